What follows belongs to an exercise in optimizing a design on an open flow for small area, a short achievable clock period and few clock cycles per item; a production flow would make more cautious choices. RTL that was checked went through simulation tests only; none was proved equivalent to the original. Order is by start time. A run may have started before the one above it ended, and the first run may already hold edits. Not every run is shown, and edits may drop behaviour that the tests do not exercise. For run 1, only the layout was checked, not whether the RTL still works. Power is estimated from default activity; no workload was simulated.

===== flow/run.sh =====
#!/bin/bash
# synth_recipe.tcl (not shown) runs the flow's synth.tcl, then flattens the netlist and writes it again
# the make line also repeats each setting of config.mk as NAME=value (left out here)
make -C /OpenROAD-flow-scripts/flow DESIGN_CONFIG=/design/flow/config.mk WORK_HOME=/design/flow/orfs CLKGATE_MAP_FILE= SYNTH_SCRIPT=/design/flow/synth_recipe.tcl finish

===== flow/config.mk =====
export PLATFORM = sky130hd
export DESIGN_NAME = gray_histogram
export DESIGN_NICKNAME = gray_histogram
export VERILOG_FILES = /design/flow/design.v
export SDC_FILE = /design/flow/constraint.sdc
export NUM_CORES = 4
export LEC_CHECK = 0
export ABC_CLOCK_PERIOD_IN_PS = 3500
export CAP_MARGIN = 20
export CORE_MARGIN = 2
export CORE_UTILIZATION = 35
export SETUP_SLACK_MARGIN = 2.5
export SLEW_MARGIN = 20
export SYNTH_MEMORY_MAX_BITS = 8192

===== flow/constraint.sdc =====
create_clock -name core_clock -period 6.0 [get_ports {clock}]
set_input_delay 1.2000 -clock core_clock [delete_from_list [all_inputs] [get_ports {clock}]]
set_output_delay 1.2000 -clock core_clock [all_outputs]
set_load 0.01 [all_outputs]

===== flow/design.v =====
package gray_histogram_pkg;
  localparam int NUM_BINS = 256;
  localparam int NUM_PIX  = 256 * 256;
  localparam int LO_W       = 12;
  localparam int HI_ENTRIES = NUM_PIX >> LO_W;
endpackage
import gray_histogram_pkg::*;
module histogram_bin_ram
#(
  parameter int LW = 12,
  parameter int AW = 8
) (
  input  logic          clock,
  input  logic          clr,
  input  logic          we,
  input  logic [AW-1:0] wr_addr,
  input  logic [LW-1:0] wr_data,
  input  logic [AW-1:0] rd_addr,
  output logic [LW-1:0] rd_data
);
  localparam int NB = 1 << AW;
  logic [LW-1:0] mem [NB];
  logic [LW-1:0] wd;
  assign wd = clr ? '0 : wr_data;
  for (genvar i = 0; i < NB; i++) begin : g_bin
    always_ff @(posedge clock) begin
      if (clr || (we && wr_addr == AW'(i))) mem[i] <= wd;
    end
  end
  always_comb begin
    rd_data = '0;
    for (int i = 0; i < NB; i++)
      rd_data |= {LW{rd_addr == AW'(i)}} & mem[i];
  end
endmodule
module histogram_hi_table
#(
  parameter int HW = 5,
  parameter int NE = 16,
  parameter int AW = 8
) (
  input  logic          clock,
  input  logic          clr,
  input  logic          we,
  input  logic [AW-1:0] wr_addr,
  input  logic [HW-1:0] wr_data,
  input  logic [AW-1:0] rd_addr,
  output logic [HW-1:0] rd_data
);
  logic [AW-1:0] tag [NE];
  logic [HW-1:0] hi  [NE];
  logic [NE-1:0] used, wmatch, first_free, wsel;
  always_comb begin
    logic seen;
    seen = 1'b0;
    for (int e = 0; e < NE; e++) begin
      used[e]       = |hi[e];
      wmatch[e]     = used[e] && tag[e] == wr_addr;
      first_free[e] = !used[e] && !seen;
      seen          = seen | !used[e];
    end
    wsel = (|wmatch) ? wmatch : first_free;
  end
  for (genvar e = 0; e < NE; e++) begin : g_ent
    always_ff @(posedge clock) begin
      if (clr) begin
        hi[e] <= '0;
      end else if (we && wsel[e]) begin
        tag[e] <= wr_addr;
        hi[e]  <= wr_data;
      end
    end
  end
  always_comb begin
    rd_data = '0;
    for (int e = 0; e < NE; e++)
      rd_data |= {HW{used[e] && tag[e] == rd_addr}} & hi[e];
  end
endmodule
import gray_histogram_pkg::*;
module gray_histogram
#(
  parameter int IMG_W  = 256,
  parameter int IMG_H  = 256,
  parameter int ADDR_W = 16,
  parameter int PIX_W  = 8,
  parameter int CNT_W  = 17
) (
  input  logic              clock,
  input  logic              reset,
  input  logic              io_start,
  output logic              io_busy,
  output logic              io_done,
  output logic [ADDR_W-1:0] io_gray_addr,
  input  logic [PIX_W-1:0]  io_gray_data,
  input  logic [PIX_W-1:0]  io_hist_addr,
  output logic [CNT_W-1:0]  io_hist_data
);
  localparam int N    = IMG_W * IMG_H;
  localparam int HI_W = CNT_W - LO_W;
  logic             go;         
  logic             fetch;      
  logic             s_v;        
  logic             clr;        
  logic             r_v;        
  logic             r_z;        
  logic [PIX_W-1:0] r_bin;
  logic             fwd_hit;    
  logic [CNT_W-1:0] fwd_val;    
  logic [CNT_W-1:0] rd;
  logic [CNT_W-1:0] base, inc;
  logic [PIX_W-1:0] rd_addr;
  logic [LO_W-1:0]  lo_rd;
  logic [HI_W-1:0]  hi_rd;
  assign go = !io_busy && !io_done && io_start;
  always_ff @(posedge clock) begin
    if (reset) begin
      io_busy      <= 1'b0;
      io_done      <= 1'b0;
      fetch        <= 1'b0;
      s_v          <= 1'b0;
      r_v          <= 1'b0;
      clr          <= 1'b0;
      io_gray_addr <= '0;
    end else begin
      clr <= go;
      s_v <= go || fetch;
      r_v <= s_v;
      if (go) begin
        io_busy <= 1'b1;
        fetch   <= 1'b1;
      end
      if (go || fetch) begin
        io_gray_addr <= io_gray_addr + 1'b1;
        if (io_gray_addr == ADDR_W'(N - 1)) fetch <= 1'b0;
      end
      if (r_v && !s_v) begin
        io_busy <= 1'b0;
        io_done <= 1'b1;
      end
      if (io_done && !io_start) io_done <= 1'b0;
    end
  end
  assign rd_addr = s_v ? io_gray_data : io_hist_addr;
  always_ff @(posedge clock) begin
    rd      <= {hi_rd, lo_rd};
    r_bin   <= io_gray_data;
    r_z     <= clr;
    fwd_hit <= s_v && r_v && io_gray_data == r_bin;
    fwd_val <= inc;
  end
  assign io_hist_data = rd;
  assign base = fwd_hit ? fwd_val : (r_z ? '0 : rd);
  assign inc  = base + CNT_W'(1);
  histogram_bin_ram #(
    .LW(LO_W),
    .AW(PIX_W)
  ) u_bins (
    .clock  (clock),
    .clr    (clr),
    .we     (r_v),
    .wr_addr(r_bin),
    .wr_data(inc[LO_W-1:0]),
    .rd_addr(rd_addr),
    .rd_data(lo_rd)
  );
  histogram_hi_table #(
    .HW(HI_W),
    .NE(HI_ENTRIES),
    .AW(PIX_W)
  ) u_hi (
    .clock  (clock),
    .clr    (clr),
    .we     (r_v && inc[LO_W-1:0] == '0),
    .wr_addr(r_bin),
    .wr_data(inc[CNT_W-1:LO_W]),
    .rd_addr(rd_addr),
    .rd_data(hi_rd)
  );
endmodule

==> flow_summary.yaml, run 1 <==
status:
  status: "stopped before the end"
  lastStage: "global routing"
  error: "[ERROR GRT-0232] Routing congestion too high. Check the congestion heatmap in the GUI."
clock_tree:
  clock-sinks: 3346
  cts_root_buf: "clkbuf_16"
  cts_hold_buf: 0
  htreeDepth: 5
  cts_buffer_depth: 4
  cts_buffers: 352
logic_synthesis:
  netlist_area_um2: 129000
  seq_area_frac_synth_pct: 76.9
  synthesis.nets: 7828
  synthArstFlopShare_pct: 0
  ys_ff_latch: 3346
  syn_avg_cell_area_um2: 16.5
  synthCells: 7806
  synth-edff-count: 3200
  synth_cell_types: 73
  synth_warnings: 6
  synth-main-ff-cell: "edfxtp_1"
placed_design:
  gp_congestion: 1.34
  port_buffers: 53
  dp_hpwl_mm: 685
  dpl-instance-area_um2: 150000
  post-place-ws_ns: -0.944
floorplan:
  die_x_um: 611
  start_util_pct: 35.2
  die_h_um: 611
  num_rows: 222
  pin_count: 54
grt:
  track_usage_pct: 56.3
  grt-ovfl-total: 3
  grt_max_degree: 230
[through the flow]
stage / utilization, % / cells / setup TNS, ns
floorplan: - / 7806 / 0
global placement: 40.8 / 13600 / -11.71
detailed placement: 41.0 / 13700 / -3.40
CTS: 45.3 / 14500 / 0
[worst max path at each step]
stage,from,endpoint,slack [ns],cells after the start
CTS,s_v,rd[4],1.92,12
global placement,io_gray_data[5],rd[0],-2.16,13
floorplan,fwd_hit,u_bins.mem[0][10],1.32,12
detailed placement,io_gray_data[3],rd[4],-0.94,12
[Yosys cell counts (all sizes together), types with 130 or more instances]
library cell	number	area share, %
nor4	130	0.65
xnor2	165	1.1
nand4	228	1.1
and3	306	1.5
a22oi	1141	6.7
a21o	160	0.93
edfxtp	3200	75
dfxtp	146	2.3
clkbuf	363	1.1
nand2	195	0.57
nand3	211	0.82
nor2	226	0.68
[layer usage]
metal  overflow  track usage, %
met1          0            53.5
met3          0            51.9
met2          3            64.8
met5          0            43.6
met4          0            55.0
[logic make-up after synthesis]
family	Yosys count	synth area share, %
and+or+nand+nor	1771	7.77
muxes	92	0.715
xor gates and xnor gates	291	1.98
buffers and inverters	452	1.42
adders and majority gates	3	0.0291
DFF	3346	76.9
AOI/OAI and AO/OA	1851	11.2
[power groups by stage]
stage,logic [uW],clock network (uW),registers [uW]
2_1_floorplan,2380,0,31600
3_3_place_gp,7950,0,32000
3_5_place_dp,8090,0,32000
4_1_cts,8400,22300,31600
[repair_timing]
item,CTS
setup buffers,170
resized for setup,603
setup endpoints to repair,3101
pin swaps,122
endpoints found under the hold margin,0
gates cloned,5
==> run 2, diff against run 1 <==
--- a/flow/design.v
+++ b/flow/design.v
@@ -8,30 +8,42 @@
 module histogram_bin_ram
 #(
   parameter int LW = 12,
-  parameter int AW = 8
+  parameter int AW = 8,
+  parameter int GW = 2    
 ) (
   input  logic          clock,
   input  logic          clr,
   input  logic          we,
   input  logic [AW-1:0] wr_addr,
   input  logic [LW-1:0] wr_data,
-  input  logic [AW-1:0] rd_addr,
-  output logic [LW-1:0] rd_data
+  input  logic [AW-1:0] rd_addr,    
+  output logic [LW-1:0] rd_data     
 );
   localparam int NB = 1 << AW;
+  localparam int NG = 1 << GW;
+  localparam int GS = NB / NG;
+  localparam int SW = AW - GW;
   logic [LW-1:0] mem [NB];
   logic [LW-1:0] wd;
+  logic [LW-1:0] grp_q [NG];
+  logic [GW-1:0] gsel_q;
   assign wd = clr ? '0 : wr_data;
   for (genvar i = 0; i < NB; i++) begin : g_bin
     always_ff @(posedge clock) begin
       if (clr || (we && wr_addr == AW'(i))) mem[i] <= wd;
     end
   end
-  always_comb begin
-    rd_data = '0;
-    for (int i = 0; i < NB; i++)
-      rd_data |= {LW{rd_addr == AW'(i)}} & mem[i];
-  end
+  for (genvar g = 0; g < NG; g++) begin : g_grp
+    logic [LW-1:0] sel;
+    always_comb begin
+      sel = '0;
+      for (int j = 0; j < GS; j++)
+        sel |= {LW{rd_addr[SW-1:0] == SW'(j)}} & mem[g * GS + j];
+    end
+    always_ff @(posedge clock) grp_q[g] <= sel;
+  end
+  always_ff @(posedge clock) gsel_q <= rd_addr[AW-1:SW];
+  assign rd_data = grp_q[gsel_q];
 endmodule
 module histogram_hi_table
 #(
@@ -100,32 +112,35 @@
   localparam int HI_W = CNT_W - LO_W;
   logic             go;         
   logic             fetch;      
-  logic             s_v;        
   logic             clr;        
-  logic             r_v;        
-  logic             r_z;        
-  logic [PIX_W-1:0] r_bin;
-  logic             fwd_hit;    
-  logic [CNT_W-1:0] fwd_val;    
+  logic             v0, v1, v2, v3;
+  logic             z1, z2;     
+  logic [PIX_W-1:0] p1, p2, p3;
+  logic             h1, h2;     
+  logic [CNT_W-1:0] f1, f2;     
   logic [CNT_W-1:0] rd;
   logic [CNT_W-1:0] base, inc;
   logic [PIX_W-1:0] rd_addr;
   logic [LO_W-1:0]  lo_rd;
-  logic [HI_W-1:0]  hi_rd;
+  logic [HI_W-1:0]  hi_rd, hi_q;
   assign go = !io_busy && !io_done && io_start;
   always_ff @(posedge clock) begin
     if (reset) begin
       io_busy      <= 1'b0;
       io_done      <= 1'b0;
       fetch        <= 1'b0;
-      s_v          <= 1'b0;
-      r_v          <= 1'b0;
       clr          <= 1'b0;
+      v0           <= 1'b0;
+      v1           <= 1'b0;
+      v2           <= 1'b0;
+      v3           <= 1'b0;
       io_gray_addr <= '0;
     end else begin
       clr <= go;
-      s_v <= go || fetch;
-      r_v <= s_v;
+      v0  <= go || fetch;
+      v1  <= v0;
+      v2  <= v1;
+      v3  <= v2;
       if (go) begin
         io_busy <= 1'b1;
         fetch   <= 1'b1;
@@ -134,23 +149,29 @@
         io_gray_addr <= io_gray_addr + 1'b1;
         if (io_gray_addr == ADDR_W'(N - 1)) fetch <= 1'b0;
       end
-      if (r_v && !s_v) begin
+      if (v2 && !v1) begin
         io_busy <= 1'b0;
         io_done <= 1'b1;
       end
       if (io_done && !io_start) io_done <= 1'b0;
     end
   end
-  assign rd_addr = s_v ? io_gray_data : io_hist_addr;
+  assign rd_addr = v0 ? io_gray_data : io_hist_addr;
   always_ff @(posedge clock) begin
-    rd      <= {hi_rd, lo_rd};
-    r_bin   <= io_gray_data;
-    r_z     <= clr;
-    fwd_hit <= s_v && r_v && io_gray_data == r_bin;
-    fwd_val <= inc;
-  end
-  assign io_hist_data = rd;
-  assign base = fwd_hit ? fwd_val : (r_z ? '0 : rd);
+    hi_q <= hi_rd;
+    p1   <= io_gray_data;
+    z1   <= clr;
+    rd   <= io_hist_data;
+    p2   <= p1;
+    z2   <= z1;
+    h1   <= v1 && v2 && p1 == p2;
+    h2   <= v1 && v3 && p1 == p3;
+    p3   <= p2;
+    f1   <= inc;
+    f2   <= f1;
+  end
+  assign io_hist_data = {hi_q, lo_rd};
+  assign base = h1 ? f1 : h2 ? f2 : z2 ? '0 : rd;
   assign inc  = base + CNT_W'(1);
   histogram_bin_ram #(
     .LW(LO_W),
@@ -158,8 +179,8 @@
   ) u_bins (
     .clock  (clock),
     .clr    (clr),
-    .we     (r_v),
-    .wr_addr(r_bin),
+    .we     (v2),
+    .wr_addr(p2),
     .wr_data(inc[LO_W-1:0]),
     .rd_addr(rd_addr),
     .rd_data(lo_rd)
@@ -171,8 +192,8 @@
   ) u_hi (
     .clock  (clock),
     .clr    (clr),
-    .we     (r_v && inc[LO_W-1:0] == '0),
-    .wr_addr(r_bin),
+    .we     (v2 && inc[LO_W-1:0] == '0),
+    .wr_addr(p2),
     .wr_data(inc[CNT_W-1:LO_W]),
     .rd_addr(rd_addr),
     .rd_data(hi_rd)
--- a/flow/config.mk
+++ b/flow/config.mk
@@ -5,10 +5,10 @@
 export SDC_FILE = /design/flow/constraint.sdc
 export NUM_CORES = 4
 export LEC_CHECK = 0
-export ABC_CLOCK_PERIOD_IN_PS = 3500
 export CAP_MARGIN = 20
 export CORE_MARGIN = 2
-export CORE_UTILIZATION = 35
+export CORE_UTILIZATION = 25
+export CTS_BUF_LIST = sky130_fd_sc_hd__clkbuf_8
 export SETUP_SLACK_MARGIN = 2.5
 export SLEW_MARGIN = 20
 export SYNTH_MEMORY_MAX_BITS = 8192
==> run 2 against run 1 <==
The run now finishes clean. Synthesized area is 1.2% lower. Synthesized cell count is 6.1% lower.
==> flow_summary.yaml, run 2 <==
status:
  status: "no timing/DRC/antenna violations"
sta:
  finalHoldViolCount: 0
  totalNegativeSetupSlack_ns: 0
  maxSlewViolCount: 0
  min_period_over_period_pct: 63.2
  hold_ws_ns: 0.293
  max-slew-margin-rel_pct: 14.0
  rsz0062_at_grt: "true"
  max_freq_mhz: 264
  min_period_ns: 3.79
  final-setup-viol-count: 0
  finalClockSkew_ns: 0.124
  worstMarginPinSlew_ns: 1.29
logic_synthesis:
  synth.top_cell.area_share_pct: 75.6
  synthCells: 7332
  muxShareOfSynthArea_pct: 0.519
  synthAdderAreaFrac_pct: 0.0295
  seq_area_frac_synth_pct: 79.3
  ys_ff_latch: 3438
  yosysMostFrequentCell: "edfxtp_1"
  synthSimpleGateAreaFrac_pct: 4.91
  yosysTopAreaCell: "edfxtp_1"
  synth_cell_types: 67
  synth-xor-area-share_pct: 2.06
  netlist_top_cells_count: "edfxtp_1 (3200), a221oi_1 (580), a22o_1 (569)"
  synth-compound-area-share_pct: 11.8
  synth-edff-count: 3200
  synth_area_leaders: "edfxtp_1 (76%), a221oi_1 (4.0%), a22o_1 (3.9%)"
  synth_warnings: 7
  syn_avg_cell_area_um2: 17.3
  synth-main-ff-cell: "edfxtp_1"
  synthArstFlopShare_pct: 0
  synthesis.nets: 7354
  netlist_area_um2: 127000
  synth_comb_area_leader: "compound AO/OA/AOI/OAI gates"
routing:
  vias: 87400
  drc: 0
  vias_per_cell: 5.68
  drt.antenna.violating_nets: 0
  routed_wl_mm: 555
  wl_per_cell_um: 36.1
  dr.pass1.iters: 9
  drt_iter0_drc: 18800
finish:
  utilization_pct: 30.6
  fin_cells: 15400
  syn_to_final_growth_pct: 21.8
  reg_top3: "u_bins.mem (3072), u_hi.tag (128), u_hi.hi (80)"
  largest_reg_flops: 3072
  final_cell_mix: "edfxtp_1 (3200), clkbuf_8 (594), a22o_1 (567), a221oi_1 (530), buf_4 (502)"
  final_common_cell: "edfxtp_1"
  drive_above_1_share_pct: 21.8
  regMostFlops: "u_bins.mem"
  fin_nets: 8233
floorplan:
  start_util_pct: 25.1
  die_area_um2: 514000
  coreArea_um2: 506000
  die_h_um: 717
  die_x_um: 717
  pin_count: 54
  num_rows: 261
clock_tree:
  cts_root_buf: "clkbuf_8"
  cts_buffers: 557
  clock-sinks: 3438
  cts_tree: "built"
  cts_hold_buf: 0
  path_clk_slew_ns: 0.07
  htreeDepth: 6
  cts_buffer_depth: 4
  clkLatencyLatePin_ns: 1.16
pwr:
  p_leak_uw: 0.0511
  fin_total_pwr_uw: 58400
  p_int_uw: 42000
  clkPwrFrac_pct: 33.0
  p_sw_uw: 16400
  combPwrFrac_pct: 12.1
  ir_drop_mv: 0.289
  seqPwrFrac_pct: 55.0
  switching_share_pct: 28.0
  powerDensity_nw_per_um2: 377
run:
  maxCapViolCount: 0
setup_path:
  cp-end-kind: "output port"
  crit_slowest_cell: "mux4_2"
  ff2ff_path_depth: 4
  start_kind: "register"
  path_cells: "buf_12 > mux4_2 > buf_6"
  r2r-start: "v2"
  r2r_end: "u_bins.mem[174][0]"
  path_class: "reg2out"
  crit_end: "io_hist_data[0]"
  worstPathRequired_ns: 4.80
  worstPathMaxFanout: 5
  cp-startpoint: "u_bins.gsel_q[0]"
  slowest_delay_ns: 0.70
  critPathArrivalTime_ns: 2.59
  r2r_slack_ns: 2.30
grt:
  grt_pass1_wl_mm: 710
  grt_pass1_vias: 79200
  grt_max_degree: 193
  track_usage_pct: 20.2
  antenna_found_initial: 40
  grt-ovfl-total: 0
placed_design:
  gp_congestion: 0.918
  port_buffers: 53
  dp.cells: 14200
  dp_hpwl_mm: 314
min_path:
  hold_class: "in2reg"
run 2: cell types whose count changed after synthesis, sizes merged, moves of 102 or more:
cell / change
a221oi: +495
and3: -293
nand3: -134
nand2: +242
a22o: +473
a21o: -157
a22oi: -724
o21ai: +102
run 2: layer usage:
| layer | GRT usage, % | vias up | wire (um) |
|---|---|---|---|
| li1 | - | 32300 | - |
| met1 | 24.7 | 44000 | 184000 |
| met2 | 30.0 | 8955 | 235000 |
| met3 | 7.37 | 2109 | 92600 |
| met4 | 12.8 | 32 | 43800 |
| met5 | 0.280 | - | 590 |
run 2: area by class of cell:
| type | count | area [um2] |
|---|---|---|
| Clock buffer | 594 | 8180 |
| Timing Repair Buffer | 758 | 8090 |
| Clock inverter | 401 | 2040 |
| Multi-Input combinational cell | 3438 | 27200 |
| Tap cell | 6706 | 8390 |
| Sequential cell | 3438 | 101000 |
| Fill cell | 48900 | 351000 |
| Inverter | 18 | 81.3 |
| Antenna cell | 32 | 80.1 |
run 2: kinds of logic after synthesis:
| family | count (synthesis) |
|---|---|
| buffers and inverters | 461 |
| AOI/OAI and AO/OA | 1837 |
| DFF | 3438 |
| xor gates and xnor gates | 299 |
| and+or+nand+nor | 1243 |
| muxes | 51 |
| adders and majority gates | 3 |
run 2: worst min-delay path by stage:
stage	start	endpoint	slack, ns	depth (start not counted)
global placement	z1	z2	0.31	0
floorplan	z1	z2	0.31	0
global route	z1	z2	0.34	0
finish	io_gray_data[0]	p1[0]	0.29	1
CTS	z1	z2	0.33	0
detailed placement	z1	z2	0.32	0
run 2: stage by stage:
stage / worst slack [ns] / area [um2]
after floorplan: 1.16 / 127000
after global placement: 0.514 / 140000
after detailed placement: 0.556 / 141000
after CTS: 2.24 / 153000
after global routing: 2.22 / 155000
final: 2.21 / 155000
run 2: critical path: cells and delay by family, from the launching register on:
kind / cells / cell delay (ns)
buffers and inverters: 2 / 0.35
DFF: 1 / 0.42
muxes: 1 / 0.70
run 2: what timing repair did:
action                      CTS  global route
resized for setup           266           169
gates cloned                  7            16
pin swaps                    44            60
setup buffers                82           101
setup endpoints to repair  2493          1198
run 2: power groups by stage:
| stage | Combinational, uW | Clock (uW) | Sequential, uW |
|---|---|---|---|
| after global routing | 7000 | 20200 | 32200 |
| final | 7050 | 19200 | 32100 |
| after global placement | 5880 | 0 | 32400 |
| after floorplan | 2510 | 0 | 32100 |
| after CTS | 6330 | 19100 | 32000 |
| after detailed placement | 6010 | 0 | 32500 |
Testbench counts for the RTL of run 2, summed over its fixed seeds: cycles 526,360, images 8.
==> run 3, diff against run 2 <==
--- a/flow/design.v
+++ b/flow/design.v
@@ -5,6 +5,18 @@
   localparam int HI_ENTRIES = NUM_PIX >> LO_W;
 endpackage
 import gray_histogram_pkg::*;
+module histogram_predec
+#(
+  parameter int W = 3
+) (
+  input  logic           en,
+  input  logic [W-1:0]   a,
+  output logic [2**W-1:0] y
+);
+  for (genvar k = 0; k < 2**W; k++) begin : g_y
+    assign y[k] = en && a == W'(k);
+  end
+endmodule
 module histogram_bin_ram
 #(
   parameter int LW = 12,
@@ -16,34 +28,54 @@
   input  logic          we,
   input  logic [AW-1:0] wr_addr,
   input  logic [LW-1:0] wr_data,
-  input  logic [AW-1:0] rd_addr,    
+  input  logic          rd_sel,     
+  input  logic [AW-1:0] rd_addr_a,  
+  input  logic [AW-1:0] rd_addr_b,
   output logic [LW-1:0] rd_data     
 );
   localparam int NB = 1 << AW;
   localparam int NG = 1 << GW;
   localparam int GS = NB / NG;
-  localparam int SW = AW - GW;
+  localparam int W0 = 3;
+  localparam int W1 = AW - W0 - GW;
   logic [LW-1:0] mem [NB];
   logic [LW-1:0] wd;
   logic [LW-1:0] grp_q [NG];
-  logic [GW-1:0] gsel_q;
+  logic [NB-1:0] word;
   assign wd = clr ? '0 : wr_data;
   for (genvar i = 0; i < NB; i++) begin : g_bin
     always_ff @(posedge clock) begin
       if (clr || (we && wr_addr == AW'(i))) mem[i] <= wd;
     end
+  end
+  logic [2**W0-1:0] a0, b0;
+  logic [2**W1-1:0] a1, b1;
+  logic [NG-1:0]    a2, b2;
+  histogram_predec #(.W(W0)) u_pa0 (.en(1'b1),    .a(rd_addr_a[W0-1:0]),        .y(a0));
+  histogram_predec #(.W(W1)) u_pa1 (.en(1'b1),    .a(rd_addr_a[W0+W1-1:W0]),    .y(a1));
+  histogram_predec #(.W(GW)) u_pa2 (.en(rd_sel),  .a(rd_addr_a[AW-1:W0+W1]),    .y(a2));
+  histogram_predec #(.W(W0)) u_pb0 (.en(1'b1),    .a(rd_addr_b[W0-1:0]),        .y(b0));
+  histogram_predec #(.W(W1)) u_pb1 (.en(1'b1),    .a(rd_addr_b[W0+W1-1:W0]),    .y(b1));
+  histogram_predec #(.W(GW)) u_pb2 (.en(!rd_sel), .a(rd_addr_b[AW-1:W0+W1]),    .y(b2));
+  for (genvar i = 0; i < NB; i++) begin : g_word
+    localparam int I0 = i % (2**W0);
+    localparam int I1 = (i / (2**W0)) % (2**W1);
+    localparam int I2 = i / (2**(W0+W1));
+    assign word[i] = (a0[I0] && a1[I1] && a2[I2]) || (b0[I0] && b1[I1] && b2[I2]);
   end
   for (genvar g = 0; g < NG; g++) begin : g_grp
     logic [LW-1:0] sel;
     always_comb begin
       sel = '0;
       for (int j = 0; j < GS; j++)
-        sel |= {LW{rd_addr[SW-1:0] == SW'(j)}} & mem[g * GS + j];
+        sel |= {LW{word[g * GS + j]}} & mem[g * GS + j];
     end
     always_ff @(posedge clock) grp_q[g] <= sel;
   end
-  always_ff @(posedge clock) gsel_q <= rd_addr[AW-1:SW];
-  assign rd_data = grp_q[gsel_q];
+  always_comb begin
+    rd_data = '0;
+    for (int g = 0; g < NG; g++) rd_data |= grp_q[g];
+  end
 endmodule
 module histogram_hi_table
 #(
@@ -120,7 +152,6 @@
   logic [CNT_W-1:0] f1, f2;     
   logic [CNT_W-1:0] rd;
   logic [CNT_W-1:0] base, inc;
-  logic [PIX_W-1:0] rd_addr;
   logic [LO_W-1:0]  lo_rd;
   logic [HI_W-1:0]  hi_rd, hi_q;
   assign go = !io_busy && !io_done && io_start;
@@ -156,7 +187,6 @@
       if (io_done && !io_start) io_done <= 1'b0;
     end
   end
-  assign rd_addr = v0 ? io_gray_data : io_hist_addr;
   always_ff @(posedge clock) begin
     hi_q <= hi_rd;
     p1   <= io_gray_data;
@@ -182,8 +212,10 @@
     .we     (v2),
     .wr_addr(p2),
     .wr_data(inc[LO_W-1:0]),
-    .rd_addr(rd_addr),
-    .rd_data(lo_rd)
+    .rd_sel   (v0),
+    .rd_addr_a(io_gray_data),
+    .rd_addr_b(io_hist_addr),
+    .rd_data  (lo_rd)
   );
   histogram_hi_table #(
     .HW(HI_W),
@@ -195,7 +227,7 @@
     .we     (v2 && inc[LO_W-1:0] == '0),
     .wr_addr(p2),
     .wr_data(inc[CNT_W-1:LO_W]),
-    .rd_addr(rd_addr),
+    .rd_addr(v0 ? io_gray_data : io_hist_addr),
     .rd_data(hi_rd)
   );
 endmodule
--- a/flow/config.mk
+++ b/flow/config.mk
@@ -9,6 +9,8 @@
 export CORE_MARGIN = 2
 export CORE_UTILIZATION = 25
 export CTS_BUF_LIST = sky130_fd_sc_hd__clkbuf_8
+export CTS_CLUSTER_DIAMETER = 40
+export CTS_CLUSTER_SIZE = 20
 export SETUP_SLACK_MARGIN = 2.5
 export SLEW_MARGIN = 20
 export SYNTH_MEMORY_MAX_BITS = 8192
==> run 3 against run 2 <==
Final cell count grew 2.4%. Count of clock-buffer cells in the layout shrank 176. Combinational power shrank about 20%. Synthesized area grew 2.1%. Global-route usage grew 0.33 points. Non-clock buffer count grew 42. Final area grew 1.3%. Critical endpoint is now io_hist_data[2].
==> flow_summary.yaml, run 3 <==
status:
  status: "no timing/DRC/antenna violations"
routing:
  vias_per_cell: 5.63
  vias: 88700
  drt.antenna.violating_nets: 0
  dr.pass1.iters: 8
  routed_wl_mm: 569
  wl_per_cell_um: 36.1
  drt_iter0_drc: 16600
  drc: 0
floorplan:
  die_area_um2: 525000
  pin_count: 54
  die_h_um: 725
  num_rows: 264
  start_util_pct: 25.1
  die_x_um: 725
  coreArea_um2: 517000
setup_path:
  cp-end-kind: "output port"
  r2r-start: "v2"
  ff2ff_path_depth: 3
  path_class: "reg2out"
  worstPathMaxFanout: 2
  r2r_slack_ns: 2.39
  critPathArrivalTime_ns: 2.47
  worstPathRequired_ns: 4.80
  r2r_end: "u_bins.mem[84][1]"
  start_kind: "register"
grt:
  grt_pass1_vias: 81400
  track_usage_pct: 20.5
  grt_max_degree: 161
  grt-ovfl-total: 0
  grt_pass1_wl_mm: 742
  antenna_found_initial: 36
logic_synthesis:
  yosysTopAreaCell: "edfxtp_1"
  syn_avg_cell_area_um2: 16.9
  netlist_top_cells_count: "edfxtp_1 (3200), a22oi_1 (716), a221oi_1 (431), a22o_1 (431), nand2_1 (428)"
  synth_cell_types: 70
  synth-edff-count: 3200
  synthCells: 7678
  synth_warnings: 7
  synth-main-ff-cell: "edfxtp_1"
  netlist_area_um2: 130000
  synthArstFlopShare_pct: 0
  seq_area_frac_synth_pct: 77.6
  synthesis.nets: 7700
  ys_ff_latch: 3436
  synth_area_leaders: "edfxtp_1 (74%), a22oi_1 (4.1%), dfxtp_1 (3.6%)"
  synth.top_cell.area_share_pct: 74.0
  yosysMostFrequentCell: "edfxtp_1"
sta:
  totalNegativeSetupSlack_ns: 0
  maxSlewViolCount: 0
  worstMarginPinSlew_ns: 1.28
  max-slew-margin-rel_pct: 14.9
  min_period_over_period_pct: 61.1
  max_freq_mhz: 273
  finalClockSkew_ns: 0.0962
  final-setup-viol-count: 0
  rsz0062_at_grt: "true"
  min_period_ns: 3.67
  finalHoldViolCount: 0
  setup_ws_ns: 2.33
clock_tree:
  cts_buffer_depth: 4
  cts_tree: "built"
  cts_buffers: 412
  htreeDepth: 5
  cts_hold_buf: 0
  cts_root_buf: "clkbuf_8"
  clkLatencyLatePin_ns: 1.20
  path_clk_slew_ns: 0.09
  clock-sinks: 3436
pwr:
  fin_total_pwr_uw: 55700
  ir_drop_mv: 0.464
  powerDensity_nw_per_um2: 355
  p_leak_uw: 0.0520
run:
  maxCapViolCount: 0
placed_design:
  gp_congestion: 1.00
  port_buffers: 53
  dp.cells: 14800
  dp_hpwl_mm: 355
  post-place-ws_ns: 0.355
finish:
  reg_top3: "u_bins.mem (3072), u_hi.tag (128), u_hi.hi (80)"
  fin_nets: 8460
  final_common_cell: "edfxtp_1"
  regMostFlops: "u_bins.mem"
  syn_to_final_growth_pct: 20.9
  drive_above_1_share_pct: 24.0
  utilization_pct: 30.4
  final_cell_mix: "edfxtp_1 (3200), a22oi_1 (716), buf_4 (666), a22o_1 (431), clkbuf_8 (418)"
  fin_cells: 15700
  largest_reg_flops: 3072
min_path:
  min_delay_path_depth: 0
  hold_class: "reg2reg"
  whs_endpoint: "z2"
  hold_start: "z1"
run 3: kinds of logic (layout without fill, tap and decap cells):
| logic type | count (synthesis) | count (layout) | synth area share (%) |
|---|---|---|---|
| compound gates | 2146 | 2146 | 13.1 |
| xor+xnor | 298 | 298 | 2.01 |
| fa+ha+maj | 3 | 3 | 0.0289 |
| buf+inv | 474 | 1591 | 1.49 |
| flops | 3436 | 3436 | 77.6 |
| mux | 89 | 89 | 0.709 |
| other cells | 0 | 29 | 0 |
| simple gates | 1232 | 1240 | 5.05 |
run 3: how the worst max path moves through the flow:
| stage | to | slack, ns | from |
|---|---|---|---|
| after floorplan | u_bins.mem[0][8] | 1.23 | h2 |
| after global placement | u_bins.grp_q[1][6] | 0.41 | io_hist_addr[7] |
| after detailed placement | u_bins.grp_q[1][6] | 0.36 | io_hist_addr[7] |
| after CTS | u_hi.tag[1][5] | 2.35 | h2 |
| after global routing | io_hist_data[8] | 2.37 | u_bins.grp_q[0][8] |
| final | io_hist_data[2] | 2.33 | u_bins.grp_q[1][2] |
run 3: layer usage:
metal	track usage, %	up-vias	share of wire [%]
li1	-	33400	-
met1	25.3	45000	34
met2	30.3	8310	42
met3	7.60	1945	15
met4	12.7	48	7.6
met5	0	-	0.060
run 3: critical path, cell delays in order, from the launching register on:
cell,delay [ns]
dfxtp_4,0.42
or4_4,0.65
buf_6,0.17
run 3: stage by stage:
| step | area, um2 | hold WS (ns) |
|---|---|---|
| 3_3_place_gp | 144000 | 0.310 |
| 3_5_place_dp | 144000 | 0.313 |
| 5_1_grt | 157000 | 0.336 |
| 2_1_floorplan | 130000 | 0.310 |
| 6_report | 157000 | 0.326 |
| 4_1_cts | 156000 | 0.326 |
run 3: power breakdown:
group | total, uW | switching (uW) | internal [uW]
registers | 31100 | 762 | 30300
clock network | 18900 | 10100 | 8840
logic | 5670 | 4600 | 1080
total | 55700 | 15400 | 40200
run 3: cell type report:
cell class	instances	area [um2]
fill	50600	360000
sequential	3436	101000
multi-input combinational	3776	30800
tap	6916	8650
timing repair buffer	800	7000
clock buffer	418	5750
clock inverter	361	3790
antenna	29	72.6
inverter	12	48.8
run 3: timing repair:
action                                   CTS  global route
pin swaps                                 37            35
endpoints found under the setup margin  3520          1011
setup buffers                             65            76
gates cloned                              11             4
gates resized for setup                  358           122
Testbench counts for the RTL of run 3, summed over its fixed seeds: cycles 526,360, images 8.
==> run 4, diff against run 3 <==
--- a/flow/config.mk
+++ b/flow/config.mk
@@ -8,9 +8,10 @@
 export CAP_MARGIN = 20
 export CORE_MARGIN = 2
 export CORE_UTILIZATION = 25
-export CTS_BUF_LIST = sky130_fd_sc_hd__clkbuf_8
+export CTS_BUF_LIST = sky130_fd_sc_hd__clkbuf_8 sky130_fd_sc_hd__clkbuf_16
 export CTS_CLUSTER_DIAMETER = 40
 export CTS_CLUSTER_SIZE = 20
+export PLACE_DENSITY = 0.7
 export SETUP_SLACK_MARGIN = 2.5
 export SLEW_MARGIN = 20
 export SYNTH_MEMORY_MAX_BITS = 8192
==> run 4 against run 3 <==
Still clean on timing, DRC and antenna. Combinational power down 4.2%. Final area increased by 1.6%. Critical path depth rose by 7. Clock skew rose by 0.0036 ns. Maximum frequency is 0.96% higher. Largest power group unchanged. Highest routed layer unchanged.
==> flow_summary.yaml, run 4 <==
pwr:
  p_sw_uw: 16100
  switching_share_pct: 25.9
  powerDensity_nw_per_um2: 389
  p_int_uw: 46000
  clkPwrFrac_pct: 41.1
  p_leak_uw: 0.0533
  combPwrFrac_pct: 8.7
  seqPwrFrac_pct: 50.2
  ir_drop_mv: 0.378
floorplan:
  die_x_um: 725
  coreArea_um2: 517000
  num_rows: 264
  die_h_um: 725
  pin_count: 54
  die_area_um2: 525000
  start_util_pct: 25.1
logic_synthesis:
  yosysMostFrequentCell: "edfxtp_1"
  synthArstFlopShare_pct: 0
  synthSimpleGateAreaFrac_pct: 5.05
  synth-compound-area-share_pct: 13.1
  synth-main-ff-cell: "edfxtp_1"
  synthesis.nets: 7700
  muxShareOfSynthArea_pct: 0.709
  synth-edff-count: 3200
  synth_comb_area_leader: "compound AO/OA/AOI/OAI gates"
  synth_area_leaders: "edfxtp_1 (74%), a22oi_1 (4.1%), dfxtp_1 (3.6%)"
  netlist_top_cells_count: "edfxtp_1 (3200), a22oi_1 (716), a221oi_1 (431), a22o_1 (431), nand2_1 (428)"
  synth.top_cell.area_share_pct: 74.0
  ys_ff_latch: 3436
  synth_cell_types: 70
  syn_avg_cell_area_um2: 16.9
  synth-xor-area-share_pct: 2.01
  seq_area_frac_synth_pct: 77.6
  synthAdderAreaFrac_pct: 0.0289
  synthCells: 7678
  yosysTopAreaCell: "edfxtp_1"
  synth_warnings: 7
  netlist_area_um2: 130000
finish:
  syn_to_final_growth_pct: 22.9
  reg_top3: "u_bins.mem (3072), u_hi.tag (128), u_hi.hi (80)"
  drive_above_1_share_pct: 21.3
  regMostFlops: "u_bins.mem"
  final_cell_mix: "edfxtp_1 (3200), a22oi_1 (716), buf_4 (586), a22o_1 (431), clkbuf_16 (410)"
  largest_reg_flops: 3072
  final_common_cell: "edfxtp_1"
  fin_nets: 8353
setup_path:
  start_kind: "primary input"
  r2r_end: "u_bins.mem[82][1]"
  cp-end-kind: "register"
  path_class: "in2reg"
  ff2ff_path_depth: 5
  critPathArrivalTime_ns: 4.45
  r2r-start: "p2[2]"
  worstPathMaxFanout: 11
  worstPathRequired_ns: 6.82
  r2r_slack_ns: 2.39
placed_design:
  dp_hpwl_mm: 338
  gp_congestion: 1.01
  port_buffers: 53
sta:
  max_freq_mhz: 275
  totalNegativeSetupSlack_ns: 0
  max-slew-margin-rel_pct: 16.7
  finalClockSkew_ns: 0.0997
  min_period_ns: 3.63
  rsz0062_at_grt: "true"
  finalHoldViolCount: 0
  hold_ws_ns: 0.328
  maxSlewViolCount: 0
  min_period_over_period_pct: 60.5
  worstMarginPinSlew_ns: 1.25
  final-setup-viol-count: 0
clock_tree:
  clkLatencyLatePin_ns: 1.01
  cts_buffers: 402
  cts_hold_buf: 0
  cts_buffer_depth: 4
  clock-sinks: 3436
  cts_root_buf: "clkbuf_16"
  htreeDepth: 5
  cts_tree: "built"
  path_clk_slew_ns: 0.07
grt:
  grt-ovfl-total: 0
  grt_max_degree: 167
  grt_pass1_vias: 82100
  grt_pass1_wl_mm: 716
  antenna_found_initial: 32
  track_usage_pct: 19.5
routing:
  drt_iter0_drc: 17900
  dr.pass1.iters: 10
  routed_wl_mm: 545
  vias_per_cell: 5.69
  drt.antenna.violating_nets: 0
  vias: 89000
  wl_per_cell_um: 34.8
  drc: 0
min_path:
  hold_start: "z1"
  hold_class: "reg2reg"
  whs_endpoint: "z2"
  min_delay_path_depth: 0
status:
  status: "no timing/DRC/antenna violations"
run:
  maxCapViolCount: 0
run 4: worst max-delay path by stage:
stage | start | to | slack [ns] | cells past startpoint
6_report | io_gray_data[3] | u_bins.grp_q[3][7] | 2.37 | 9
3_3_place_gp | io_gray_data[6] | u_bins.grp_q[0][7] | 0.79 | 8
2_1_floorplan | h2 | u_bins.mem[0][8] | 1.23 | 10
4_1_cts | h2 | u_hi.tag[11][1] | 2.45 | 13
5_1_grt | u_hi.hi[5][0] | u_hi.tag[3][2] | 2.43 | 9
3_5_place_dp | io_gray_data[0] | u_bins.grp_q[1][3] | 0.73 | 8
run 4: timing repair:
action / CTS / global route
gates cloned: 2 / 6
setup buffers: 43 / 36
resized for setup: 273 / 95
endpoints found under the setup margin: 2985 / 556
pin swaps: 30 / 36
run 4: layout make-up:
class	count	area, um2
Inverter	12	48.8
Sequential cell	3436	101000
Clock inverter	339	3830
Timing Repair Buffer	707	6210
Fill cell	49700	358000
Multi-Input combinational cell	3772	29500
Clock buffer	415	10300
Antenna cell	33	82.6
Tap cell	6916	8650
run 4: kinds of logic after synthesis:
| kind of cell | count (synthesis) |
|---|---|
| compound gates | 2146 |
| xor+xnor | 298 |
| fa+ha+maj | 3 |
| buf+inv | 474 |
| flops | 3436 |
| mux | 89 |
| simple gates | 1232 |
run 4: through the flow:
step                      worst slack (ns)  power [uW]  area, um2  instances  utilization [%]
final                                 2.37       62100     160000      15600             30.8
after global routing                  2.43       63000     159000      15600             30.8
after CTS                             2.45       61500     159000      15600             30.7
after detailed placement             0.728       36400     143000      14800             27.7
after global placement               0.789       36200     143000      14700             27.7
after floorplan                       1.23       33500     130000       7678                -
run 4: power by group through the flow:
stage               clock, uW  sequential, uW  combinational [uW]
CTS                     25300           31100                5090
detailed placement          0           31600                4880
floorplan                   0           31400                2100
finish                  25500           31200                5430
global route            26400           31300                5420
global placement            0           31500                4740
run 4: metal layers:
layer	share of wire [%]	global-route usage [%]	up-vias
li1	-	-	33200
met1	33	23.2	44200
met2	42	28.4	9350
met3	17	8.67	2226
met4	8.4	13.1	30
met5	0.083	0.327	-
run 4: critical path: stages:
cell and delay [ns]:
clkdlybuf4s15_2 0.35, and3b_2 0.42, nand2_1 0.31, o22ai_1 0.23
buf_4 0.26, a22o_1 0.25, a221oi_1 0.21, nand4_1 0.51
or4_1 0.70
==> run 5, diff against run 4 <==
--- a/flow/config.mk
+++ b/flow/config.mk
@@ -7,11 +7,10 @@
 export LEC_CHECK = 0
 export CAP_MARGIN = 20
 export CORE_MARGIN = 2
-export CORE_UTILIZATION = 25
-export CTS_BUF_LIST = sky130_fd_sc_hd__clkbuf_8 sky130_fd_sc_hd__clkbuf_16
+export CORE_UTILIZATION = 40
+export CTS_BUF_LIST = sky130_fd_sc_hd__clkbuf_8
 export CTS_CLUSTER_DIAMETER = 40
 export CTS_CLUSTER_SIZE = 20
-export PLACE_DENSITY = 0.7
 export SETUP_SLACK_MARGIN = 2.5
 export SLEW_MARGIN = 20
 export SYNTH_MEMORY_MAX_BITS = 8192
==> run 5 against run 4 <==
Via count is 0.26% higher. Core utilization is 17 points higher. Register-to-register slack hardly changed. Final area is 2.9% lower.
==> flow_summary.yaml, run 5 <==
status:
  status: "no timing/DRC/antenna violations"
pwr:
  ir_drop_mv: 0.369
  fin_total_pwr_uw: 56000
  powerDensity_nw_per_um2: 361
  p_leak_uw: 0.0526
sta:
  max-slew-margin-rel_pct: 13.4
  maxSlewViolCount: 0
  worstMarginPinSlew_ns: 1.30
  hold_ws_ns: 0.321
  final-setup-viol-count: 0
  min_period_ns: 3.64
  min_period_over_period_pct: 60.6
  finalHoldViolCount: 0
  finalClockSkew_ns: 0.137
  setup_ws_ns: 2.36
  rsz0062_at_grt: "true"
  max_freq_mhz: 275
logic_synthesis:
  yosysTopAreaCell: "edfxtp_1"
  synthCells: 7678
  netlist_area_um2: 130000
  seq_area_frac_synth_pct: 77.6
  synth-main-ff-cell: "edfxtp_1"
  syn_avg_cell_area_um2: 16.9
  synth-edff-count: 3200
  netlist_top_cells_count: "edfxtp_1 (3200), a22oi_1 (716), a221oi_1 (431), a22o_1 (431), nand2_1 (428)"
  synthesis.nets: 7700
  synth_warnings: 7
  synth_area_leaders: "edfxtp_1 (74%), a22oi_1 (4.1%), dfxtp_1 (3.6%)"
  synth.top_cell.area_share_pct: 74.0
  ys_ff_latch: 3436
  yosysMostFrequentCell: "edfxtp_1"
  synth_cell_types: 70
  synthArstFlopShare_pct: 0
grt:
  grt_pass1_vias: 82600
  grt_max_degree: 157
  grt-ovfl-total: 0
  grt_pass1_wl_mm: 768
  antenna_found_initial: 34
  track_usage_pct: 34.8
min_path:
  hold_start: "z1"
  hold_class: "reg2reg"
  whs_endpoint: "z2"
  min_delay_path_depth: 0
floorplan:
  coreArea_um2: 324000
  die_area_um2: 329000
  die_x_um: 574
  start_util_pct: 40.1
  pin_count: 54
  die_h_um: 574
  num_rows: 209
finish:
  largest_reg_flops: 3072
  drive_above_1_share_pct: 25.0
  fin_cells: 13200
  reg_top3: "u_bins.mem (3072), u_hi.tag (128), u_hi.hi (80)"
  syn_to_final_growth_pct: 19.3
  fin_nets: 8533
  final_common_cell: "edfxtp_1"
  final_cell_mix: "edfxtp_1 (3200), a22oi_1 (715), buf_4 (701), a22o_1 (431), clkbuf_8 (426)"
  regMostFlops: "u_bins.mem"
setup_path:
  r2r-start: "p2[5]"
  crit_slowest_cell: "or4_1"
  path_class: "in2reg"
  r2r_slack_ns: 2.40
  path_cells: "clkdlybuf4s15_2 > nor3b_1 > buf_4 > nand2_1 > o22ai_1 > buf_12 > a22o_1 > a221oi_2 > nand4_1 > or4_1"
  cp-end-kind: "register"
  worstPathMaxFanout: 12
  ff2ff_path_depth: 5
  r2r_end: "u_bins.mem[224][0]"
  slowest_delay_ns: 0.64
  crit_family: "simple AND/OR/NAND/NOR gates"
  cp.buffers_inverters: 3
  worstPathRequired_ns: 7.00
  critPathArrivalTime_ns: 4.63
  start_kind: "primary input"
routing:
  drc: 0
  vias: 89200
  routed_wl_mm: 593
  drt.antenna.violating_nets: 0
  wl_per_cell_um: 44.9
  vias_per_cell: 6.75
  drt_iter0_drc: 17400
  dr.pass1.iters: 10
clock_tree:
  path_clk_slew_ns: 0.08
  cts_hold_buf: 0
  htreeDepth: 5
  cts_tree: "built"
  clock-sinks: 3436
  cts_root_buf: "clkbuf_8"
  cts_buffer_depth: 4
  clkLatencyLatePin_ns: 1.19
  cts_buffers: 411
placed_design:
  dp.cells: 12300
  gp_congestion: 1.07
  port_buffers: 53
  dp_hpwl_mm: 372
  post-place-ws_ns: -0.305
run:
  maxCapViolCount: 0
## run 5: cell type report
type / count / area [um2]
Fill cell: 27200 / 169000
Sequential cell: 3436 / 101000
Multi-Input combinational cell: 3773 / 30600
Timing Repair Buffer: 877 / 8220
Clock buffer: 426 / 5860
Tap cell: 4325 / 5410
Clock inverter: 346 / 3790
Antenna cell: 24 / 60.1
Inverter: 12 / 45.0
## run 5: kinds of logic after synthesis
group                      synth area share (%)
DFF                                        77.6
and+or+nand+nor                            5.05
AOI/OAI and AO/OA                          13.1
muxes                                     0.709
adders and majority gates                0.0289
buffers and inverters                      1.49
xor gates and xnor gates                   2.01
## run 5: routing by layer
| metal | part of all wire [%] | wire (um) | GRT usage, % | up-vias |
|---|---|---|---|---|
| met4 | 7.9 | 46800 | 21.6 | 26 |
| li1 | - | - | - | 33500 |
| met2 | 42 | 251000 | 50.8 | 8355 |
| met3 | 15 | 91600 | 12.9 | 1836 |
| met5 | 0.035 | 210 | 0 | - |
| met1 | 34 | 204000 | 43.9 | 45500 |
## run 5: worst max path at each step
stage                        startpoint            endpoint  slack [ns]  cells past startpoint
floorplan                            h2    u_bins.mem[0][8]        1.23                     10
global placement        io_hist_addr[0]  u_bins.grp_q[0][6]       -0.50                     10
detailed placement      io_hist_addr[0]  u_bins.grp_q[0][0]       -0.31                      8
CTS                     io_hist_addr[7]  u_bins.grp_q[0][0]        2.26                      9
global route        u_bins.grp_q[1][11]    io_hist_data[11]        2.37                      2
finish                  io_gray_data[5]  u_bins.grp_q[3][1]        2.36                     10
## run 5: repair_timing
item | CTS | global route
cloned | 7 | 4
setup endpoints to repair | 2826 | 690
pin swaps | 40 | 43
setup buffers | 76 | 55
resized for setup | 362 | 107
## run 5: per-stage QoR
| step | area [um2] | TNS, ns | util [%] |
|---|---|---|---|
| after global routing | 155000 | 0 | 47.8 |
| after CTS | 154000 | 0 | 47.5 |
| after floorplan | 130000 | 0 | - |
| after detailed placement | 142000 | -0.593 | 44.0 |
| final | 155000 | 0 | 47.8 |
| after global placement | 142000 | -1.22 | 43.9 |
## run 5: power by group
group          leakage [uW]  internal, uW  switching [uW]
Clock               0.00487          9200            9890
Combinational        0.0157          1090            4670
Sequential           0.0320         30300             780
Total                0.0526         40600           15300
==> run 6, diff against run 5 <==
--- a/flow/config.mk
+++ b/flow/config.mk
@@ -7,7 +7,7 @@
 export LEC_CHECK = 0
 export CAP_MARGIN = 20
 export CORE_MARGIN = 2
-export CORE_UTILIZATION = 40
+export CORE_UTILIZATION = 33
 export CTS_BUF_LIST = sky130_fd_sc_hd__clkbuf_8
 export CTS_CLUSTER_DIAMETER = 40
 export CTS_CLUSTER_SIZE = 20
==> run 6 against run 5 <==
Final cell count up 6.1%. Core utilization down 8.5 points. Total power up 0.73%. Hold slack better by 0.010 ns. Sequential cell count unchanged. Critical path type unchanged. Largest power group unchanged. Highest routed layer unchanged.
==> flow_summary.yaml, run 6 <==
clock_tree:
  path_clk_slew_ns: 0.08
  clkLatencyLatePin_ns: 1.22
  clock-sinks: 3436
  cts_tree: "built"
  cts_hold_buf: 0
  cts_buffer_depth: 4
  cts_root_buf: "clkbuf_8"
  htreeDepth: 5
  cts_buffers: 412
floorplan:
  coreArea_um2: 392000
  start_util_pct: 33.1
  num_rows: 230
  die_h_um: 631
  die_area_um2: 399000
  die_x_um: 631
  pin_count: 54
logic_synthesis:
  synth.top_cell.area_share_pct: 74.0
  synth-main-ff-cell: "edfxtp_1"
  synth_cell_types: 70
  synth-edff-count: 3200
  synth_area_leaders: "edfxtp_1 (74%), a22oi_1 (4.1%), dfxtp_1 (3.6%)"
  netlist_top_cells_count: "edfxtp_1 (3200), a22oi_1 (716), a221oi_1 (431), a22o_1 (431), nand2_1 (428)"
  yosysTopAreaCell: "edfxtp_1"
  ys_ff_latch: 3436
  syn_avg_cell_area_um2: 16.9
  yosysMostFrequentCell: "edfxtp_1"
  seq_area_frac_synth_pct: 77.6
  synthesis.nets: 7700
  netlist_area_um2: 130000
  synthArstFlopShare_pct: 0
  synth_warnings: 7
  synthCells: 7678
sta:
  rsz0062_at_grt: "true"
  max_freq_mhz: 272
  maxSlewViolCount: 0
  min_period_ns: 3.67
  finalHoldViolCount: 0
  worstMarginPinSlew_ns: 1.28
  max-slew-margin-rel_pct: 14.7
  finalClockSkew_ns: 0.106
  final-setup-viol-count: 0
  totalNegativeSetupSlack_ns: 0
  min_period_over_period_pct: 61.2
finish:
  seq_area_um2: 101000
  fillCellCount: 35400
  largest_reg_flops: 3072
  final_common_cell: "edfxtp_1"
  syn_to_final_growth_pct: 18.8
  reg_top3: "u_bins.mem (3072), u_hi.tag (128), u_hi.hi (80)"
  final_cell_mix: "edfxtp_1 (3200), a22oi_1 (716), buf_4 (633), a22o_1 (431), clkbuf_8 (425)"
  fin_nets: 8430
  regMostFlops: "u_bins.mem"
  drive_above_1_share_pct: 23.0
  multi_input_area_um2: 30000
placed_design:
  gp_congestion: 1.02
  dp_hpwl_mm: 367
  port_buffers: 53
status:
  status: "no timing/DRC/antenna violations"
routing:
  drc: 0
  vias: 89600
  vias_per_cell: 6.39
  wl_per_cell_um: 41.2
  routed_wl_mm: 578
  drt.antenna.violating_nets: 0
  drt_iter0_drc: 17600
  dr.pass1.iters: 8
grt:
  grt-ovfl-total: 0
  track_usage_pct: 27.8
  grt_max_degree: 136
  antenna_found_initial: 47
  grt_pass1_wl_mm: 753
  grt_pass1_vias: 83000
pwr:
  powerDensity_nw_per_um2: 365
  clkPwrFrac_pct: 34.5
  p_int_uw: 40800
  combPwrFrac_pct: 10.3
  ir_drop_mv: 0.321
  p_sw_uw: 15600
  p_leak_uw: 0.0519
  switching_share_pct: 27.6
  fin_total_pwr_uw: 56400
  seqPwrFrac_pct: 55.2
setup_path:
  critPathArrivalTime_ns: 4.62
  cp-end-kind: "register"
  cp-startpoint: "io_hist_addr[6]"
  r2r-start: "v0"
  ff2ff_path_depth: 10
  path_class: "in2reg"
  worstPathMaxFanout: 16
  start_kind: "primary input"
  worstPathRequired_ns: 6.94
min_path:
  hold_class: "reg2reg"
  min_delay_path_depth: 0
  hold_start: "z1"
run:
  maxCapViolCount: 0
run 6: layer usage:
layer / up-vias / track usage [%] / wire length [um]
met1: 45700 / 35.0 / 202000
met2: 8547 / 40.8 / 245000
met3: 1912 / 9.93 / 87200
met5: - / 0 / 239
met4: 30 / 17.3 / 44000
li1: 33300 / - / -
run 6: critical path: stages:
cell	delay, ns
dlygate4sd2_1	0.46
nor2_1	0.28
nand2_8	0.27
buf_6	0.30
o22ai_1	0.30
buf_4	0.32
a22oi_1	0.29
nand2_1	0.16
nor3_1	0.78
nand4_1	0.17
run 6: layout make-up:
| type | instances | area share (%) |
|---|---|---|
| Sequential cell | 3436 | 65.4 |
| Multi-Input combinational cell | 3774 | 19.4 |
| Timing Repair Buffer | 772 | 4.45 |
| Tap cell | 5220 | 4.23 |
| Clock buffer | 424 | 3.78 |
| Clock inverter | 355 | 2.61 |
| Antenna cell | 28 | 0.0454 |
| Inverter | 12 | 0.0316 |
run 6: path summary, 6_finish.rpt:
| path | end | slack, ns |
|---|---|---|
| min | z2 | 0.33 |
| max | u_bins.grp_q[2][6] | 2.33 |
| max reg2reg | u_bins.grp_q[2][6] | 2.41 |
| min reg2reg | z2 | 0.33 |
run 6: per-stage QoR:
step                      utilization (%)  setup slack [ns]  instance area (um2)  hold slack [ns]  cells
after floorplan                         -              1.23               130000            0.310   7678
after global placement               36.1             0.566               142000            0.314  13100
after detailed placement             36.2             0.600               142000            0.318  13100
after CTS                            39.1              2.31               153000            0.332  13900
after global routing                 39.3              2.39               154000            0.351  14000
final                                39.3              2.33               154000            0.331  14000
run 6: kinds of logic after synthesis:
group / count (synthesis) / share of synthesized area [%]
adder cells (fa/ha/maj): 3 / 0.0289
buffers and inverters: 474 / 1.49
flip-flops: 3436 / 77.6
multiplexers: 89 / 0.709
AND/OR/NAND/NOR: 1232 / 5.05
XOR/XNOR: 298 / 2.01
AO/OA/AOI/OAI: 2146 / 13.1
run 6: what timing repair did:
action / 4_1_cts / 5_1_grt
gates cloned: 6 / 4
pin swaps: 38 / 22
gates resized for setup: 316 / 64
endpoints found under the setup margin: 3392 / 746
setup buffers: 70 / 57
run 6: power by group through the flow:
stage / Clock, uW / Combinational (uW) / Sequential [uW]
2_1_floorplan: 0 / 2100 / 31400
4_1_cts: 19400 / 5460 / 31000
3_5_place_dp: 0 / 5170 / 31600
3_3_place_gp: 0 / 5010 / 31500
5_1_grt: 20300 / 5800 / 31200
6_report: 19500 / 5810 / 31100
==> run 7, diff against run 6 <==
--- a/flow/config.mk
+++ b/flow/config.mk
@@ -11,6 +11,6 @@
 export CTS_BUF_LIST = sky130_fd_sc_hd__clkbuf_8
 export CTS_CLUSTER_DIAMETER = 40
 export CTS_CLUSTER_SIZE = 20
-export SETUP_SLACK_MARGIN = 2.5
+export SETUP_SLACK_MARGIN = 2.75
 export SLEW_MARGIN = 20
 export SYNTH_MEMORY_MAX_BITS = 8192
==> run 7 against run 6 <==
Still clean on timing, DRC and antenna. Sequential cell count unchanged. Global-route usage increased by 0.32 points. First-iteration DRC count is 2.6% lower. Critical endpoint is now io_hist_data[6].
==> flow_summary.yaml, run 7 <==
finish:
  final_cell_mix: "edfxtp_1 (3200), a22oi_1 (714), buf_4 (704), a22o_1 (430), clkbuf_8 (426)"
  fin_cells: 14200
  utilization_pct: 40.1
  drive_above_1_share_pct: 26.2
  reg_top3: "u_bins.mem (3072), u_hi.tag (128), u_hi.hi (80)"
  final_common_cell: "edfxtp_1"
  regMostFlops: "u_bins.mem"
  syn_to_final_growth_pct: 21.1
  fin_nets: 8586
  largest_reg_flops: 3072
setup_path:
  critPathArrivalTime_ns: 2.50
  r2r_end: "u_bins.grp_q[2][0]"
  crit_end: "io_hist_data[6]"
  cp-startpoint: "u_bins.grp_q[0][6]"
  r2r-start: "v0"
  ff2ff_path_depth: 10
  worstPathMaxFanout: 2
  start_kind: "register"
  cp-end-kind: "output port"
  worstPathRequired_ns: 4.80
  path_class: "reg2out"
  r2r_slack_ns: 2.57
logic_synthesis:
  synth-main-ff-cell: "edfxtp_1"
  synth_cell_types: 70
  yosysTopAreaCell: "edfxtp_1"
  synth.top_cell.area_share_pct: 74.0
  yosysMostFrequentCell: "edfxtp_1"
  synthArstFlopShare_pct: 0
  synth_area_leaders: "edfxtp_1 (74%), a22oi_1 (4.1%), dfxtp_1 (3.6%)"
  synthesis.nets: 7700
  seq_area_frac_synth_pct: 77.6
  synth_warnings: 7
  synth-edff-count: 3200
  syn_avg_cell_area_um2: 16.9
  netlist_area_um2: 130000
  synthCells: 7678
  netlist_top_cells_count: "edfxtp_1 (3200), a22oi_1 (716), a221oi_1 (431), a22o_1 (431), nand2_1 (428)"
  ys_ff_latch: 3436
floorplan:
  die_x_um: 631
  start_util_pct: 33.1
  coreArea_um2: 392000
  num_rows: 230
  die_area_um2: 399000
  die_h_um: 631
  pin_count: 54
status:
  status: "no timing/DRC/antenna violations"
grt:
  track_usage_pct: 28.1
  grt_pass1_wl_mm: 762
  grt_max_degree: 136
  antenna_found_initial: 43
  grt-ovfl-total: 0
  grt_pass1_vias: 84000
placed_design:
  dp_hpwl_mm: 367
  port_buffers: 53
  gp_congestion: 1.02
  dp.cells: 13100
pwr:
  clkPwrFrac_pct: 34.3
  p_int_uw: 41000
  p_sw_uw: 15800
  switching_share_pct: 27.8
  ir_drop_mv: 0.292
  p_leak_uw: 0.0531
  combPwrFrac_pct: 11.0
  fin_total_pwr_uw: 56900
  seqPwrFrac_pct: 54.7
  powerDensity_nw_per_um2: 362
sta:
  max_freq_mhz: 270
  max-slew-margin-rel_pct: 17.3
  rsz0062_at_grt: "true"
  maxSlewViolCount: 0
  final-setup-viol-count: 0
  worstMarginPinSlew_ns: 1.24
  hold_ws_ns: 0.316
  finalClockSkew_ns: 0.105
  min_period_ns: 3.70
  min_period_over_period_pct: 61.7
  finalHoldViolCount: 0
  totalNegativeSetupSlack_ns: 0
routing:
  drc: 0
  dr.pass1.iters: 14
  vias_per_cell: 6.37
  wl_per_cell_um: 41.4
  vias: 90300
  drt_iter0_drc: 17100
  drt.antenna.violating_nets: 0
  routed_wl_mm: 587
clock_tree:
  cts_buffers: 412
  cts_root_buf: "clkbuf_8"
  clkLatencyLatePin_ns: 1.23
  cts_buffer_depth: 4
  clock-sinks: 3436
  htreeDepth: 5
  cts_tree: "built"
  path_clk_slew_ns: 0.08
run:
  maxCapViolCount: 0
min_path:
  hold_class: "in2reg"
## run 7: cell counts after synthesis
No cell type changed its count.
## run 7: metal layers
metal | global-route usage (%) | share of wire [%] | vias to the layer above
met1 | 35.1 | 34 | 45900
li1 | - | - | 33700
met3 | 10.3 | 16 | 2037
met5 | 0 | 0.031 | -
met2 | 41.3 | 42 | 8676
met4 | 17.9 | 7.9 | 24
## run 7: worst max-delay path, stage by stage, from the launching register on
cell	delay [ns]
dfxtp_4	0.42
or4_4	0.69
buf_6	0.19
## run 7: power groups by stage
stage               combinational [uW]  clock (uW)  sequential (uW)
floorplan                         2100           0            31400
global placement                  5010           0            31500
detailed placement                5170           0            31600
CTS                               5710       19400            31000
global route                      6260       20400            31200
finish                            6260       19500            31100
## run 7: final cells by class
cell class	instances	area [um2]
Clock inverter	355	4030
Inverter	12	48.8
Multi-Input combinational cell	3775	30900
Fill cell	35100	235000
Sequential cell	3436	101000
Antenna cell	34	85.1
Clock buffer	424	5840
Timing Repair Buffer	927	8830
Tap cell	5220	6530
## run 7: worst min-delay path by stage
stage	start	endpoint	slack [ns]	cells after the start
floorplan	z1	z2	0.31	0
global placement	z1	z2	0.31	0
detailed placement	z1	z2	0.32	0
CTS	z1	z2	0.33	0
global route	io_gray_data[1]	p1[1]	0.33	1
finish	io_gray_data[4]	p1[4]	0.32	1
## run 7: cell families (layout without fill, tap and decap cells)
| kind of cell | after synthesis | after routing | share of synthesized area (%) |
|---|---|---|---|
| xor gates and xnor gates | 298 | 298 | 2.01 |
| AOI/OAI and AO/OA | 2146 | 2146 | 13.1 |
| muxes | 89 | 89 | 0.709 |
| other | 0 | 34 | 0 |
| DFF | 3436 | 3436 | 77.6 |
| adders and majority gates | 3 | 3 | 0.0289 |
| buffers and inverters | 474 | 1718 | 1.49 |
| and+or+nand+nor | 1232 | 1239 | 5.05 |
## run 7: stage by stage
stage,cell area (um2),setup slack (ns)
global route,157000,2.36
floorplan,130000,1.23
CTS,155000,2.31
global placement,142000,0.566
detailed placement,142000,0.600
finish,157000,2.30
## run 7: what timing repair did
action | CTS | global route
setup buffers | 185 | 89
cloned | 14 | 8
resized for setup | 521 | 187
hold buffers | 0 | 0
endpoints found under the setup margin | 5012 | 1623
pin swaps | 76 | 70
==> run 8, diff against run 7 <==
==> flow/design.v: back to that of run 2 <==
--- a/flow/config.mk
+++ b/flow/config.mk
@@ -11,6 +11,6 @@
 export CTS_BUF_LIST = sky130_fd_sc_hd__clkbuf_8
 export CTS_CLUSTER_DIAMETER = 40
 export CTS_CLUSTER_SIZE = 20
-export SETUP_SLACK_MARGIN = 2.75
+export SETUP_SLACK_MARGIN = 2.5
 export SLEW_MARGIN = 20
 export SYNTH_MEMORY_MAX_BITS = 8192
==> run 8 against run 7 <==
Setup slack got worse by 0.092 ns. Global-route usage shrank 0.72 points. Sequential power rose by 3%. Critical path type unchanged. Largest cell class unchanged.
==> flow_summary.yaml, run 8 <==
status:
  status: "no timing/DRC/antenna violations"
grt:
  grt_max_degree: 206
  grt_pass1_vias: 79700
  antenna_found_initial: 44
  grt-ovfl-total: 0
  grt_pass1_wl_mm: 724
  track_usage_pct: 27.4
setup_path:
  path_cells: "mux4_2 > buf_6"
  worstPathRequired_ns: 4.80
  cp-end-kind: "output port"
  ff2ff_path_depth: 11
  slowest_delay_ns: 0.77
  cp-startpoint: "u_bins.grp_q[3][1]"
  r2r_slack_ns: 2.37
  crit_slowest_cell: "dfxtp_1"
  critPathArrivalTime_ns: 2.60
  r2r-start: "v0"
  path_class: "reg2out"
  start_kind: "register"
  r2r_end: "u_bins.grp_q[0][6]"
  crit_end: "io_hist_data[1]"
  worstPathMaxFanout: 2
logic_synthesis:
  yosysMostFrequentCell: "edfxtp_1"
  netlist_top_cells_count: "edfxtp_1 (3200), a221oi_1 (580), a22o_1 (569)"
  synthArstFlopShare_pct: 0
  netlist_area_um2: 127000
  yosysTopAreaCell: "edfxtp_1"
  synthesis.nets: 7354
  synth-edff-count: 3200
  syn_avg_cell_area_um2: 17.3
  synthCells: 7332
  ys_ff_latch: 3438
  synth_area_leaders: "edfxtp_1 (76%), a221oi_1 (4.0%), a22o_1 (3.9%)"
  synth-main-ff-cell: "edfxtp_1"
  seq_area_frac_synth_pct: 79.3
  synth.top_cell.area_share_pct: 75.6
  synth_warnings: 7
  synth_cell_types: 67
floorplan:
  num_rows: 227
  die_area_um2: 390000
  pin_count: 54
  coreArea_um2: 383000
  die_x_um: 625
  start_util_pct: 33.2
  die_h_um: 625
clock_tree:
  htreeDepth: 5
  cts_root_buf: "clkbuf_8"
  cts_tree: "built"
  clock-sinks: 3438
  cts_buffer_depth: 4
  path_clk_slew_ns: 0.07
  cts_buffers: 431
  clkLatencyLatePin_ns: 1.21
finish:
  syn_to_final_growth_pct: 19.5
  fillCellCount: 34300
  largest_reg_flops: 3072
  final_cell_mix: "edfxtp_1 (3200), a22o_1 (567), a221oi_1 (539), buf_4 (503), clkbuf_8 (445)"
  final_common_cell: "edfxtp_1"
  fin_nets: 8098
  utilization_pct: 39.7
  reg_top3: "u_bins.mem (3072), u_hi.tag (128), u_hi.hi (80)"
  fin_area_um2: 152000
  regMostFlops: "u_bins.mem"
  drive_above_1_share_pct: 22.5
placed_design:
  dpl-instance-area_um2: 139000
  dp_hpwl_mm: 325
  port_buffers: 53
  gp_congestion: 0.968
  post-place-ws_ns: 0.423
sta:
  setup_ws_ns: 2.20
  finalHoldViolCount: 0
  worstMarginPinSlew_ns: 1.27
  final-setup-viol-count: 0
  maxSlewViolCount: 0
  totalNegativeSetupSlack_ns: 0
  rsz0062_at_grt: "true"
  min_period_ns: 3.80
  finalClockSkew_ns: 0.106
  min_period_over_period_pct: 63.3
  max_freq_mhz: 263
  max-slew-margin-rel_pct: 14.8
pwr:
  ir_drop_mv: 0.412
  fin_total_pwr_uw: 58500
  p_leak_uw: 0.0499
  powerDensity_nw_per_um2: 385
routing:
  drt.antenna.violating_nets: 0
  dr.pass1.iters: 8
  drc: 0
  drt_iter0_drc: 19200
  wl_per_cell_um: 41.6
  vias: 87700
  vias_per_cell: 6.48
  routed_wl_mm: 562
min_path:
  hold_class: "reg2reg"
run:
  maxCapViolCount: 0
==> run 8: what timing repair did <==
item                       4_1_cts  5_1_grt
setup buffers                   86       75
hold buffers                     0        0
pin swaps                       56       69
cloned                           5       11
setup endpoints to repair     1659      707
gates resized for setup        279      130
==> run 8: worst min-delay path by stage <==
| stage | cells past startpoint | start | endpoint | slack [ns] |
|---|---|---|---|---|
| final | 0 | z1 | z2 | 0.33 |
| after global routing | 0 | z1 | z2 | 0.34 |
| after CTS | 0 | z1 | z2 | 0.33 |
| after detailed placement | 0 | z1 | z2 | 0.32 |
| after global placement | 0 | z1 | z2 | 0.31 |
| after floorplan | 0 | z1 | z2 | 0.31 |
==> run 8: through the flow <==
step | hold slack (ns) | instances
3_3_place_gp | 0.311 | 12500
6_report | 0.334 | 13500
5_1_grt | 0.342 | 13500
4_1_cts | 0.334 | 13400
2_1_floorplan | 0.310 | 7332
3_5_place_dp | 0.319 | 12500
==> run 8: where the power goes <==
group          internal, uW  switching [uW]  total (uW)
Clock                  9250           10200       19400
Combinational          1320            5670        6990
Sequential            31000            1100       32100
Total                 41600           17000       58500
==> run 8: worst max-delay path: cells and delay by family (launching register included) <==
family | cells | cell delay (ns)
buf+inv | 1 | 0.14
mux | 1 | 0.53
flops | 1 | 0.77
==> run 8: layout make-up <==
| class | instances | area [um2] | share of cell area [%] |
|---|---|---|---|
| repair buffers | 749 | 7860 | 5.17 |
| flip-flops and latches | 3438 | 101000 | 66.4 |
| clock buffers | 445 | 6120 | 4.03 |
| well taps | 5038 | 6300 | 4.15 |
| diodes | 25 | 62.6 | 0.0412 |
| inverters | 18 | 83.8 | 0.0551 |
| multi-input cells | 3438 | 26900 | 17.7 |
| clock inverters | 369 | 3780 | 2.49 |
==> run 8: metal layers <==
metal / track usage, % / share of wire, %
met1: 33.8 / 33
met2: 39.2 / 41
met3: 12.4 / 18
met4: 16.6 / 7.8
met5: 0.185 / 0.061
==> run 8: cell families (layout without fill, tap and decap cells) <==
kind of cell,Yosys count,count (layout),synth area share (%)
other,0,25,0
adders and majority gates,3,3,0.0295
and+or+nand+nor,1243,1248,4.91
DFF,3438,3438,79.3
muxes,51,51,0.519
AOI/OAI and AO/OA,1837,1837,11.8
xor gates and xnor gates,299,299,2.06
buffers and inverters,461,1581,1.43
Testbench counts for the RTL of run 8, summed over its fixed seeds: cycles 526,360, images 8.
==> run 9, diff against run 8 <==
==> flow/design.v: back to that of run 3 <==
--- a/flow/config.mk
+++ b/flow/config.mk
@@ -11,6 +11,6 @@
 export CTS_BUF_LIST = sky130_fd_sc_hd__clkbuf_8
 export CTS_CLUSTER_DIAMETER = 40
 export CTS_CLUSTER_SIZE = 20
-export SETUP_SLACK_MARGIN = 2.5
+export SETUP_SLACK_MARGIN = 3.0
 export SLEW_MARGIN = 20
 export SYNTH_MEMORY_MAX_BITS = 8192
==> run 9 against run 8 <==
Critical path depth unchanged. Highest routed layer unchanged. Die area up 2.1%. Sequential cell count down 2. Setup slack better by 0.099 ns. Synthesized cell count up 4.7%. Largest cell class unchanged. Final area up 15%. Total power up 5.8%. Register-to-register slack better by 0.14 ns. Global-route usage up 2.6 points. First-iteration DRC count up 7.8%. Count of clock-buffer cells in the layout down 21. Synthesized area up 2.1%. Still clean on timing, DRC and antenna.
==> flow_summary.yaml, run 9 <==
status:
  status: "no timing/DRC/antenna violations"
setup_path:
  critPathArrivalTime_ns: 2.50
  path_class: "reg2out"
  r2r_end: "u_bins.grp_q[2][11]"
  cp-end-kind: "output port"
  r2r_slack_ns: 2.51
  ff2ff_path_depth: 13
  worstPathMaxFanout: 2
  start_kind: "register"
  worstPathRequired_ns: 4.80
  r2r-start: "v0"
floorplan:
  coreArea_um2: 392000
  start_util_pct: 33.1
  pin_count: 54
  die_area_um2: 399000
  die_x_um: 631
  die_h_um: 631
  num_rows: 230
logic_synthesis:
  synth-main-ff-cell: "edfxtp_1"
  synthArstFlopShare_pct: 0
  yosysTopAreaCell: "edfxtp_1"
  yosysMostFrequentCell: "edfxtp_1"
  syn_avg_cell_area_um2: 16.9
  synth_warnings: 7
  netlist_top_cells_count: "edfxtp_1 (3200), a22oi_1 (716), a221oi_1 (431), a22o_1 (431), nand2_1 (428)"
  synthCells: 7678
  muxShareOfSynthArea_pct: 0.709
  netlist_area_um2: 130000
  synthSimpleGateAreaFrac_pct: 5.05
  synth-compound-area-share_pct: 13.1
  synth-xor-area-share_pct: 2.01
  synth_cell_types: 70
  seq_area_frac_synth_pct: 77.6
  synth_area_leaders: "edfxtp_1 (74%), a22oi_1 (4.1%), dfxtp_1 (3.6%)"
  ys_ff_latch: 3436
  synth.top_cell.area_share_pct: 74.0
  synth-edff-count: 3200
  synth_comb_area_leader: "compound AO/OA/AOI/OAI gates"
  synthAdderAreaFrac_pct: 0.0289
  synthesis.nets: 7700
routing:
  drt.antenna.violating_nets: 0
  routed_wl_mm: 660
  vias_per_cell: 6.62
  wl_per_cell_um: 44.0
  drt_iter0_drc: 20700
  dr.pass1.iters: 7
  vias: 99300
  drc: 0
clock_tree:
  clock-sinks: 3436
  cts_root_buf: "clkbuf_8"
  clkLatencyLatePin_ns: 1.26
  cts_hold_buf: 0
  cts_tree: "built"
  cts_buffer_depth: 4
  htreeDepth: 5
  path_clk_slew_ns: 0.08
  cts_buffers: 412
sta:
  rsz0062_at_grt: "true"
  finalHoldViolCount: 0
  min_period_over_period_pct: 61.6
  final-setup-viol-count: 0
  totalNegativeSetupSlack_ns: 0
  finalClockSkew_ns: 0.123
  maxSlewViolCount: 0
  worstMarginPinSlew_ns: 1.21
  min_period_ns: 3.70
  setup_ws_ns: 2.30
  max-slew-margin-rel_pct: 19.6
  max_freq_mhz: 270
pwr:
  powerDensity_nw_per_um2: 353
  fin_total_pwr_uw: 61900
  ir_drop_mv: 0.286
  p_leak_uw: 0.0607
finish:
  fin_area_um2: 175000
  final_common_cell: "edfxtp_1"
  fin_nets: 9387
  final_cell_mix: "edfxtp_1 (3200), buf_4 (799), a22oi_1 (635), clkbuf_8 (426), a22o_1 (407)"
  multi_input_area_um2: 34900
  reg_top3: "u_bins.mem (3072), u_hi.tag (128), u_hi.hi (80)"
  fin_cells: 15000
  syn_to_final_growth_pct: 35.0
  largest_reg_flops: 3072
  fillCellCount: 33100
  seq_area_um2: 101000
  drive_above_1_share_pct: 37.2
  regMostFlops: "u_bins.mem"
min_path:
  hold_start: "z1"
  min_delay_path_depth: 0
  hold_class: "reg2reg"
  whs_endpoint: "z2"
run:
  maxCapViolCount: 0
placed_design:
  port_buffers: 53
  dpl-instance-area_um2: 142000
  dp.cells: 13100
  gp_congestion: 1.02
  post-place-ws_ns: 0.600
  dp_hpwl_mm: 367
grt:
  grt_max_degree: 136
  grt_pass1_vias: 87900
  grt_pass1_wl_mm: 808
  track_usage_pct: 30.0
  grt-ovfl-total: 0
  antenna_found_initial: 77
-- run 9: per-layer routing --
| layer | vias to the layer above | GRT usage [%] | part of all wire, % | wire (um) |
|---|---|---|---|---|
| li1 | 35400 | - | - | - |
| met1 | 49200 | 36.5 | 32 | 210000 |
| met4 | 42 | 21.3 | 9.8 | 64800 |
| met5 | - | 0.0121 | 0.13 | 858 |
| met3 | 3125 | 12.6 | 18 | 117000 |
| met2 | 11500 | 42.9 | 41 | 268000 |
-- run 9: final cells by class --
type	count	share of cell area [%]
Antenna cell	62	0.0885
Inverter	12	0.0278
Timing Repair Buffer	1728	13.1
Multi-Input combinational cell	3775	19.9
Clock inverter	355	2.30
Sequential cell	3436	57.6
Clock buffer	424	3.33
Tap cell	5220	3.72
-- run 9: power breakdown --
part / leakage, uW / internal [uW] / switching [uW]
Sequential: 0.0320 / 30300 / 894
Combinational: 0.0237 / 4160 / 6950
Clock: 0.00497 / 9360 / 10300
Total: 0.0607 / 43800 / 18100
-- run 9: stage by stage --
stage               utilization [%]  hold slack (ns)
finish                         44.7            0.328
CTS                            42.1            0.331
global placement               36.1            0.314
global route                   44.7            0.349
floorplan                         -            0.310
detailed placement             36.2            0.318
-- run 9: worst max-delay path by stage --
stage | start | to | slack (ns) | depth (start not counted)
CTS | u_bins.grp_q[0][6] | io_hist_data[6] | 2.31 | 2
floorplan | h2 | u_bins.mem[0][8] | 1.23 | 10
global placement | io_gray_data[7] | u_bins.grp_q[1][0] | 0.57 | 9
global route | u_bins.grp_q[2][10] | io_hist_data[10] | 2.36 | 2
finish | u_bins.grp_q[0][6] | io_hist_data[6] | 2.30 | 2
detailed placement | io_gray_data[7] | u_bins.grp_q[1][0] | 0.60 | 9
-- run 9: repair_timing --
action,CTS,global route
setup endpoints to repair,5771,2544
pin swaps,181,313
setup buffers,504,332
resized for setup,1340,845
gates cloned,119,142
-- run 9: cell families (layout without fill, tap and decap cells) --
group                    Yosys count  after routing
AND/OR/NAND/NOR                 1232           1239
XOR/XNOR                         298            298
other                              0             62
buffers and inverters            474           2519
multiplexers                      89             89
adder cells (fa/ha/maj)            3              3
AO/OA/AOI/OAI                   2146           2146
flip-flops                      3436           3436
-- run 9: worst max-delay path: stages, from the launching register on --
cell and delay [ns]:
dfxtp_4 0.41, or4_4 0.69, buf_6 0.19
Testbench counts for the RTL of run 9, summed over its fixed seeds: cycles 526,360, images 8.

-- afterwards: timing with drivers on the ports --
Ports are ideal in the flow. The routed layouts listed here were re-timed in OpenROAD. Step 1 (the two cells are an assumption about what drives the block):
set clk [get_ports {clock}]
set_driving_cell -lib_cell sky130_fd_sc_hd__clkbuf_16 $clk
set_driving_cell -lib_cell sky130_fd_sc_hd__buf_2 [delete_from_list [all_inputs] $clk]
Step 2 adds t to the input delays and takes it off the output delays; t is the mean of the earliest and latest rising clock arrival at the registers after step 1. Input paths then give back, and output paths get back, about the clock's delay inside the block. a / b / c = no drivers / after step 1 / after step 2; a / b = the first two.
run | t, ns | setup WS [ns] | worst setup path at the end | slew at the worst register clock pin (ns)
run 2 | 1.182 | 2.209 / 2.125 / 1.218 | input to register | 0.07 / 0.07
run 3 | 1.264 | 2.332 / 2.233 / 1.164 | input to register | 0.10 / 0.10
run 4 | 1.051 | 2.367 / 2.387 / 1.370 | input to register | 0.07 / 0.07
run 5 | 1.234 | 2.365 / 2.281 / 1.205 | input to register | 0.10 / 0.10
run 6 | 1.256 | 2.326 / 2.204 / 0.948 | input to register | 0.10 / 0.10
run 7 | 1.280 | 2.296 / 2.185 / 1.207 | input to register | 0.10 / 0.10
run 8 | 1.256 | 2.205 / 2.100 / 1.160 | input to register | 0.11 / 0.11
run 9 | 1.286 | 2.303 / 2.198 / 1.224 | input to register | 0.12 / 0.12
After both steps setup and hold are still met in every run listed. The setup slack of run 6, which loses most, moves by -0.122 ns with the drivers and by -1.378 ns with both steps.
